This is an optimization exercise on Yosys and OpenROAD, whose aim is small area, not a production implementation. RTL that was checked went through simulation tests only; none was proved equivalent to the original. Order is by start time. A run may have started before the one above it ended, and the first run may already hold edits. Some runs may be left out. An edit can pass the tests and still lose a function that they never use. Only the layout flow was run in runs 6 and 7; the RTL was not checked for function there.

### design/flow/config.mk
export PLATFORM = sky130hd
export DESIGN_NAME = iot_filter_engine
export DESIGN_NICKNAME = iot_filter_engine
export VERILOG_FILES = /design/flow/design.v
export SDC_FILE = /design/flow/constraint.sdc
export NUM_CORES = 4
export LEC_CHECK = 0
export CAP_MARGIN = 20
export CORE_MARGIN = 2
export CORE_UTILIZATION = 40
export SLEW_MARGIN = 20
### design/flow/constraint.sdc
create_clock -name core_clock -period 9.0 [get_ports {clk}]
set_input_delay 1.8000 -clock core_clock [delete_from_list [all_inputs] [get_ports {clk}]]
set_output_delay 1.8000 -clock core_clock [all_outputs]
set_load 0.01 [all_outputs]
### design/flow/design.v
module iot_filter_engine #(
    parameter int DATA_W  = 128,
    parameter int IN_W    = 8,
    parameter int GROUP_N = 8,
    parameter int FRAME_N = 96
) (
    input  logic                clk,
    input  logic                rst,
    input  logic                in_en,
    input  logic [IN_W-1:0]     iot_in,
    input  logic [2:0]          fn_sel,
    input  logic [DATA_W-1:0]   thr_lo,
    input  logic [DATA_W-1:0]   thr_hi,
    output logic                busy,
    output logic                valid,
    output logic [DATA_W-1:0]   iot_out,
    output logic                frame_done
);
    localparam int BEATS = DATA_W / IN_W;
    localparam int BW    = (BEATS > 1) ? $clog2(BEATS) : 1;
    localparam int LG    = $clog2(GROUP_N);
    localparam int WW    = $clog2(FRAME_N);
    localparam int AW    = DATA_W + LG;
    localparam logic [2:0] M_PASS    = 3'b000;
    localparam logic [2:0] M_MAX     = 3'b001;
    localparam logic [2:0] M_MIN     = 3'b010;
    localparam logic [2:0] M_AVG     = 3'b011;
    localparam logic [2:0] M_EXTRACT = 3'b100;
    localparam logic [2:0] M_EXCLUDE = 3'b101;
    localparam logic [2:0] M_PMAX    = 3'b110;
    localparam logic [2:0] M_PMIN    = 3'b111;
    logic [DATA_W-1:0] sr_q, sr_d;
    logic [BW-1:0]     beat_q, beat_d;
    logic [WW-1:0]     asm_word_q, asm_word_d;
    logic              word_vld_q, word_vld_d;
    logic [WW-1:0]     word_idx_q, word_idx_d;
    logic [2:0]        mode_q, mode_d;
    logic [DATA_W-1:0] lo_q, lo_d;
    logic [DATA_W-1:0] hi_q, hi_d;
    logic [DATA_W-1:0] ext_q, ext_d;
    logic [AW-1:0]     acc_q, acc_d;
    logic [DATA_W-1:0] peak_q, peak_d;
    logic              peak_have_q, peak_have_d;
    logic              busy_q, busy_d;
    logic              valid_q, valid_d;
    logic              fdone_q, fdone_d;
    logic [DATA_W-1:0] out_q, out_d;
    logic              accept;
    logic              grp_last;
    logic              frm_last;
    logic              in_rng;
    logic              min_type;
    logic              emit;
    logic [LG-1:0]     pos;
    logic [DATA_W-1:0] cur_ext;
    logic [DATA_W-1:0] res;
    logic [AW-1:0]     cur_sum;
    always_comb begin
        sr_d        = sr_q;
        beat_d      = beat_q;
        asm_word_d  = asm_word_q;
        word_vld_d  = 1'b0;
        word_idx_d  = word_idx_q;
        mode_d      = mode_q;
        lo_d        = lo_q;
        hi_d        = hi_q;
        ext_d       = ext_q;
        acc_d       = acc_q;
        peak_d      = peak_q;
        peak_have_d = peak_have_q;
        busy_d      = busy_q;
        valid_d     = 1'b0;
        fdone_d     = 1'b0;
        out_d       = out_q;
        emit        = 1'b0;
        res         = sr_q;
        accept   = in_en && !busy_q;
        pos      = word_idx_q[LG-1:0];
        grp_last = (pos == LG'(GROUP_N - 1));
        frm_last = (word_idx_q == WW'(FRAME_N - 1));
        in_rng   = (sr_q >= lo_q) && (sr_q <= hi_q);
        min_type = (mode_q == M_MIN) || (mode_q == M_PMIN);
        if (pos == '0) begin
            cur_ext = sr_q;
        end else if (min_type) begin
            cur_ext = (sr_q < ext_q) ? sr_q : ext_q;
        end else begin
            cur_ext = (sr_q > ext_q) ? sr_q : ext_q;
        end
        cur_sum = (pos == '0) ? AW'(sr_q) : (acc_q + AW'(sr_q));
        if (fdone_q) begin
            busy_d = 1'b0;
        end
        if (word_vld_q) begin
            ext_d = cur_ext;
            acc_d = cur_sum;
            case (mode_q)
                M_PASS: begin
                    emit = 1'b1;
                    res  = sr_q;
                end
                M_MAX, M_MIN: begin
                    emit = grp_last;
                    res  = cur_ext;
                end
                M_AVG: begin
                    emit = grp_last;
                    res  = DATA_W'(cur_sum >> LG);
                end
                M_EXTRACT: emit = in_rng;
                M_EXCLUDE: emit = !in_rng;
                M_PMAX, M_PMIN: begin
                    if (grp_last && (!peak_have_q ||
                        (min_type ? (cur_ext < peak_q) : (cur_ext > peak_q)))) begin
                        emit        = 1'b1;
                        res         = cur_ext;
                        peak_d      = cur_ext;
                        peak_have_d = 1'b1;
                    end
                end
                default: emit = 1'b0;
            endcase
            valid_d = emit;
            fdone_d = frm_last;
            if (emit) begin
                out_d = res;
            end
        end
        if (accept) begin
            sr_d = (sr_q << IN_W) | DATA_W'(iot_in);
            if (beat_q == '0 && asm_word_q == '0) begin
                mode_d      = fn_sel;
                lo_d        = thr_lo;
                hi_d        = thr_hi;
                peak_d      = '0;
                peak_have_d = 1'b0;
            end
            if (beat_q == BW'(BEATS - 1)) begin
                beat_d     = '0;
                word_vld_d = 1'b1;
                word_idx_d = asm_word_q;
                if (asm_word_q == WW'(FRAME_N - 1)) begin
                    asm_word_d = '0;
                    busy_d     = 1'b1;
                end else begin
                    asm_word_d = asm_word_q + 1'b1;
                end
            end else begin
                beat_d = beat_q + 1'b1;
            end
        end
    end
    always_ff @(posedge clk or negedge rst) begin
        if (!rst) begin
            sr_q        <= '0;
            beat_q      <= '0;
            asm_word_q  <= '0;
            word_vld_q  <= 1'b0;
            word_idx_q  <= '0;
            mode_q      <= M_PASS;
            lo_q        <= '0;
            hi_q        <= '0;
            ext_q       <= '0;
            acc_q       <= '0;
            peak_q      <= '0;
            peak_have_q <= 1'b0;
            busy_q      <= 1'b0;
            valid_q     <= 1'b0;
            fdone_q     <= 1'b0;
            out_q       <= '0;
        end else begin
            sr_q        <= sr_d;
            beat_q      <= beat_d;
            asm_word_q  <= asm_word_d;
            word_vld_q  <= word_vld_d;
            word_idx_q  <= word_idx_d;
            mode_q      <= mode_d;
            lo_q        <= lo_d;
            hi_q        <= hi_d;
            ext_q       <= ext_d;
            acc_q       <= acc_d;
            peak_q      <= peak_d;
            peak_have_q <= peak_have_d;
            busy_q      <= busy_d;
            valid_q     <= valid_d;
            fdone_q     <= fdone_d;
            out_q       <= out_d;
        end
    end
    assign busy       = busy_q;
    assign valid      = valid_q;
    assign iot_out    = out_q;
    assign frame_done = fdone_q;
endmodule
### design/flow/run.sh
#!/bin/bash
# synth_recipe.tcl (not shown) runs the flow's synth.tcl, then flattens the netlist and writes it again
# the make line also repeats each setting of config.mk as NAME=value (left out here)
make -C /OpenROAD-flow-scripts/flow DESIGN_CONFIG=/design/flow/config.mk WORK_HOME=/design/flow/orfs CLKGATE_MAP_FILE= SYNTH_SCRIPT=/design/flow/synth_recipe.tcl finish
==> results of run 1 <==
## flip-flops by register name, indices dropped and copies added, names as in the netlist
register	cells
acc_q	131
asm_word_q	7
beat_q	4
busy_q	1
ext_q	128
fdone_q	1
hi_q	128
lo_q	128
mode_q	3
out_q	128
peak_have_q	1
peak_q	128
sr_q	128
valid_q	1
word_idx_q	7
word_vld_q	1
## cell usage after synthesis, drive strengths merged (13+ instances only)
| library cell | instances |
|---|---|
| dfrtp | 925 |
| nand2 | 742 |
| inv | 721 |
| nor2 | 719 |
| a21oi | 692 |
| ha | 644 |
| o21ai | 599 |
| clkbuf | 282 |
| mux2 | 182 |
| a21o | 181 |
| a211oi | 159 |
| nand4 | 156 |
| mux2i | 125 |
| nor3 | 88 |
| a31oi | 86 |
| xnor2 | 74 |
| buf | 73 |
| nand3 | 65 |
| o21bai | 52 |
| xor2 | 47 |
| a221oi | 42 |
| o31ai | 39 |
| a222oi | 38 |
| nor2b | 32 |
| o21a | 30 |
| o211ai | 29 |
| nor4 | 27 |
| nand2b | 24 |
| and4 | 22 |
| or3 | 22 |
| a221o | 18 |
| and3 | 18 |
| a2111oi | 13 |
## through the flow
step | util | TNS, ns | cells | cell area, sq um | hold WS [ns]
finish | 0.4782 | 0 | 9694 | 72550 | 0.4724
global route | 0.4782 | 0 | 9694 | 72550 | 0.5062
CTS | 0.4775 | 0 | 9689 | 72450 | 0.4771
detailed placement | 0.4535 | -113.99 | 9495 | 68800 | 0.4627
global placement | 0.4534 | -92.05 | 9495 | 68790 | 0.4617
floorplan | - | 0 | 7122 | 61040 | 0.4370
## placed cells by master (no fill, tap or decap), drive strengths merged, types with 22 or more instances in the layout
| cell | n |
|---|---|
| nand4 | 156 |
| ha | 644 |
| o21a | 30 |
| o31ai | 39 |
| nor4 | 27 |
| inv | 725 |
| a221oi | 42 |
| and4 | 22 |
| mux2 | 182 |
| nand3 | 65 |
| buf | 304 |
| a211oi | 159 |
| o211ai | 29 |
| mux2i | 125 |
| dfrtp | 925 |
| clkbuf | 162 |
| nand2 | 742 |
| o21bai | 52 |
| clkdlybuf4s50 | 399 |
| nand2b | 24 |
| a31oi | 86 |
| a21o | 181 |
| xnor2 | 74 |
| a21oi | 692 |
| nor2 | 719 |
| xor2 | 47 |
| nor3 | 88 |
| o21ai | 599 |
| a222oi | 38 |
| or3 | 22 |
| nor2b | 32 |
## critical path, delay by kind of cell (launching register included)
kind / cells / cell delay, ns
AND/OR/NAND/NOR: 13 / 3.50
multiplexers: 1 / 0.27
adder cells (fa/ha/maj): 2 / 0.72
flip-flops: 1 / 0.54
buffers and inverters: 8 / 1.61
AO/OA/AOI/OAI: 6 / 1.77
## how the worst max path moves through the flow
| stage | startpoint | end | slack, ns | depth (start not counted) |
|---|---|---|---|---|
| 3_3_place_gp | sr_q[95]$_DFFE_PN0P_ | out_q[19]$_DFFE_PN0P_ | -0.71 | 28 |
| 3_5_place_dp | sr_q[120]$_DFFE_PN0P_ | out_q[19]$_DFFE_PN0P_ | -0.85 | 29 |
| 2_1_floorplan | sr_q[45]$_DFFE_PN0P_ | peak_q[100]$_DFF_PN0_ | 2.01 | 29 |
| 6_report | sr_q[95]$_DFFE_PN0P_ | out_q[19]$_DFFE_PN0P_ | 0.30 | 30 |
| 5_1_grt | sr_q[95]$_DFFE_PN0P_ | out_q[19]$_DFFE_PN0P_ | 0.0004 | 29 |
| 4_1_cts | sr_q[120]$_DFFE_PN0P_ | out_q[19]$_DFFE_PN0P_ | 0.03 | 29 |
## kinds of logic (layout without fill, tap and decap cells)
| family | after synthesis | count (layout) | synth area share |
|---|---|---|---|
| simple gates | 1954 | 1955 | 0.1391 |
| buf+inv | 1076 | 1617 | 0.06851 |
| xor+xnor | 121 | 121 | 0.01736 |
| fa+ha+maj | 645 | 645 | 0.1323 |
| flops | 925 | 925 | 0.3792 |
| mux | 307 | 307 | 0.05432 |
| compound gates | 2094 | 2094 | 0.2092 |
## cell type report
| class | instances | area (sq um) | area share |
|---|---|---|---|
| clock buffer | 162 | 3159 | 0.04354 |
| clock inverter | 31 | 450.4 | 0.006208 |
| inverter | 721 | 2709 | 0.03734 |
| multi-input combinational | 5122 | 33890 | 0.4671 |
| sequential | 925 | 23150 | 0.3191 |
| tap | 2030 | 2540 | 0.03501 |
| timing repair buffer | 703 | 6654 | 0.09171 |
## routing by layer
metal | part of all wire | up-vias
li1 | - | 26000
met1 | 0.44 | 26700
met2 | 0.45 | 1921
met3 | 0.068 | 388
met4 | 0.039 | 4
met5 | 0.00013 | -
## timing repair
action	in CTS	in global routing
pin swaps	1	1
setup buffers	0	4
setup endpoints to repair	257	183
gates cloned	1	0
gates resized for setup	5	9
==> results.toml, run 1 <==
[grt]
grtUsageMet3 = 0.03993
met1_usage = 0.3792
grtUsageTotal = 0.2725
antenna_found_initial = 5
grt_max_degree = 226
grt_busiest_layer = "met2"
gr-usage-met2 = 0.4297
grt_pass1_vias = 53640
grt_pass1_wl_um = 329700
grt_overflow_total = 0

[critical_path]
crit_path_frequent_cell = "buf_4"
regToRegSetupSlack_ns = 0.30
timing.rr.start = "sr_q[95]$_DFFE_PN0P_"
cp-end-kind = "flip-flop"
reg2reg_depth = 30
startpoint_type = "flip-flop"
worstPathMaxFanout = 42
crit_required_ns = 9.60
critPathKind = "flip-flop to flip-flop"
slowest_delay_ns = 0.70
arrival_ns = 9.30
reg2reg_to = "out_q[19]$_DFFE_PN0P_"
cpMaxStageDelayCell = "a222oi_1"

[outcome]
status = "complete, no violations"

[sta]
hold_viol = 0
finalCritPeriodShare = 0.9666
max_clock_freq_mhz = 114.9
worst_slack_ns = 0.3005
finalClockSkew_ns = 0.03243
timing.final.crit_period_ns = 8.699
rsz0062_at_grt = "false"
slew_violations = 0
tightestPinTransition_ns = 1.212
max_slew_margin = 0.1902
setup_violations = 0

[clock_network]
cts_tree = "done"
clkSinkCount = 925
cts_root_buf = "clkbuf_16"
cts_made_buffers = 108
clock_path_buffers = 3
clk_pin_slew_worst_paths_ns = 0.06
htreeDepth = 3
hold_buffers = 0
clk-insertion-delay-late_ns = 0.77

[floorplanning]
die_height_um = 394.6
die_area_sq_um = 155700
die-width_um = 394.6
ioPinCount = 401
initial_core_util = 0.4023
core.rowCount = 143
coreArea_sq_um = 151700

[hold_path]
holdPathEnd = "word_idx_q[5]$_DFFE_PN0P_"
min_from = "word_idx_q[5]$_DFFE_PN0P_"
hold_path_class = "flip-flop to flip-flop"
hold_depth = 2

[detailed_routing]
drc = 0
drt_iter0_drc = 4902
first_pass_iters = 6
drt.antenna.violating_nets = 0
drt-total-wl_um = 217000
vias = 55010
wire_per_inst_um = 22.39
drt-vias-per-instance = 5.675

[yosys]
syn_nets = 8037
yosys.area.top_type = "dfrtp_1"
synth_area_sq_um = 61040
synth_top_area_frac = 0.3792
ys_top_cells_by_area = "dfrtp_1 38%, ha_1 13%, a21oi_1 5.7%"
synth.yosys.seq_area_share = 0.3792
ys_types = 84
ys_seq_elements = 925
synthArstFlopShare = 1.000
synth_flop_cell = "dfrtp_1"
avgSynthCellArea_sq_um = 8.570
synth_edf_count = 0
ys_warn_count = 1
syn-instance-count = 7122

[flow_run]
drv_cap = 0

[final_layout]
nets = 8496
diodes = 0
fill_cells = 14660
area.growth.synth_to_final_pct = 18.87
drive_gt1_frac = 0.09094

[placement]
port_buffers = 400
routabilityCongestion = 0.9854
post-place-ws_ns = -0.8466
post-dp-hpwl_um = 161800
Power of run 1 is not shown: the default activity estimate is doubtful for this run.
==> inputs of run 2 (changes only) <==
==> design/flow/design.v (replaced) <==
module iot_filter_engine #(
    parameter int DATA_W  = 128,
    parameter int IN_W    = 8,
    parameter int GROUP_N = 8,
    parameter int FRAME_N = 96
) (
    input  logic                clk,
    input  logic                rst,
    input  logic                in_en,
    input  logic [IN_W-1:0]     iot_in,
    input  logic [2:0]          fn_sel,
    input  logic [DATA_W-1:0]   thr_lo,
    input  logic [DATA_W-1:0]   thr_hi,
    output logic                busy,
    output logic                valid,
    output logic [DATA_W-1:0]   iot_out,
    output logic                frame_done
);
    localparam int BEATS = DATA_W / IN_W;
    localparam int BW    = (BEATS > 1) ? $clog2(BEATS) : 1;
    localparam int LG    = $clog2(GROUP_N);
    localparam int WW    = $clog2(FRAME_N);
    localparam int AW    = DATA_W + LG;
    localparam logic [2:0] M_PASS    = 3'b000;
    localparam logic [2:0] M_MAX     = 3'b001;
    localparam logic [2:0] M_MIN     = 3'b010;
    localparam logic [2:0] M_AVG     = 3'b011;
    localparam logic [2:0] M_EXTRACT = 3'b100;
    localparam logic [2:0] M_EXCLUDE = 3'b101;
    localparam logic [2:0] M_PMAX    = 3'b110;
    localparam logic [2:0] M_PMIN    = 3'b111;
    logic [BW-1:0]     beat_q;
    logic [WW-1:0]     wcnt_q;       
    logic              word_vld_q;   
    logic              busy_q, valid_q, fdone_q;
    logic [DATA_W-1:0] out_q;
    logic [DATA_W-1:0] sr_q;
    logic [2:0]        mode_q;
    logic [AW-1:0]     a_q;
    logic [DATA_W-1:0] b_q;
    logic              have_q;       
    logic              flag_q;       
    function automatic logic [1:0] cmp(input logic [DATA_W-1:0] x, input logic [DATA_W-1:0] y);
        logic [DATA_W-1:0] g, l;
        g = x & ~y;
        l = ~x & y;
        for (int w = DATA_W / 2; w >= 1; w = w / 2) begin
            for (int i = 0; i < w; i++) begin
                g[i] = g[2*i+1] | (~l[2*i+1] & g[2*i]);
                l[i] = l[2*i+1] | (~g[2*i+1] & l[2*i]);
            end
        end
        cmp = {g[0], l[0]};
    endfunction
    logic          accept, start, wlast;
    logic          pos0, grp_last, frm_last;
    logic          is_max, is_min, is_ext, is_avg, is_peak, is_rng;
    logic [1:0]    ca, cb;
    logic          lt_a, gt_b, lt_b;
    logic          take, ga, gs;
    logic [AW-1:0] sum;
    logic          hit, flag_d, emit;
    assign accept   = in_en && !busy_q;
    assign start    = accept && (beat_q == '0) && (wcnt_q == '0);
    assign wlast    = accept && (beat_q == BW'(BEATS - 1));
    assign pos0     = (wcnt_q[LG-1:0] == LG'(1));
    assign grp_last = (wcnt_q[LG-1:0] == '0);
    assign frm_last = (wcnt_q == '0);
    assign is_max  = (mode_q == M_MAX) || (mode_q == M_PMAX);
    assign is_min  = (mode_q == M_MIN) || (mode_q == M_PMIN);
    assign is_ext  = is_max || is_min;
    assign is_avg  = (mode_q == M_AVG);
    assign is_peak = mode_q[2] && mode_q[1];
    assign is_rng  = mode_q[2] && !mode_q[1];
    assign ca   = cmp(sr_q, a_q[DATA_W-1:0]);
    assign cb   = cmp(sr_q, b_q);
    assign lt_a = ca[0];
    assign gt_b = cb[1];
    assign lt_b = cb[0];
    assign take = pos0 || (is_max ? !lt_a : lt_a);
    assign ga   = is_ext ? !take : (is_avg && !pos0);
    assign gs   = is_ext ? take : 1'b1;
    assign sum  = (a_q & {AW{ga}}) + (AW'(sr_q) & {AW{gs}});
    assign hit    = mode_q[0] ? lt_b : gt_b;
    assign flag_d = (flag_q && !pos0) || hit;
    always_comb begin
        case (mode_q)
            M_PASS:               emit = 1'b1;
            M_EXTRACT:            emit = !lt_a && !gt_b;
            M_EXCLUDE:            emit = lt_a || gt_b;
            M_PMAX, M_PMIN:       emit = grp_last && (!have_q || flag_d);
            default:              emit = grp_last;
        endcase
    end
    always_ff @(posedge clk or negedge rst) begin
        if (!rst) begin
            beat_q     <= '0;
            wcnt_q     <= '0;
            word_vld_q <= 1'b0;
            busy_q     <= 1'b0;
            valid_q    <= 1'b0;
            fdone_q    <= 1'b0;
            out_q      <= '0;
        end else begin
            word_vld_q <= wlast;
            valid_q    <= word_vld_q && emit;
            fdone_q    <= word_vld_q && frm_last;
            if (fdone_q) busy_q <= 1'b0;
            if (accept) begin
                beat_q <= beat_q + 1'b1;
                if (wlast) begin
                    if (wcnt_q == WW'(FRAME_N - 1)) begin
                        wcnt_q <= '0;
                        busy_q <= 1'b1;
                    end else begin
                        wcnt_q <= wcnt_q + 1'b1;
                    end
                end
            end
            if (word_vld_q && emit) out_q <= is_avg ? sum[AW-1:LG] : sum[DATA_W-1:0];
        end
    end
    always_ff @(posedge clk) begin
        if (accept) sr_q <= {sr_q[DATA_W-IN_W-1:0], iot_in};
        if (start) begin
            mode_q <= fn_sel;
            a_q    <= AW'(thr_lo);
            b_q    <= thr_hi;
            have_q <= 1'b0;
        end else if (word_vld_q) begin
            if (mode_q != M_PASS && !is_rng) a_q <= sum;
            if (is_peak) begin
                flag_q <= flag_d;
                if (emit) begin
                    b_q    <= sum[DATA_W-1:0];
                    have_q <= 1'b1;
                end
            end
        end
    end
    assign busy       = busy_q;
    assign valid      = valid_q;
    assign iot_out    = out_q;
    assign frame_done = fdone_q;
endmodule
==> results.toml, run 2 <==
[flow_run]
drv_cap = 0

[sta]
finalCritPeriodShare = 0.9395
timing.final.crit_period_ns = 8.455
tightestPinTransition_ns = 1.094
finalClockSkew_ns = 0.03118
fin_worst_hold_slack_ns = 0.4847
setup_violations = 0
max_slew_margin = 0.2706
slew_violations = 0
rsz0062_at_grt = "false"
hold_viol = 0
max_clock_freq_mhz = 118.3

[detailed_routing]
drt_iter0_drc = 2719
vias = 31980
drt-vias-per-instance = 5.469
wire_per_inst_um = 22.01
drt.antenna.violating_nets = 0
drt-total-wl_um = 128700
first_pass_iters = 6
drc = 0

[yosys]
synth_top_area_frac = 0.3058
syn_nets = 4597
synth_flop_cell = "edfxtp_1"
ys_top_cells_by_count = "801 x nand2_1, 388 x edfxtp_1, 297 x a21oi_1"
synth_area_sq_um = 38110
ys_warn_count = 1
synth.most_common_cell = "nand2_1"
ys_types = 81
avgSynthCellArea_sq_um = 9.088
synth_edf_count = 388
yosys.area.top_type = "edfxtp_1"
synth.yosys.seq_area_share = 0.4018
syn-instance-count = 4193
synthArstFlopShare = 0.2673
ys_seq_elements = 535
ys_top_cells_by_area = "edfxtp_1 31%, dfrtp_1 9.4%, nand2_1 7.9%"

[critical_path]
crit_path_frequent_cell = "o21ai_0"
cp-end-kind = "flip-flop"
arrival_ns = 8.83
worstPathMaxFanout = 24
slowest_delay_ns = 0.58
startpoint_type = "flip-flop"
crit_required_ns = 9.37
cpMaxStageDelayCell = "a21boi_4"
critPathKind = "flip-flop to flip-flop"

[clock_network]
hold_buffers = 0
clk_pin_slew_worst_paths_ns = 0.06
cts_made_buffers = 66
htreeDepth = 3
clock_path_buffers = 3
cts_tree = "done"
cts_root_buf = "clkbuf_16"
clkSinkCount = 535
clk-insertion-delay-late_ns = 0.63

[floorplanning]
die_area_sq_um = 97750
ioPinCount = 401
die_height_um = 312.6
initial_core_util = 0.4023
die-width_um = 312.6
coreArea_sq_um = 94730
core.rowCount = 113

[final_layout]
drive_gt1_frac = 0.07662
final_common_cell = "nand2_1"
area.growth.synth_to_final_pct = 19.50
final_cell_mix = "798 x nand2_1, 399 x clkdlybuf4s50_1, 388 x edfxtp_1"
nets = 4932
largest_register_ffs = 131
final_util = 0.4807
largest_register = "a_q"

[grt]
grt_pass1_wl_um = 194400
antenna_found_initial = 1
grt_pass1_vias = 31710
grt_overflow_total = 0
grtUsageTotal = 0.2576
grt_max_degree = 213

[placement]
routabilityCongestion = 0.9264
port_buffers = 400
post-dp-hpwl_um = 98120

[outcome]
status = "complete, no violations"

[hold_path]
hold_path_class = "flip-flop to flip-flop"
-- run 2: cell types whose count changed in the layout (fill, tap and decap cells not counted), sizes merged, moves of 257 or more --
cell    change
buf       -267
inv       -535
ha        -511
a21oi     -395
edfxtp    +388
nor2      -530
dfrtp     -782
o21ai     -345
and2      +257
-- run 2: path summary, 6_finish.rpt --
kind | from | endpoint | slack (ns) | depth (start not counted)
worst max-delay path | sr_q[24]$_DFFE_PP_ | b_q[122]$_DFFE_PP_ | 0.54 | 28
worst max register to register | sr_q[24]$_DFFE_PP_ | b_q[122]$_DFFE_PP_ | 0.54 | 28
min in group asynchronous | rst | out_q[101]$_DFFE_PN0P_ | 1.09 | 1
max in group asynchronous | rst | out_q[48]$_DFFE_PN0P_ | 6.10 | 3
worst min-delay path | sr_q[97]$_DFFE_PP_ | sr_q[105]$_DFFE_PP_ | 0.48 | 0
worst min register to register | sr_q[97]$_DFFE_PP_ | sr_q[105]$_DFFE_PP_ | 0.48 | 0
-- run 2: per-stage QoR --
stage	setup TNS [ns]	instances	setup slack, ns	instance area, sq um
after detailed placement	-1.713	5722	-0.2450	43250
after global routing	0	5846	0.07727	45530
final	0	5847	0.5448	45540
after floorplan	0	4193	1.109	38110
after CTS	0	5843	0.1505	45460
after global placement	-0.8588	5722	-0.1899	43250
-- run 2: cell families (layout without fill, tap and decap cells) --
group	count (synthesis)	in the layout	synth area share
simple gates	1718	1718	0.2165
compound gates	933	934	0.1502
flops	535	535	0.4018
fa+ha+maj	362	362	0.1042
buf+inv	354	741	0.03999
mux	157	157	0.05658
xor+xnor	134	134	0.03080
other cells	0	1	0
-- run 2: what timing repair did --
item                                    in CTS  in global routing
cloned                                       0                  1
resized for setup                            2                  8
pin swaps                                    0                  2
setup buffers                                0                  1
endpoints found under the setup margin      17                 50
-- run 2: metal layers --
metal  global-route usage  wire [um]  vias up
li1                     -          -    15400
met4              0.07297       3188        0
met2               0.4183      59410     1010
met3              0.03685       7678      155
met5                    0          0        -
met1               0.3582      58410    15420
-- run 2: cell type report --
| type | count | area, sq um |
|---|---|---|
| well taps | 1265 | 1583 |
| flip-flops and latches | 535 | 15310 |
| inverters | 184 | 690.7 |
| diodes | 1 | 2.502 |
| multi-input cells | 3305 | 21400 |
| repair buffers | 436 | 4350 |
| fillers | 9140 | 49190 |
| clock buffers | 90 | 1918 |
| clock inverters | 31 | 282.8 |
-- run 2: critical path: cells and delay by family (launching register included) --
kind / cells / cell delay [ns]
xor gates and xnor gates: 1 / 0.35
DFF: 1 / 0.48
AOI/OAI and AO/OA: 14 / 3.79
buffers and inverters: 2 / 0.54
adders and majority gates: 4 / 1.38
and+or+nand+nor: 7 / 1.66
Power of run 2 is not shown: the default activity estimate is doubtful for this run.
==> inputs of run 3 (changes only) <==
--- a/design/flow/design.v
+++ b/design/flow/design.v
@@ -42,22 +42,34 @@
     logic              flag_q;       
-    function automatic logic [1:0] cmp(input logic [DATA_W-1:0] x, input logic [DATA_W-1:0] y);
-        logic [DATA_W-1:0] g, l;
-        g = x & ~y;
-        l = ~x & y;
-        for (int w = DATA_W / 2; w >= 1; w = w / 2) begin
-            for (int i = 0; i < w; i++) begin
-                g[i] = g[2*i+1] | (~l[2*i+1] & g[2*i]);
-                l[i] = l[2*i+1] | (~g[2*i+1] & l[2*i]);
+    logic              agt_q, alt_q;  
+    logic              bgt_q, blt_q;  
+    localparam int K  = 8;
+    localparam int NB = (AW + K - 1) / K;
+    function automatic logic [AW-1:0] add(input logic [AW-1:0] x, input logic [AW-1:0] y);
+        logic [AW-1:0] s0, s;
+        logic          c, pre, cb;
+        cb = 1'b0;
+        for (int b = 0; b < NB; b++) begin
+            c   = 1'b0;
+            pre = 1'b1;
+            for (int i = b * K; i < (b + 1) * K && i < AW; i++) begin
+                s0[i] = x[i] ^ y[i] ^ c;
+                c     = (x[i] & y[i]) | (c & (x[i] ^ y[i]));
             end
+            for (int i = b * K; i < (b + 1) * K && i < AW; i++) begin
+                s[i] = s0[i] ^ (cb & pre);
+                pre  = pre & s0[i];
+            end
+            cb = c | (pre & cb);
         end
-        cmp = {g[0], l[0]};
+        add = s;
     endfunction
-    logic          accept, start, wlast;
-    logic          pos0, grp_last, frm_last;
-    logic          is_max, is_min, is_ext, is_avg, is_peak, is_rng;
-    logic [1:0]    ca, cb;
-    logic          lt_a, gt_b, lt_b;
-    logic          take, ga, gs;
-    logic [AW-1:0] sum;
-    logic          hit, flag_d, emit;
+    logic              accept, start, wlast;
+    logic              pos0, grp_last, frm_last;
+    logic              is_max, is_ext, is_avg, is_peak, is_rng;
+    logic              take, ga, gs;
+    logic [AW-1:0]     ya, sum;
+    logic [IN_W-1:0]   ext_top, ta, tb;
+    logic [BW-1:0]     lane;
+    logic              hit, flag_d, emit;
+    logic              a_first, b_first;
     assign accept   = in_en && !busy_q;
@@ -69,4 +81,3 @@
     assign is_max  = (mode_q == M_MAX) || (mode_q == M_PMAX);
-    assign is_min  = (mode_q == M_MIN) || (mode_q == M_PMIN);
-    assign is_ext  = is_max || is_min;
+    assign is_ext  = (mode_q == M_MAX) || (mode_q == M_MIN) || is_peak;
     assign is_avg  = (mode_q == M_AVG);
@@ -74,12 +85,8 @@
     assign is_rng  = mode_q[2] && !mode_q[1];
-    assign ca   = cmp(sr_q, a_q[DATA_W-1:0]);
-    assign cb   = cmp(sr_q, b_q);
-    assign lt_a = ca[0];
-    assign gt_b = cb[1];
-    assign lt_b = cb[0];
-    assign take = pos0 || (is_max ? !lt_a : lt_a);
+    assign take = pos0 || (is_max ? !alt_q : alt_q);
     assign ga   = is_ext ? !take : (is_avg && !pos0);
     assign gs   = is_ext ? take : 1'b1;
-    assign sum  = (a_q & {AW{ga}}) + (AW'(sr_q) & {AW{gs}});
-    assign hit    = mode_q[0] ? lt_b : gt_b;
+    assign ya   = is_avg ? AW'(sr_q) : ({sr_q, LG'(0)} & {AW{gs}});
+    assign sum  = add(a_q & {AW{ga}}, ya);
+    assign hit    = mode_q[0] ? blt_q : bgt_q;
     assign flag_d = (flag_q && !pos0) || hit;
@@ -88,4 +95,4 @@
             M_PASS:               emit = 1'b1;
-            M_EXTRACT:            emit = !lt_a && !gt_b;
-            M_EXCLUDE:            emit = lt_a || gt_b;
+            M_EXTRACT:            emit = !alt_q && !bgt_q;
+            M_EXCLUDE:            emit = alt_q || bgt_q;
             M_PMAX, M_PMIN:       emit = grp_last && (!have_q || flag_d);
@@ -94,2 +101,14 @@
     end
+    assign lane    = ~beat_q;
+    assign ext_top = take ? sr_q[DATA_W-1 -: IN_W] : a_q[AW-1 -: IN_W];
+    always_comb begin
+        if (start)                           ta = thr_lo[DATA_W-1 -: IN_W];
+        else if (word_vld_q && is_ext)       ta = ext_top;
+        else                                 ta = a_q[LG + IN_W * lane +: IN_W];
+        if (start)                           tb = thr_hi[DATA_W-1 -: IN_W];
+        else if (word_vld_q && is_peak && emit) tb = ext_top;
+        else                                 tb = b_q[IN_W * lane +: IN_W];
+    end
+    assign a_first = (beat_q == '0) || (!agt_q && !alt_q);
+    assign b_first = (beat_q == '0) || (!bgt_q && !blt_q);
     always_ff @(posedge clk or negedge rst) begin
@@ -119,3 +138,3 @@
             end
-            if (word_vld_q && emit) out_q <= is_avg ? sum[AW-1:LG] : sum[DATA_W-1:0];
+            if (word_vld_q && emit) out_q <= sum[AW-1:LG];
         end
@@ -123,6 +142,16 @@
     always_ff @(posedge clk) begin
-        if (accept) sr_q <= {sr_q[DATA_W-IN_W-1:0], iot_in};
+        if (accept) begin
+            sr_q <= {sr_q[DATA_W-IN_W-1:0], iot_in};
+            if (a_first) begin
+                agt_q <= iot_in > ta;
+                alt_q <= iot_in < ta;
+            end
+            if (b_first) begin
+                bgt_q <= iot_in > tb;
+                blt_q <= iot_in < tb;
+            end
+        end
         if (start) begin
             mode_q <= fn_sel;
-            a_q    <= AW'(thr_lo);
+            a_q    <= {thr_lo, LG'(0)};
             b_q    <= thr_hi;
@@ -130,3 +159,3 @@
         end else if (word_vld_q) begin
-            if (mode_q != M_PASS && !is_rng) a_q <= sum;
+            if (is_ext || is_avg) a_q <= sum;
             if (is_peak) begin
@@ -134,3 +163,3 @@
                 if (emit) begin
-                    b_q    <= sum[DATA_W-1:0];
+                    b_q    <= sum[AW-1:LG];
                     have_q <= 1'b1;
==> results.toml, run 3 <==
[yosys]
synth.most_common_cell = "nand2_1"
synth_flop_cell = "edfxtp_1"
synth_edf_count = 392
yosys.area.top_type = "edfxtp_1"
syn_nets = 2953
ys_types = 75
syn-instance-count = 2516
ys_top_cells_by_count = "435 x nand2_1, 392 x edfxtp_1, 221 x o21ai_0"
ys_warn_count = 1
ys_seq_elements = 539
synthArstFlopShare = 0.2653
synth.yosys.seq_area_share = 0.5202
ys_top_cells_by_area = "edfxtp_1 40%, dfrtp_1 12%, fa_1 7.6%"
synth_area_sq_um = 29660
avgSynthCellArea_sq_um = 11.79
synth_top_area_frac = 0.3968

[final_layout]
diodes = 0
drive_gt1_frac = 0.1034
fill_cells = 6410
nets = 3310
final_cell_mix = "431 x nand2_1, 399 x clkdlybuf4s50_1, 392 x edfxtp_1"
area.growth.synth_to_final_pct = 24.16
final_common_cell = "nand2_1"
largest_register = "a_q"
largest_register_ffs = 131

[outcome]
status = "complete, no violations"

[floorplanning]
die_area_sq_um = 76350
coreArea_sq_um = 73210
die_height_um = 276.3
die-width_um = 276.3
core.rowCount = 99
initial_core_util = 0.4052
ioPinCount = 401

[hold_path]
min_from = "a_q[0]$_SDFFE_PP0P_"
hold_path_class = "flip-flop to flip-flop"

[sta]
finalClockSkew_ns = 0.01592
tightestPinTransition_ns = 0.9877
timing.final.crit_period_ns = 8.619
max_clock_freq_mhz = 116.0
slew_violations = 0
setup_violations = 0
worst_slack_ns = 0.3808
finalCritPeriodShare = 0.9577
max_slew_margin = 0.3416
hold_viol = 0

[critical_path]
cp-end-kind = "flip-flop"
critPathKind = "flip-flop to flip-flop"
cp-startpoint = "mode_q[1]$_DFFE_PP_"
timing.rr.start = "mode_q[1]$_DFFE_PP_"
worstPathMaxFanout = 11
arrival_ns = 8.95
crit_required_ns = 9.33
crit_path_frequent_cell = "fa_1"
cpMaxStageDelayCell = "edfxtp_1"
startpoint_type = "flip-flop"
slowest_delay_ns = 0.54

[grt]
antenna_found_initial = 2
grt_busiest_layer = "met2"
grtUsageMet3 = 0.04200
grt_overflow_total = 0
grt_pass1_wl_um = 152100
gr-usage-met2 = 0.4206
grt_pass1_vias = 22720
grtUsageTotal = 0.2676
met1_usage = 0.3773
grt_max_degree = 135

[clock_network]
clk_pin_slew_worst_paths_ns = 0.06
clock_path_buffers = 3
cts_root_buf = "clkbuf_16"
cts_tree = "done"
cts_made_buffers = 60
clk-insertion-delay-late_ns = 0.63
clkSinkCount = 539
hold_buffers = 0
htreeDepth = 2

[detailed_routing]
drc = 0
vias = 22440
drt-vias-per-instance = 5.781
wire_per_inst_um = 26.82
drt.antenna.violating_nets = 0
drt-total-wl_um = 104100
first_pass_iters = 6
drt_iter0_drc = 2395

[flow_run]
drv_cap = 0

[placement]
port_buffers = 400
post-place-ws_ns = 0.2543
post-dp-hpwl_um = 77790
routabilityCongestion = 0.9552
==> run 3: cell type report <==
cell class	instances	area [sq um]	area share
clock buffers	90	1839	0.04994
inverters	42	162.7	0.004416
flip-flops and latches	539	15430	0.4191
clock inverters	21	153.9	0.004179
repair buffers	445	4405	0.1196
well taps	959	1200	0.03258
multi-input cells	1785	13630	0.3702
==> run 3: repair_timing <==
action / in CTS / in global routing
setup endpoints to repair: 0 / 18
gates resized for setup: 0 / 8
setup buffers: 0 / 1
==> run 3: cells by family after synthesis <==
kind of cell / count (synthesis) / share of synthesized area
mux: 115 / 0.07365
fa+ha+maj: 168 / 0.09938
flops: 539 / 0.5202
buf+inv: 194 / 0.02543
simple gates: 842 / 0.1311
xor+xnor: 110 / 0.03248
compound gates: 548 / 0.1178
==> run 3: final timing paths <==
check                                         endpoint  depth (start not counted)  slack, ns
min in group asynchronous       out_q[106]$_DFFE_PN0P_                          1       1.12
max in group asynchronous        beat_q[0]$_DFFE_PN0P_                          2       6.58
worst min-delay path               a_q[0]$_SDFFE_PP0P_                          2       0.45
worst min register to register     a_q[0]$_SDFFE_PP0P_                          2       0.45
worst max-delay path                 b_q[86]$_DFFE_PP_                         25       0.38
worst max register to register       b_q[86]$_DFFE_PP_                         25       0.38
==> run 3: stage by stage <==
| stage | TNS (ns) | area (sq um) | hold WS [ns] | util | cells |
|---|---|---|---|---|---|
| after floorplan | 0 | 29660 | 0.4266 | - | 2516 |
| after global placement | 0 | 34750 | 0.4406 | 0.4747 | 3767 |
| after detailed placement | 0 | 34750 | 0.4504 | 0.4747 | 3767 |
| after CTS | 0 | 36750 | 0.4571 | 0.5019 | 3878 |
| after global routing | -0.02507 | 36830 | 0.4709 | 0.5031 | 3881 |
| final | 0 | 36830 | 0.4539 | 0.5031 | 3881 |
==> run 3: metal layers <==
| layer | vias to the layer above | share of wire |
|---|---|---|
| met4 | 2 | 0.038 |
| met1 | 11400 | 0.42 |
| met2 | 1021 | 0.46 |
| li1 | 9846 | - |
| met5 | - | 0.00012 |
| met3 | 162 | 0.075 |
==> run 3: critical path: cells and delay by family, from the launching register on <==
kind | cells | cell delay (ns)
AO/OA/AOI/OAI | 7 | 1.72
adder cells (fa/ha/maj) | 10 | 4.07
buffers and inverters | 1 | 0.08
flip-flops | 1 | 0.54
AND/OR/NAND/NOR | 6 | 1.73
XOR/XNOR | 1 | 0.16
Power of run 3 is not shown: the default activity estimate is doubtful for this run.
==> inputs of run 4 (changes only) <==
--- a/design/flow/config.mk
+++ b/design/flow/config.mk
@@ -9,3 +9,3 @@
 export CORE_MARGIN = 2
-export CORE_UTILIZATION = 40
+export CORE_UTILIZATION = 60
 export SLEW_MARGIN = 20
==> results.toml, run 4 <==
[critical_path]
cp-end-kind = "flip-flop"
cp-startpoint = "mode_q[2]$_DFFE_PP_"
reg2reg_depth = 26
worstPathMaxFanout = 11
critPathKind = "flip-flop to flip-flop"
arrival_ns = 8.99
startpoint_type = "flip-flop"
endpoint = "a_q[129]$_DFFE_PP_"
reg2reg_to = "a_q[129]$_DFFE_PP_"
timing.rr.start = "mode_q[2]$_DFFE_PP_"
crit_required_ns = 9.35
regToRegSetupSlack_ns = 0.37

[yosys]
ys_warn_count = 1
synthArstFlopShare = 0.2653
ys_top_cells_by_count = "435 x nand2_1, 392 x edfxtp_1, 221 x o21ai_0"
synth_edf_count = 392
ys_top_cells_by_area = "edfxtp_1 40%, dfrtp_1 12%, fa_1 7.6%"
ys_types = 75
yosys.area.top_type = "edfxtp_1"
ys_seq_elements = 539
synth_flop_cell = "edfxtp_1"
synth_top_area_frac = 0.3968
synth_area_sq_um = 29660
avgSynthCellArea_sq_um = 11.79
synth.yosys.seq_area_share = 0.5202
synth.most_common_cell = "nand2_1"
syn-instance-count = 2516
syn_nets = 2953

[sta]
finalClockSkew_ns = 0.01919
finalCritPeriodShare = 0.9592
max_slew_margin = 0.2478
max_clock_freq_mhz = 115.8
slew_violations = 0
rsz0062_at_grt = "true"
timing.final.crit_period_ns = 8.633
hold_viol = 0
tightestPinTransition_ns = 1.121
setup_violations = 0

[detailed_routing]
dr_wl_met2_um = 44580
drt.antenna.violating_nets = 0
drt-vias-per-instance = 6.443
first_pass_iters = 6
vias = 23030
wl_met3_um = 10840
wl_met1_um = 37350
wire_per_inst_um = 27.08
drt_iter0_drc = 3026
top_layer_used = "met4"
drc = 0
drt-total-wl_um = 96830

[grt]
grtUsageTotal = 0.3771
grt_pass1_vias = 22540
grt_max_degree = 95
grt_pass1_wl_um = 141000
grt_overflow_total = 0
antenna_found_initial = 3

[final_layout]
stdcell_count = 3575
nets = 3298
largest_register = "a_q"
final_common_cell = "nand2_1"
drive_gt1_frac = 0.09625
area.growth.synth_to_final_pct = 22.27
largest_register_ffs = 131
final_cell_mix = "431 x nand2_1, 399 x clkdlybuf4s50_1, 392 x edfxtp_1"

[floorplanning]
die_height_um = 226.4
initial_core_util = 0.6072
die-width_um = 226.4
die_area_sq_um = 51230
coreArea_sq_um = 48850
core.rowCount = 81
ioPinCount = 401

[clock_network]
hold_buffers = 0
clk-insertion-delay-late_ns = 0.63
clock_path_buffers = 3
cts_made_buffers = 56
clkSinkCount = 539
clk_pin_slew_worst_paths_ns = 0.07
cts_root_buf = "clkbuf_16"
cts_tree = "done"
htreeDepth = 2

[flow_run]
drv_cap = 0

[placement]
port_buffers = 400
routabilityCongestion = 0.9594
post-dp-hpwl_um = 70930
dpl.cell_count = 3464

[outcome]
status = "complete, no violations"

[hold_path]
hold_path_class = "flip-flop to flip-flop"
hold_depth = 2
==> run 4: final cells by class <==
cell class | count | area [sq um]
Tap cell | 664 | 830.8
Sequential cell | 539 | 15440
Clock inverter | 32 | 345.3
Multi-Input combinational cell | 1785 | 13610
Timing Repair Buffer | 437 | 4320
Antenna cell | 2 | 5.005
Inverter | 42 | 162.7
Fill cell | 3311 | 12580
Clock buffer | 74 | 1562
==> run 4: through the flow <==
stage	worst slack, ns	hold WS [ns]	setup TNS [ns]	area, sq um	util
after floorplan	0.9614	0.4266	0	29660	-
after global placement	0.4662	0.4368	0	34280	0.7017
after detailed placement	0.2078	0.4437	0	34280	0.7017
after CTS	0.1792	0.4519	0	36180	0.7407
after global routing	-0.03027	0.4760	-0.04936	36260	0.7424
final	0.3669	0.4572	0	36270	0.7425
==> run 4: metal layers <==
metal	vias to the layer above	global-route usage
met5	-	0
met4	0	0.1498
met3	219	0.08980
met2	1468	0.5815
met1	11530	0.5221
li1	9819	-
==> run 4: repair_timing <==
item / in CTS / in global routing
gates resized for setup: 0 / 4
setup buffers: 0 / 1
endpoints found under the setup margin: 0 / 63
==> run 4: kinds of logic after synthesis <==
| logic type | count (synthesis) | share of synthesized area |
|---|---|---|
| AOI/OAI and AO/OA | 548 | 0.1178 |
| xor gates and xnor gates | 110 | 0.03248 |
| and+or+nand+nor | 842 | 0.1311 |
| muxes | 115 | 0.07365 |
| buffers and inverters | 194 | 0.02543 |
| adders and majority gates | 168 | 0.09938 |
| DFF | 539 | 0.5202 |
==> run 4: worst min path at each step <==
stage,from,slack (ns),to
after floorplan,have_q$_SDFFE_PP0P_,0.43,have_q$_SDFFE_PP0P_
after global placement,a_q[0]$_SDFFE_PP0P_,0.44,a_q[0]$_SDFFE_PP0P_
after detailed placement,a_q[0]$_SDFFE_PP0P_,0.44,a_q[0]$_SDFFE_PP0P_
after CTS,a_q[0]$_SDFFE_PP0P_,0.45,a_q[0]$_SDFFE_PP0P_
after global routing,a_q[0]$_SDFFE_PP0P_,0.48,a_q[0]$_SDFFE_PP0P_
final,a_q[0]$_SDFFE_PP0P_,0.46,a_q[0]$_SDFFE_PP0P_
==> run 4: worst max-delay path: stages (launching register included) <==
cell and delay, ns:
edfxtp_1 0.53, and3b_1 0.27, nor3_1 0.30, o21ai_4 0.20, maj3_4 0.50, buf_4 0.22
a22o_1 0.19, ha_1 0.22, fa_1 0.45, fa_1 0.46, fa_1 0.47, fa_1 0.47
fa_1 0.46, fa_1 0.42, inv_1 0.09, fa_1 0.42, nand2b_1 0.20, nor3_1 0.27
nand4_1 0.27, a311oi_2 0.55, nor3_2 0.18, o31ai_4 0.50, a21oi_2 0.13, inv_1 0.10
ha_1 0.18, xnor2_1 0.17, o31ai_1 0.11
Power of run 4 is not shown: the default activity estimate is doubtful for this run.
==> inputs of run 5 (changes only) <==
==> design/flow/flow/run.sh (new file) <==
#!/bin/bash
set -euo pipefail
export BUFFER_PORTS_ARGS="-buffer_cell sky130_fd_sc_hd__buf_1"
bash standard.sh > standard_flow.log 2>&1
==> design/flow/standard.sh (new file) <==
#!/bin/bash
# synth_recipe.tcl (not shown) runs the flow's synth.tcl, then flattens the netlist and writes it again
# the make line also repeats each setting of config.mk as NAME=value (left out here)
make -C /OpenROAD-flow-scripts/flow DESIGN_CONFIG=/design/flow/config.mk WORK_HOME=/design/flow/orfs CLKGATE_MAP_FILE= SYNTH_SCRIPT=/design/flow/synth_recipe.tcl "${@:-finish}"
--- a/design/flow/config.mk
+++ b/design/flow/config.mk
@@ -9,3 +9,3 @@
 export CORE_MARGIN = 2
-export CORE_UTILIZATION = 60
+export CORE_UTILIZATION = 40
 export SLEW_MARGIN = 20
removed: design/flow/run.sh
==> results.toml, run 5 <==
[sta]
setup_tns_ns = 0
rsz0062_at_grt = "false"
setup_violations = 0
max_clock_freq_mhz = 116.7
finalCritPeriodShare = 0.9525
max_slew_margin = 0.3200
finalClockSkew_ns = 0.02512
slew_violations = 0
tightestPinTransition_ns = 1.020
fin_worst_hold_slack_ns = 0.4577
hold_viol = 0
timing.final.crit_period_ns = 8.572

[final_layout]
final_cell_mix = "431 x nand2_1, 399 x buf_1, 392 x edfxtp_1"
final_common_cell = "nand2_1"
multi_input_area_sq_um = 13620
fill_cells = 6699
largest_register = "a_q"
diodes = 0
regArea_sq_um = 15430
largest_register_ffs = 131
area.growth.synth_to_final_pct = 15.87
drive_gt1_frac = 0.1040
nets = 3311

[yosys]
synth.yosys.seq_area_share = 0.5202
synth.most_common_cell = "nand2_1"
yosys.area.top_type = "edfxtp_1"
syn-instance-count = 2516
synth_edf_count = 392
synth_flop_cell = "edfxtp_1"
ys_seq_elements = 539
ys_top_cells_by_count = "435 x nand2_1, 392 x edfxtp_1, 221 x o21ai_0"
ys_warn_count = 1
synth_top_area_frac = 0.3968
syn_nets = 2953
synthArstFlopShare = 0.2653
ys_top_cells_by_area = "edfxtp_1 40%, dfrtp_1 12%, fa_1 7.6%"
synth_area_sq_um = 29660
avgSynthCellArea_sq_um = 11.79
ys_types = 75

[hold_path]
holdPathEnd = "have_q$_SDFFE_PP0P_"
hold_path_class = "flip-flop to flip-flop"
hold_depth = 2
min_from = "have_q$_SDFFE_PP0P_"

[grt]
grt_pass1_vias = 22240
grt_max_degree = 94
grt_pass1_wl_um = 149600
grtUsageTotal = 0.2621
antenna_found_initial = 5
grt_overflow_total = 0

[critical_path]
regToRegSetupSlack_ns = 0.43
reg2reg_depth = 26
critPathKind = "flip-flop to flip-flop"
worstPathMaxFanout = 29
cp-end-kind = "flip-flop"
reg2reg_to = "b_q[126]$_DFFE_PP_"
arrival_ns = 8.91
startpoint_type = "flip-flop"
crit_required_ns = 9.34
timing.rr.start = "mode_q[2]$_DFFE_PP_"

[floorplanning]
coreArea_sq_um = 73210
die-width_um = 276.3
die_area_sq_um = 76350
core.rowCount = 99
initial_core_util = 0.4052
die_height_um = 276.3
ioPinCount = 401

[outcome]
status = "complete, no violations"

[placement]
port_buffers = 400
routabilityCongestion = 0.9551
post-dp-hpwl_um = 76050

[clock_network]
clk-insertion-delay-late_ns = 0.63
htreeDepth = 2
clock_path_buffers = 3
cts_made_buffers = 58
clk_pin_slew_worst_paths_ns = 0.07
clkSinkCount = 539
cts_tree = "done"
cts_root_buf = "clkbuf_16"
hold_buffers = 0

[detailed_routing]
vias = 22220
drt-total-wl_um = 100900
first_pass_iters = 6
drc = 0
drt-vias-per-instance = 5.723
wire_per_inst_um = 26.00
drt_iter0_drc = 2339
drt.antenna.violating_nets = 0

[flow_run]
drv_cap = 0
==> run 5: cell types whose count changed in the layout (fill, tap and decap cells not counted), moves of 3 or more <==
cell / before / now
buf_1: 0 / 399
clkdlybuf4s50_1: 399 / 0
buf_4: 34 / 44
clkinv_1: 12 / 4
clkbuf_8: 5 / 10
clkinv_2: 6 / 11
clkbuf_16: 58 / 61
nor4_1: 6 / 3
nor4_2: 3 / 6
==> run 5: cell families after synthesis <==
| kind of cell | after synthesis | share of synthesized area |
|---|---|---|
| buffers and inverters | 194 | 0.02543 |
| adder cells (fa/ha/maj) | 168 | 0.09938 |
| flip-flops | 539 | 0.5202 |
| AO/OA/AOI/OAI | 548 | 0.1178 |
| AND/OR/NAND/NOR | 842 | 0.1311 |
| XOR/XNOR | 110 | 0.03248 |
| multiplexers | 115 | 0.07365 |
==> run 5: worst max-delay path, cell delays in order (launching register included) <==
cell and delay [ns]:
edfxtp_1 0.52, nor3b_2 0.34, o21a_1 0.20, o21ai_4 0.16, maj3_4 0.48, buf_12 0.20
a22o_1 0.19, ha_1 0.21, fa_1 0.45, fa_1 0.46, fa_1 0.46, fa_1 0.46
fa_1 0.46, fa_1 0.42, inv_1 0.08, fa_1 0.42, nand2b_1 0.19, nor3_1 0.30
nand4_1 0.32, a311oi_2 0.61, nor3_2 0.20, o31ai_4 0.53, a21oi_2 0.12, inv_1 0.08
ha_1 0.15, xnor2_1 0.16, a21oi_1 0.11
==> run 5: layout make-up <==
cell class              count  share of cell area
clock buffers              81             0.04951
clock inverters            28            0.009792
inverters                  42            0.004732
multi-input cells        1785              0.3962
flip-flops and latches    539              0.4491
well taps                 959             0.03491
repair buffers            448             0.05573
==> run 5: layer usage <==
metal	share of wire	wire [um]	GRT usage	vias to the layer above
met3	0.078	7923	0.04825	132
met2	0.48	48100	0.4243	1018
li1	-	-	-	9833
met5	0.00024	24	0	-
met1	0.42	42510	0.3679	11230
met4	0.024	2385	0.05857	4
==> run 5: what timing repair did <==
action | in CTS | in global routing
setup buffers | 0 | 4
endpoints found under the setup margin | 0 | 27
gates resized for setup | 0 | 7
==> run 5: metrics by stage <==
stage | util | setup slack, ns | std cells | cell area [sq um]
after floorplan | - | 0.9614 | 2516 | 29660
after global placement | 0.4403 | 0.4409 | 3767 | 32230
after detailed placement | 0.4403 | 0.2030 | 3767 | 32230
after CTS | 0.4682 | 0.1915 | 3876 | 34270
after global routing | 0.4695 | 0.05447 | 3882 | 34370
final | 0.4695 | 0.4278 | 3882 | 34370
==> run 5: worst max path at each step <==
| stage | from | to | slack, ns | cells past startpoint |
|---|---|---|---|---|
| 6_report | mode_q[2]$_DFFE_PP_ | b_q[126]$_DFFE_PP_ | 0.43 | 26 |
| 5_1_grt | mode_q[2]$_DFFE_PP_ | b_q[126]$_DFFE_PP_ | 0.05 | 25 |
| 4_1_cts | mode_q[1]$_DFFE_PP_ | b_q[86]$_DFFE_PP_ | 0.19 | 25 |
| 3_5_place_dp | mode_q[1]$_DFFE_PP_ | b_q[86]$_DFFE_PP_ | 0.20 | 25 |
| 3_3_place_gp | mode_q[1]$_DFFE_PP_ | b_q[126]$_DFFE_PP_ | 0.44 | 25 |
| 2_1_floorplan | mode_q[2]$_DFFE_PP_ | b_q[86]$_DFFE_PP_ | 0.96 | 29 |
Power of run 5 is not shown: the default activity estimate is doubtful for this run.
==> inputs of run 6 (changes only) <==
--- a/design/flow/design.v
+++ b/design/flow/design.v
@@ -39,3 +39,3 @@
     logic [AW-1:0]     a_q;
-    logic [DATA_W-1:0] b_q;
+    logic [DATA_W-1:0] b_q;          
     logic              have_q;       
@@ -86,5 +86,6 @@
     assign take = pos0 || (is_max ? !alt_q : alt_q);
-    assign ga   = is_ext ? !take : (is_avg && !pos0);
+    assign ga   = word_vld_q && (is_ext ? !take : (is_avg && !pos0));
     assign gs   = is_ext ? take : 1'b1;
-    assign ya   = is_avg ? AW'(sr_q) : ({sr_q, LG'(0)} & {AW{gs}});
+    assign ya   = !word_vld_q ? {thr_lo, LG'(0)} :
+                  is_avg      ? AW'(sr_q) : ({sr_q, LG'(0)} & {AW{gs}});
     assign sum  = add(a_q & {AW{ga}}, ya);
@@ -109,2 +110,3 @@
         else if (word_vld_q && is_peak && emit) tb = ext_top;
+        else if (is_peak)                    tb = out_q[IN_W * lane +: IN_W];
         else                                 tb = b_q[IN_W * lane +: IN_W];
@@ -155,3 +157,3 @@
             mode_q <= fn_sel;
-            a_q    <= {thr_lo, LG'(0)};
+            a_q    <= sum;
             b_q    <= thr_hi;
@@ -162,6 +164,3 @@
                 flag_q <= flag_d;
-                if (emit) begin
-                    b_q    <= sum[AW-1:LG];
-                    have_q <= 1'b1;
-                end
+                if (emit) have_q <= 1'b1;
             end
--- a/design/flow/config.mk
+++ b/design/flow/config.mk
@@ -10,2 +10,4 @@
 export CORE_UTILIZATION = 40
+export CTS_BUF_LIST = sky130_fd_sc_hd__clkbuf_4
+export CTS_CLUSTER_SIZE = 20
 export SLEW_MARGIN = 20
==> results.toml, run 6 <==
[outcome]
status = "complete, no violations"

[detailed_routing]
drt-vias-per-instance = 5.667
drc = 0
drt_iter0_drc = 2684
vias = 21770
drt-total-wl_um = 106700
drt.antenna.violating_nets = 0
wire_per_inst_um = 27.78
first_pass_iters = 6

[critical_path]
startpoint_type = "flip-flop"
slowest_delay_ns = 0.48
reg2reg_to = "out_q[126]$_DFFE_PN0P_"
worstPathMaxFanout = 59
reg2reg_depth = 31
regToRegSetupSlack_ns = 0.40
crit_required_ns = 9.87
critPathKind = "flip-flop to flip-flop"
timing.rr.start = "mode_q[0]$_DFFE_PP_"
cp-end-kind = "flip-flop"
arrival_ns = 9.47
crit_path_frequent_cell = "fa_1"
cpMaxStageDelayCell = "fa_1"

[yosys]
synthArstFlopShare = 0.2653
yosys.area.top_type = "edfxtp_1"
ys_top_cells_by_area = "edfxtp_1 40%, dfrtp_1 12%, mux4_2 9.2%"
syn_nets = 2713
synth.most_common_cell = "edfxtp_1"
ys_warn_count = 1
synth_edf_count = 395
synth_flop_cell = "edfxtp_1"
synth_area_sq_um = 29360
ys_top_cells_by_count = "395 x edfxtp_1, 221 x nand2_1, 215 x nor2_1"
ys_types = 67
syn-instance-count = 2276
avgSynthCellArea_sq_um = 12.90
synth.yosys.seq_area_share = 0.5265
synth_top_area_frac = 0.4040
ys_seq_elements = 539

[sta]
finalCritPeriodShare = 0.9560
setup_violations = 0
finalClockSkew_ns = 0.05689
tightestPinTransition_ns = 1.089
hold_viol = 0
slew_violations = 0
fin_worst_hold_slack_ns = 0.4476
max_clock_freq_mhz = 116.2
timing.final.crit_period_ns = 8.604
setup_tns_ns = 0
max_slew_margin = 0.2739

[flow_run]
drv_cap = 0

[grt]
grt_pass1_wl_um = 149500
grt_max_degree = 117
grt_overflow_total = 0
grtUsageTotal = 0.2814
grt_pass1_vias = 21360
antenna_found_initial = 6

[floorplanning]
coreArea_sq_um = 72830
die-width_um = 274.9
die_area_sq_um = 75590
core.rowCount = 99
die_height_um = 274.9
initial_core_util = 0.4031
ioPinCount = 401

[clock_network]
cts_root_buf = "clkbuf_4"
cts_made_buffers = 151
clk-insertion-delay-late_ns = 1.02
hold_buffers = 0
htreeDepth = 4
clock_path_buffers = 3
cts_tree = "done"
clkSinkCount = 539
clk_pin_slew_worst_paths_ns = 0.06

[placement]
post-dp-hpwl_um = 81400
routabilityCongestion = 0.9617
port_buffers = 400
dpl.cell_count = 3563

[final_layout]
drive_gt1_frac = 0.1885
nets = 3196
final_cell_mix = "399 x buf_1, 395 x edfxtp_1, 238 x clkbuf_4"
largest_register = "a_q"
largest_register_ffs = 131
final_util = 0.4704
area.growth.synth_to_final_pct = 16.67
final_common_cell = "buf_1"
stdcell_count = 3841

[hold_path]
holdPathEnd = "busy_q$_DFF_PN0_"
hold_depth = 1
min_from = "fdone_q$_DFF_PN0_"
hold_path_class = "flip-flop to flip-flop"
-- run 6: layout make-up --
cell class / count / area [sq um]
Antenna cell: 1 / 2.502
Tap cell: 959 / 1200
Sequential cell: 539 / 15470
Clock inverter: 38 / 336.6
Fill cell: 6744 / 38580
Multi-Input combinational cell: 1531 / 13210
Timing Repair Buffer: 457 / 1962
Clock buffer: 237 / 1779
Inverter: 79 / 304.0
-- run 6: metal layers --
layer  vias up  GRT usage  routed length [um]
met4         2     0.1037                3209
met5         -          0                  17
met1     11050     0.4185               46080
met2      1199     0.3986               46380
met3       165    0.06852               11020
li1       9352          -                   -
-- run 6: critical path: cells and delay by family (launching register included) --
kind | cells | cell delay [ns]
xor gates and xnor gates | 1 | 0.09
buffers and inverters | 4 | 0.47
muxes | 1 | 0.26
adders and majority gates | 9 | 3.46
DFF | 1 | 0.47
AOI/OAI and AO/OA | 10 | 2.00
and+or+nand+nor | 6 | 1.68
-- run 6: worst max path at each step --
stage / start / to / slack (ns) / cells after the start
after floorplan: mode_q[0]$_DFFE_PP_ / out_q[94]$_DFFE_PN0P_ / 0.09 / 33
after global placement: thr_lo[21] / out_q[94]$_DFFE_PN0P_ / 0.18 / 24
after detailed placement: thr_lo[21] / out_q[94]$_DFFE_PN0P_ / 0.15 / 24
after CTS: mode_q[0]$_DFFE_PP_ / out_q[124]$_DFFE_PN0P_ / 0.23 / 29
after global routing: mode_q[0]$_DFFE_PP_ / out_q[94]$_DFFE_PN0P_ / -0.03 / 31
final: mode_q[0]$_DFFE_PP_ / out_q[126]$_DFFE_PN0P_ / 0.40 / 31
-- run 6: per-stage QoR --
stage               setup WS, ns  area (sq um)
floorplan                0.09491         29360
global placement          0.1751         32090
detailed placement        0.1465         32090
CTS                       0.2290         34210
global route            -0.02545         34260
finish                    0.3957         34260
-- run 6: kinds of logic after synthesis --
group / Yosys count / synth area share
muxes: 215 / 0.1278
buffers and inverters: 206 / 0.02633
DFF: 539 / 0.5265
xor gates and xnor gates: 111 / 0.03311
and+or+nand+nor: 672 / 0.1064
adders and majority gates: 168 / 0.1004
AOI/OAI and AO/OA: 365 / 0.07943
-- run 6: what timing repair did --
item	in CTS	in global routing
setup endpoints to repair	0	89
setup buffers	0	2
gates resized for setup	0	8
Power of run 6 is not shown: the default activity estimate is doubtful for this run.
==> inputs of run 7 (changes only) <==
==> design/flow/flow/run.sh (replaced) <==
#!/bin/bash
set -euo pipefail
export BUFFER_PORTS_ARGS="-buffer_cell sky130_fd_sc_hd__buf_1"
export CTS_ARGS="-sink_clustering_enable -repair_clock_nets -dont_use_dummy_load -buf_list sky130_fd_sc_hd__clkbuf_4 -sink_clustering_size 20"
bash standard.sh > standard_flow.log 2>&1
--- a/design/flow/config.mk
+++ b/design/flow/config.mk
@@ -10,4 +10,2 @@
 export CORE_UTILIZATION = 40
-export CTS_BUF_LIST = sky130_fd_sc_hd__clkbuf_4
-export CTS_CLUSTER_SIZE = 20
 export SLEW_MARGIN = 20
==> results.toml, run 7 <==
[detailed_routing]
drt-vias-per-instance = 5.771
drt-total-wl_um = 106100
drt_iter0_drc = 2679
vias = 21460
wire_per_inst_um = 28.53
drc = 0
drt.antenna.violating_nets = 0
first_pass_iters = 6

[floorplanning]
initial_core_util = 0.4031
core.rowCount = 99
die_area_sq_um = 75590
coreArea_sq_um = 72830
die_height_um = 274.9
die-width_um = 274.9
ioPinCount = 401

[final_layout]
nets = 3196
largest_register = "a_q"
fill_cells = 6783
final_common_cell = "buf_1"
final_cell_mix = "399 x buf_1, 395 x edfxtp_1, 218 x nand2_1"
largest_register_ffs = 131
area.growth.synth_to_final_pct = 13.33
drive_gt1_frac = 0.1600

[sta]
timing.final.crit_period_ns = 8.591
tightestPinTransition_ns = 1.120
finalClockSkew_ns = 0.08937
slew_violations = 0
max_clock_freq_mhz = 116.4
worst_slack_ns = 0.4089
setup_violations = 0
max_slew_margin = 0.2454
finalCritPeriodShare = 0.9546
hold_viol = 0

[yosys]
synth_top_area_frac = 0.4040
synthArstFlopShare = 0.2653
syn_nets = 2713
synth.yosys.seq_area_share = 0.5265
ys_seq_elements = 539
ys_types = 67
ys_warn_count = 1
yosys.area.top_type = "edfxtp_1"
synth_flop_cell = "edfxtp_1"
synth_edf_count = 395
ys_top_cells_by_count = "395 x edfxtp_1, 221 x nand2_1, 215 x nor2_1"
ys_top_cells_by_area = "edfxtp_1 40%, dfrtp_1 12%, mux4_2 9.2%"
syn-instance-count = 2276
synth_area_sq_um = 29360
synth.most_common_cell = "edfxtp_1"
avgSynthCellArea_sq_um = 12.90

[critical_path]
crit_path_frequent_cell = "fa_1"
cp-startpoint = "mode_q[0]$_DFFE_PP_"
critPathKind = "flip-flop to flip-flop"
worstPathMaxFanout = 59
slowest_delay_ns = 0.49
cp-end-kind = "flip-flop"
cpMaxStageDelayCell = "fa_1"
crit_required_ns = 9.81
startpoint_type = "flip-flop"
timing.rr.start = "mode_q[0]$_DFFE_PP_"
arrival_ns = 9.41

[clock_network]
clkSinkCount = 539
cts_made_buffers = 151
clock_path_buffers = 3
cts_tree = "done"
htreeDepth = 4
cts_root_buf = "clkbuf_4"
clk-insertion-delay-late_ns = 1.00
hold_buffers = 0
clk_pin_slew_worst_paths_ns = 0.06

[grt]
grtUsageTotal = 0.2801
grt_pass1_wl_um = 148600
grt_overflow_total = 0
grt_max_degree = 117
antenna_found_initial = 7
grt_pass1_vias = 21120

[placement]
post-place-ws_ns = 0.1465
port_buffers = 400
routabilityCongestion = 0.9617
post-dp-hpwl_um = 81400

[outcome]
status = "complete, no violations"

[hold_path]
hold_path_class = "flip-flop to flip-flop"
min_from = "fdone_q$_DFF_PN0_"

[flow_run]
drv_cap = 0
-- run 7: critical path: cells and delay by family, from the launching register on --
family                   cells  cell delay [ns]
flip-flops                   1             0.46
multiplexers                 1             0.26
buffers and inverters        4             0.47
AO/OA/AOI/OAI               10             2.05
AND/OR/NAND/NOR              6             1.66
adder cells (fa/ha/maj)      9             3.48
XOR/XNOR                     1             0.08
-- run 7: kinds of logic (layout without fill, tap and decap cells) --
| kind of cell | after synthesis | in the layout | synth area share |
|---|---|---|---|
| buffers and inverters | 206 | 687 | 0.02633 |
| flip-flops | 539 | 539 | 0.5265 |
| AO/OA/AOI/OAI | 365 | 365 | 0.07943 |
| adder cells (fa/ha/maj) | 168 | 168 | 0.1004 |
| multiplexers | 215 | 215 | 0.1278 |
| AND/OR/NAND/NOR | 672 | 672 | 0.1064 |
| XOR/XNOR | 111 | 111 | 0.03311 |
| other | 0 | 2 | 0 |
-- run 7: final timing paths --
| path | end | slack (ns) | cells past startpoint |
|---|---|---|---|
| setup / recovery | out_q[126]$_DFFE_PN0P_ | 0.41 | 31 |
| max in group asynchronous | word_vld_q$_DFF_PN0_ | 6.75 | 2 |
| setup reg to reg | out_q[126]$_DFFE_PN0P_ | 0.41 | 31 |
| hold / removal | busy_q$_DFF_PN0_ | 0.45 | 1 |
| hold reg to reg | busy_q$_DFF_PN0_ | 0.45 | 1 |
| min in group asynchronous | out_q[17]$_DFFE_PN0P_ | 0.80 | 1 |
-- run 7: final cells by class --
| class | instances | area (sq um) | area share |
|---|---|---|---|
| inverters | 79 | 304.0 | 0.009137 |
| diodes | 2 | 5.005 | 0.0001504 |
| repair buffers | 457 | 1962 | 0.05896 |
| flip-flops and latches | 539 | 15470 | 0.4648 |
| well taps | 959 | 1200 | 0.03606 |
| clock buffers | 151 | 1134 | 0.03407 |
| multi-input cells | 1531 | 13200 | 0.3968 |
-- run 7: timing repair --
item | CTS | global route
setup buffers | 0 | 2
resized for setup | 0 | 7
setup endpoints to repair | 0 | 87
-- run 7: routing by layer --
layer / GRT usage / wire length (um) / vias to the layer above
met3: 0.07454 / 10940 / 157
met4: 0.09616 / 3028 / 2
li1: - / - / 9234
met2: 0.3988 / 46290 / 1148
met5: 0 / 16 / -
met1: 0.4134 / 45810 / 10910
-- run 7: per-stage QoR --
stage,TNS [ns],area (sq um),hold slack (ns),cells,util
2_1_floorplan,0,29360,0.4266,2276,-
3_3_place_gp,0,32090,0.4408,3563,0.4406
3_5_place_dp,0,32090,0.4476,3563,0.4406
4_1_cts,0,33230,0.4567,3714,0.4562
5_1_grt,-0.02037,33270,0.4744,3717,0.4568
6_report,0,33280,0.4480,3718,0.4569
Power of run 7 is not shown: the default activity estimate is doubtful for this run.
==> inputs of run 8 (changes only) <==
--- a/design/flow/design.v
+++ b/design/flow/design.v
@@ -85,3 +85,3 @@
     assign is_rng  = mode_q[2] && !mode_q[1];
-    assign take = pos0 || (is_max ? !alt_q : alt_q);
+    assign take = (pos0 && !(is_peak && have_q)) || (is_max ? !alt_q : alt_q);
     assign ga   = word_vld_q && (is_ext ? !take : (is_avg && !pos0));
@@ -91,3 +91,3 @@
     assign sum  = add(a_q & {AW{ga}}, ya);
-    assign hit    = mode_q[0] ? blt_q : bgt_q;
+    assign hit    = mode_q[0] ? alt_q : agt_q;
     assign flag_d = (flag_q && !pos0) || hit;
@@ -109,4 +109,2 @@
         if (start)                           tb = thr_hi[DATA_W-1 -: IN_W];
-        else if (word_vld_q && is_peak && emit) tb = ext_top;
-        else if (is_peak)                    tb = out_q[IN_W * lane +: IN_W];
         else                                 tb = b_q[IN_W * lane +: IN_W];
==> design/flow/flow/run.sh (replaced) <==
#!/bin/bash
set -euo pipefail
export BUFFER_PORTS_ARGS="-buffer_cell sky130_fd_sc_hd__buf_1"
export CTS_ARGS="-sink_clustering_enable -repair_clock_nets -dont_use_dummy_load -buf_list sky130_fd_sc_hd__clkbuf_16 -sink_clustering_size 30 -sink_clustering_max_diameter 100"
bash standard.sh > standard_flow.log 2>&1
==> results.toml, run 8 <==
[outcome]
status = "complete, no violations"

[sta]
timing.final.crit_period_ns = 8.596
max_clock_freq_mhz = 116.3
hold_viol = 0
setup_violations = 0
worst_slack_ns = 0.4036
setup_tns_ns = 0
finalClockSkew_ns = 0.07339
tightestPinTransition_ns = 1.014
max_slew_margin = 0.3238
finalCritPeriodShare = 0.9552
rsz0062_at_grt = "false"
slew_violations = 0

[critical_path]
arrival_ns = 9.10
worstPathMaxFanout = 36
cpMaxStageDelayCell = "fa_1"
timing.rr.start = "wcnt_q[1]$_DFFE_PN0P_"
cp.buffers_inverters = 8
regToRegSetupSlack_ns = 0.40
startpoint_type = "flip-flop"
critPathKind = "flip-flop to flip-flop"
cp-startpoint = "wcnt_q[1]$_DFFE_PN0P_"
slowest_delay_ns = 0.48
reg2reg_to = "out_q[102]$_DFFE_PN0P_"
crit_required_ns = 9.50
crit_path_frequent_cell = "fa_1"
cp-end-kind = "flip-flop"
cp.depth = 35
crit_family = "adder cells"
endpoint = "out_q[102]$_DFFE_PN0P_"
reg2reg_depth = 35

[floorplanning]
die-width_um = 272.1
ioPinCount = 401
core.rowCount = 98
die_area_sq_um = 74010
die_height_um = 272.1
initial_core_util = 0.4027
coreArea_sq_um = 71360

[yosys]
synth_edf_count = 395
ys_seq_elements = 539
syn_nets = 2697
avgSynthCellArea_sq_um = 12.72
ys_top_cells_by_area = "edfxtp_1 41%, dfrtp_1 12%, fa_1 7.9%"
ys_types = 74
synth_comb_area_leader = "simple AND/OR/NAND/NOR gates"
synth_fa_ha_area_frac = 0.1022
synth_flop_cell = "edfxtp_1"
synth-compound-area-share = 0.09098
syn-instance-count = 2260
synthArstFlopShare = 0.2653
synth_top_area_frac = 0.4127
synth.most_common_cell = "edfxtp_1"
synthMuxAreaShare = 0.09455
synth.yosys.seq_area_share = 0.5379
ys_warn_count = 1
yosys.area_share.simple = 0.1135
yosys.area.top_type = "edfxtp_1"
synth_area_sq_um = 28740
synth_xor_area_frac = 0.03396
ys_top_cells_by_count = "395 x edfxtp_1, 234 x nand2_1, 188 x nor2_1"

[clock_network]
htreeDepth = 1
cts_tree = "done"
clk-insertion-delay-late_ns = 0.63
post_cts_buffers = 0
cts_root_buf = "clkbuf_16"
cts_made_buffers = 27
clk_pin_slew_worst_paths_ns = 0.12
clkSinkCount = 539
clock_path_buffers = 3

[final_layout]
largest_register_ffs = 131
largest_register = "a_q"
drive_gt1_frac = 0.09992
fill_cells = 6679
final_util = 0.4501
final_cell_mix = "399 x buf_1, 395 x edfxtp_1, 233 x nand2_1"
area.growth.synth_to_final_pct = 11.77
final_common_cell = "buf_1"
nets = 3051

[grt]
grt_pass1_vias = 20170
antenna_found_initial = 5
grt_overflow_total = 0
grt_max_degree = 93
grt_pass1_wl_um = 129200
grtUsageTotal = 0.2315

[detailed_routing]
first_pass_iters = 5
drt_iter0_drc = 1854
wire_per_inst_um = 24.41
vias = 20010
drt.antenna.violating_nets = 0
drt-vias-per-instance = 5.612
drc = 0
drt-total-wl_um = 87030

[placement]
post-place-ws_ns = 0.2636
post-dp-hpwl_um = 65670
port_buffers = 400
routabilityCongestion = 0.9118

[flow_run]
drv_cap = 0

[hold_path]
hold_path_class = "flip-flop to flip-flop"
## run 8: cell types whose count changed in the layout (fill, tap and decap cells not counted), moves of 6 or more
cell and change:
a211oi_1 +8, buf_4 -11, clkbuf_16 +27, clkbuf_4 -151, mux2_2 -13, mux4_2 -40, nand2_1 +15, nand3_1 +11
nand3b_1 +9, nor2_1 -26, o211ai_1 +6, o21ai_0 -11, xor2_1 -6
## run 8: routing by layer
metal  track usage  part of all wire  routed length, um
met5             0                 0                  0
met2        0.3959              0.50              43550
met3       0.02707             0.057               4990
met4       0.05437             0.022               1914
met1        0.3167              0.42              36580
## run 8: kinds of logic (layout without fill, tap and decap cells)
family,count (synthesis),in the layout
XOR/XNOR,109,109
flip-flops,539,539
adder cells (fa/ha/maj),167,167
multiplexers,163,163
AND/OR/NAND/NOR,686,686
AO/OA/AOI/OAI,392,392
other,0,4
buffers and inverters,204,556
## run 8: worst min path at each step
stage | start | end | slack, ns | depth (start not counted)
finish | fdone_q$_DFF_PN0_ | busy_q$_DFF_PN0_ | 0.47 | 1
CTS | fdone_q$_DFF_PN0_ | busy_q$_DFF_PN0_ | 0.47 | 1
detailed placement | fdone_q$_DFF_PN0_ | busy_q$_DFF_PN0_ | 0.46 | 1
floorplan | sr_q[0]$_DFFE_PP_ | sr_q[8]$_DFFE_PP_ | 0.44 | 0
global route | fdone_q$_DFF_PN0_ | busy_q$_DFF_PN0_ | 0.50 | 1
global placement | fdone_q$_DFF_PN0_ | busy_q$_DFF_PN0_ | 0.44 | 1
## run 8: repair_timing
item,CTS,global route
endpoints found under the setup margin,0,7
hold buffers,0,0
gates resized for setup,0,2
## run 8: area by class of cell
type	count	area (sq um)	share of cell area
timing repair buffer	448	1911	0.05948
tap	950	1189	0.03700
inverter	81	306.5	0.009543
clock buffer	27	675.6	0.02103
multi-input combinational	1517	12560	0.3911
sequential	539	15470	0.4815
antenna	4	10.01	0.0003116
## run 8: through the flow
step | std cells | instance area [sq um] | hold slack (ns)
2_1_floorplan | 2260 | 28750 | 0.4426
3_3_place_gp | 3535 | 31420 | 0.4393
3_5_place_dp | 3535 | 31420 | 0.4551
4_1_cts | 3562 | 32090 | 0.4735
5_1_grt | 3566 | 32120 | 0.5010
6_report | 3566 | 32120 | 0.4652
## run 8: worst reg2reg max path: cells and delay by family (launching register included)
| kind | cells | cell delay (ns) |
|---|---|---|
| fa+ha+maj | 10 | 3.38 |
| compound gates | 7 | 1.66 |
| simple gates | 8 | 1.53 |
| buf+inv | 8 | 1.13 |
| flops | 1 | 0.42 |
| mux | 1 | 0.27 |
| xor+xnor | 1 | 0.10 |
Power of run 8 is not shown: the default activity estimate is doubtful for this run.
==> inputs of run 9 (changes only) <==
==> design/flow/flow/run.sh (replaced) <==
#!/bin/bash
set -euo pipefail
export BUFFER_PORTS_ARGS="-buffer_cell sky130_fd_sc_hd__buf_1"
export CTS_ARGS="-sink_clustering_enable -repair_clock_nets -dont_use_dummy_load -buf_list sky130_fd_sc_hd__clkbuf_8 -sink_clustering_size 16 -sink_clustering_max_diameter 80"
bash standard.sh > standard_flow.log 2>&1
==> results.toml, run 9 <==
[grt]
grtUsageTotal = 0.2336
grt_max_degree = 93
grt_overflow_total = 0
grt_pass1_wl_um = 129800
grt_pass1_vias = 20350
antenna_found_initial = 6

[yosys]
avgSynthCellArea_sq_um = 12.72
yosys.area.top_type = "edfxtp_1"
synthArstFlopShare = 0.2653
ys_types = 74
ys_seq_elements = 539
synth.most_common_cell = "edfxtp_1"
syn-instance-count = 2260
synth_top_area_frac = 0.4127
synth_edf_count = 395
synth.yosys.seq_area_share = 0.5379
syn_nets = 2697
synth_area_sq_um = 28740
synth_flop_cell = "edfxtp_1"
ys_top_cells_by_count = "395 x edfxtp_1, 234 x nand2_1, 188 x nor2_1"
ys_warn_count = 1
ys_top_cells_by_area = "edfxtp_1 41%, dfrtp_1 12%, fa_1 7.9%"

[critical_path]
reg2reg_depth = 28
slowest_delay_ns = 0.57
regToRegSetupSlack_ns = 0.45
cpMaxStageDelayCell = "or4_4"
cp.buffers_inverters = 2
timing.rr.start = "mode_q[2]$_DFFE_PP_"
cp-end-kind = "flip-flop"
critPathKind = "flip-flop to flip-flop"
crit_required_ns = 9.51
arrival_ns = 9.06
reg2reg_to = "out_q[118]$_DFFE_PN0P_"
startpoint_type = "flip-flop"
crit_path_frequent_cell = "fa_1"
crit_family = "adder cells"
worstPathMaxFanout = 8

[sta]
finalClockSkew_ns = 0.09184
max_slew_margin = 0.3216
worst_slack_ns = 0.4465
max_clock_freq_mhz = 116.9
setup_tns_ns = 0
timing.final.crit_period_ns = 8.554
rsz0062_at_grt = "false"
finalCritPeriodShare = 0.9504
hold_viol = 0
setup_violations = 0
tightestPinTransition_ns = 1.018
slew_violations = 0

[clock_network]
cts_tree = "done"
clk-insertion-delay-late_ns = 0.69
cts_made_buffers = 41
clk_pin_slew_worst_paths_ns = 0.11
clock_path_buffers = 3
cts_root_buf = "clkbuf_8"
hold_buffers = 0
htreeDepth = 2
clkSinkCount = 539

[final_layout]
final_cell_mix = "399 x buf_1, 395 x edfxtp_1, 233 x nand2_1"
area.growth.synth_to_final_pct = 11.40
drive_gt1_frac = 0.1051
nets = 3065
largest_register = "a_q"
largest_register_ffs = 131
final_util = 0.4486
fill_cells = 6683
final_common_cell = "buf_1"

[floorplanning]
die_area_sq_um = 74010
core.rowCount = 98
coreArea_sq_um = 71360
die-width_um = 272.1
ioPinCount = 401
initial_core_util = 0.4027
die_height_um = 272.1

[placement]
routabilityCongestion = 0.9118
post-dp-hpwl_um = 65670
port_buffers = 400
post-place-ws_ns = 0.2636

[hold_path]
hold_depth = 0
hold_path_class = "flip-flop to flip-flop"
holdPathEnd = "sr_q[46]$_DFFE_PP_"
min_from = "sr_q[38]$_DFFE_PP_"

[detailed_routing]
drt-total-wl_um = 87700
wire_per_inst_um = 24.49
first_pass_iters = 6
drt_iter0_drc = 1942
drt.antenna.violating_nets = 0
drc = 0
vias = 20200
drt-vias-per-instance = 5.641

[outcome]
status = "complete, no violations"

[flow_run]
drv_cap = 0
==> run 9: cell type report <==
class	instances	area, sq um	area share
antenna	5	12.51	0.0003908
multi-input combinational	1517	12570	0.3925
tap	950	1189	0.03713
sequential	539	15470	0.4831
clock buffer	41	564.3	0.01762
inverter	81	306.5	0.009574
timing repair buffer	448	1911	0.05967
==> run 9: through the flow <==
step           std cells  hold slack (ns)  instance area (sq um)
2_1_floorplan       2260           0.4426                  28750
6_report            3581           0.4453                  32020
4_1_cts             3576           0.4269                  31980
3_5_place_dp        3535           0.4551                  31420
5_1_grt             3581           0.4582                  32020
3_3_place_gp        3535           0.4393                  31420
==> run 9: logic make-up after synthesis <==
| family | after synthesis | share of synthesized area |
|---|---|---|
| buf+inv | 204 | 0.02690 |
| mux | 163 | 0.09455 |
| flops | 539 | 0.5379 |
| fa+ha+maj | 167 | 0.1022 |
| compound gates | 392 | 0.09098 |
| simple gates | 686 | 0.1135 |
| xor+xnor | 109 | 0.03396 |
==> run 9: how the worst max path moves through the flow <==
stage | from | end | slack [ns] | cells past startpoint
2_1_floorplan | thr_lo[29] | out_q[118]$_DFFE_PN0P_ | 0.92 | 25
3_3_place_gp | thr_lo[45] | out_q[102]$_DFFE_PN0P_ | 0.42 | 25
3_5_place_dp | thr_lo[45] | out_q[102]$_DFFE_PN0P_ | 0.26 | 25
4_1_cts | mode_q[2]$_DFFE_PP_ | out_q[102]$_DFFE_PN0P_ | 0.31 | 32
5_1_grt | mode_q[2]$_DFFE_PP_ | out_q[102]$_DFFE_PN0P_ | 0.08 | 28
6_report | mode_q[2]$_DFFE_PP_ | out_q[118]$_DFFE_PN0P_ | 0.45 | 28
==> run 9: per-layer routing <==
metal | routed length [um] | track usage | up-vias | share of wire
met4 | 2126 | 0.05798 | 0 | 0.024
met1 | 36350 | 0.3158 | 10380 | 0.41
li1 | - | - | 8924 | -
met3 | 5459 | 0.03359 | 119 | 0.062
met2 | 43760 | 0.3978 | 774 | 0.50
met5 | 0 | 0 | - | 0
==> run 9: timing repair <==
action                                  in CTS  in global routing
gates resized for setup                      0                  3
setup buffers                                0                  0
endpoints found under the setup margin       0                 10
==> run 9: worst reg2reg max path, delay by kind of cell, from the launching register on <==
kind	cells	cell delay (ns)
DFF	1	0.53
buffers and inverters	2	0.14
and+or+nand+nor	6	1.30
muxes	1	0.26
xor gates and xnor gates	2	0.32
AOI/OAI and AO/OA	8	2.46
adders and majority gates	9	3.39
Power of run 9 is not shown: the default activity estimate is doubtful for this run.
==> inputs of run 10 (changes only) <==
==> design/flow/flow/run.sh (replaced) <==
#!/bin/bash
set -euo pipefail
export BUFFER_PORTS_ARGS="-buffer_cell sky130_fd_sc_hd__buf_1"
export CTS_ARGS="-sink_clustering_enable -repair_clock_nets -dont_use_dummy_load -buf_list sky130_fd_sc_hd__clkbuf_4 -sink_buffer_max_cap_derate 0.3"
bash standard.sh > standard_flow.log 2>&1
==> results.toml, run 10 <==
[hold_path]
hold_path_class = "flip-flop to flip-flop"
hold_depth = 1

[yosys]
synth.most_common_cell = "edfxtp_1"
synth_edf_count = 395
ys_seq_elements = 539
synth_top_area_frac = 0.4127
synth_flop_cell = "edfxtp_1"
synthArstFlopShare = 0.2653
avgSynthCellArea_sq_um = 12.72
syn_nets = 2697
yosys.area.top_type = "edfxtp_1"
synth_area_sq_um = 28740
ys_top_cells_by_count = "395 x edfxtp_1, 234 x nand2_1, 188 x nor2_1"
ys_top_cells_by_area = "edfxtp_1 41%, dfrtp_1 12%, fa_1 7.9%"
synth.yosys.seq_area_share = 0.5379
ys_types = 74
syn-instance-count = 2260
ys_warn_count = 1

[placement]
port_buffers = 400
routabilityCongestion = 0.9118
dpl.cell_count = 3535
post-dp-hpwl_um = 65670

[detailed_routing]
vias = 20820
drt-total-wl_um = 89000
drc = 0
drt-vias-per-instance = 5.636
drt_iter0_drc = 1822
drt.antenna.violating_nets = 0
wire_per_inst_um = 24.09
first_pass_iters = 5

[final_layout]
final_cell_mix = "399 x buf_1, 395 x edfxtp_1, 233 x nand2_1"
nets = 3176
drive_gt1_frac = 0.1407
largest_register = "a_q"
area.growth.synth_to_final_pct = 13.45
largest_register_ffs = 131
final_common_cell = "buf_1"
stdcell_count = 3694

[clock_network]
clock_path_buffers = 3
htreeDepth = 4
clkSinkCount = 539
cts_tree = "done"
clk_pin_slew_worst_paths_ns = 0.06
cts_made_buffers = 151
cts_root_buf = "clkbuf_4"
clk-insertion-delay-late_ns = 0.99

[critical_path]
reg2reg_depth = 28
crit_path_frequent_cell = "fa_1"
cpMaxStageDelayCell = "or4_1"
arrival_ns = 9.42
critPathKind = "flip-flop to flip-flop"
crit_required_ns = 9.81
slowest_delay_ns = 0.54
cp-end-kind = "flip-flop"
worstPathMaxFanout = 24
startpoint_type = "flip-flop"

[floorplanning]
ioPinCount = 401
die-width_um = 272.1
die_area_sq_um = 74010
core.rowCount = 98
coreArea_sq_um = 71360
initial_core_util = 0.4027
die_height_um = 272.1

[grt]
grt_overflow_total = 0
grtUsageTotal = 0.2400
grt_pass1_wl_um = 132200
grt_max_degree = 93
antenna_found_initial = 7
grt_pass1_vias = 21170

[sta]
finalClockSkew_ns = 0.09620
max_clock_freq_mhz = 116.1
hold_viol = 0
tightestPinTransition_ns = 1.035
finalCritPeriodShare = 0.9567
slew_violations = 0
max_slew_margin = 0.3100
timing.final.crit_period_ns = 8.610
setup_tns_ns = 0
setup_violations = 0

[outcome]
status = "complete, no violations"

[flow_run]
drv_cap = 0
[run 10: cell families (layout without fill, tap and decap cells)]
| kind of cell | count (synthesis) | in the layout | synth area share |
|---|---|---|---|
| AO/OA/AOI/OAI | 392 | 392 | 0.09098 |
| adder cells (fa/ha/maj) | 167 | 167 | 0.1022 |
| other | 0 | 7 | 0 |
| XOR/XNOR | 109 | 109 | 0.03396 |
| multiplexers | 163 | 163 | 0.09455 |
| buffers and inverters | 204 | 681 | 0.02690 |
| AND/OR/NAND/NOR | 686 | 686 | 0.1135 |
| flip-flops | 539 | 539 | 0.5379 |
[run 10: path summary, 6_finish.rpt]
| kind | startpoint | end | slack, ns |
|---|---|---|---|
| setup / recovery | mode_q[2]$_DFFE_PP_ | out_q[102]$_DFFE_PN0P_ | 0.39 |
| hold / removal | fdone_q$_DFF_PN0_ | busy_q$_DFF_PN0_ | 0.47 |
| setup reg to reg | mode_q[2]$_DFFE_PP_ | out_q[102]$_DFFE_PN0P_ | 0.39 |
| hold reg to reg | fdone_q$_DFF_PN0_ | busy_q$_DFF_PN0_ | 0.47 |
| max in group asynchronous | rst | word_vld_q$_DFF_PN0_ | 6.85 |
| min in group asynchronous | rst | out_q[61]$_DFFE_PN0P_ | 0.76 |
[run 10: worst max-delay path, delay by kind of cell (launching register included)]
kind	cells	cell delay, ns
flip-flops	1	0.50
multiplexers	1	0.26
buffers and inverters	3	0.42
AO/OA/AOI/OAI	8	2.07
XOR/XNOR	1	0.09
AND/OR/NAND/NOR	7	1.95
adder cells (fa/ha/maj)	8	3.15
[run 10: per-layer routing]
layer  up-vias  global-route usage  wire [um]
met3       159             0.05201       5773
met4         0             0.07765       2441
met2       827              0.3986      44040
met5         -                   0          0
li1       9215                   -          -
met1     10620              0.3142      36740
[run 10: what timing repair did]
action                     in CTS  in global routing
setup endpoints to repair       0                  1
resized for setup               0                  1
hold buffers                    0                  0
setup buffers                   0                  0
[run 10: through the flow]
stage / utilization / setup WS, ns / hold slack [ns] / cell area, sq um
finish: 0.4569 / 0.3900 / 0.4651 / 32610
global route: 0.4569 / -0.01288 / 0.4906 / 32610
CTS: 0.4562 / 0.3743 / 0.4686 / 32550
detailed placement: 0.4403 / 0.2636 / 0.4551 / 31420
global placement: 0.4403 / 0.4174 / 0.4393 / 31420
floorplan: - / 0.9240 / 0.4426 / 28750
[run 10: final cells by class]
type | count | area (sq um)
repair buffers | 449 | 1934
flip-flops and latches | 539 | 15470
inverters | 81 | 306.5
multi-input cells | 1517 | 12560
fillers | 6720 | 38760
well taps | 950 | 1189
clock buffers | 151 | 1134
diodes | 7 | 17.52
Power of run 10 is not shown: the default activity estimate is doubtful for this run.
==> inputs of run 11 (changes only) <==
==> design/flow/design.v (replaced) <==
module iot_filter_engine #(
    parameter int DATA_W  = 128,
    parameter int IN_W    = 8,
    parameter int GROUP_N = 8,
    parameter int FRAME_N = 96
) (
    input  logic                clk,
    input  logic                rst,
    input  logic                in_en,
    input  logic [IN_W-1:0]     iot_in,
    input  logic [2:0]          fn_sel,
    input  logic [DATA_W-1:0]   thr_lo,
    input  logic [DATA_W-1:0]   thr_hi,
    output logic                busy,
    output logic                valid,
    output logic [DATA_W-1:0]   iot_out,
    output logic                frame_done
);
    localparam int BEATS = DATA_W / IN_W;
    localparam int BW    = (BEATS > 1) ? $clog2(BEATS) : 1;
    localparam int LG    = $clog2(GROUP_N);
    localparam int WW    = $clog2(FRAME_N);
    localparam int AW    = DATA_W + LG;
    localparam logic [2:0] M_PASS    = 3'b000;
    localparam logic [2:0] M_MAX     = 3'b001;
    localparam logic [2:0] M_MIN     = 3'b010;
    localparam logic [2:0] M_AVG     = 3'b011;
    localparam logic [2:0] M_EXTRACT = 3'b100;
    localparam logic [2:0] M_EXCLUDE = 3'b101;
    localparam logic [2:0] M_PMAX    = 3'b110;
    localparam logic [2:0] M_PMIN    = 3'b111;
    localparam int LW = IN_W + LG;   
    logic [BW-1:0]     beat_q;
    logic [WW-1:0]     wcnt_q;       
    logic              word_vld_q;   
    logic              busy_q, valid_q, fdone_q;
    logic [DATA_W-1:0] out_q;
    logic [2:0]        mode_q;
    logic [AW-1:0]     a_q;
    logic [BEATS-1:1]  c_q;          
    logic [DATA_W-1:0] lo_q, hi_q;
    logic              have_q;       
    logic              flag_q;       
    logic              agt_q, alt_q;  
    logic              bgt_q, blt_q;  
    function automatic logic [AW-1:0] resolve(input logic [AW-1:0] s, input logic [BEATS-1:1] c);
        logic [AW-1:0] r;
        logic          cin, ck, cc, all1, g, p;
        cin = 1'b0;
        for (int k = 0; k <= BEATS; k++) begin
            ck = (k >= 1 && k <= BEATS - 1) ? c[k] : 1'b0;
            r[IN_W * k] = s[IN_W * k] ^ ck ^ cin;
            cc    = (s[IN_W * k] & ck) | (s[IN_W * k] & cin) | (ck & cin);
            all1  = 1'b1;
            for (int i = 1; i < IN_W; i++) begin
                if (IN_W * k + i < AW) begin
                    r[IN_W * k + i] = s[IN_W * k + i] ^ cc;
                    cc   = s[IN_W * k + i] & cc;
                    all1 = all1 & s[IN_W * k + i];
                end
            end
            g   = all1 & s[IN_W * k] & ck;
            p   = all1 & (s[IN_W * k] | ck);
            cin = g | (p & cin);
        end
        resolve = r;
    endfunction
    logic              accept, start, wlast;
    logic              pos0, grp_last, frm_last, first, fresh;
    logic              is_max, is_ext, is_avg, is_peak, is_rng, avg_b;
    logic [BW-1:0]     lane;
    logic [LW-1:0]     a_lane;
    logic [IN_W-1:0]   ta, tb, a_old;
    logic              c_old, a_eq, b_eq, agt_d, alt_d, bgt_d, blt_d, keep;
    logic [IN_W:0]     lsum;
    logic [LG-1:0]     top_d;
    logic [AW-1:0]     a_d, a_en;
    logic [AW-1:0]     res;
    logic              hit, flag_d, emit;
    assign accept   = in_en && !busy_q;
    assign start    = accept && (beat_q == '0) && (wcnt_q == '0);
    assign wlast    = accept && (beat_q == BW'(BEATS - 1));
    assign first    = (wcnt_q[LG-1:0] == '0);
    assign pos0     = (wcnt_q[LG-1:0] == LG'(1));
    assign grp_last = (wcnt_q[LG-1:0] == '0);
    assign frm_last = (wcnt_q == '0);
    assign is_max  = (mode_q == M_MAX) || (mode_q == M_PMAX);
    assign is_peak = mode_q[2] && mode_q[1];
    assign is_ext  = (mode_q == M_MAX) || (mode_q == M_MIN) || is_peak;
    assign is_avg  = (mode_q == M_AVG);
    assign is_rng  = mode_q[2] && !mode_q[1];
    assign avg_b   = start ? (fn_sel == M_AVG) : is_avg;
    assign fresh   = first && (start || !(is_peak && (have_q || word_vld_q)));
    assign lane   = ~beat_q;
    assign a_lane = a_q[IN_W * lane +: LW];
    assign ta     = start  ? thr_lo[DATA_W-1 -: IN_W] :
                    is_rng ? lo_q[IN_W * lane +: IN_W] : a_lane[LW-1 -: IN_W];
    assign tb     = start  ? thr_hi[DATA_W-1 -: IN_W] : hi_q[IN_W * lane +: IN_W];
    assign a_eq   = (beat_q == '0) || (!agt_q && !alt_q);
    assign b_eq   = (beat_q == '0) || (!bgt_q && !blt_q);
    assign agt_d  = (a_eq && iot_in > ta) || (!a_eq && agt_q);
    assign alt_d  = (a_eq && iot_in < ta) || (!a_eq && alt_q);
    assign bgt_d  = (b_eq && iot_in > tb) || (!b_eq && bgt_q);
    assign blt_d  = (b_eq && iot_in < tb) || (!b_eq && blt_q);
    assign keep   = is_ext && !fresh && (is_max ? alt_d : agt_d);
    assign a_old = first ? '0 : a_lane[IN_W-1:0];
    assign c_old = first ? 1'b0 : ((lane == '0) ? 1'b0 : c_q[lane]);
    assign lsum  = {1'b0, a_old} + {1'b0, iot_in} + (IN_W + 1)'(c_old);
    assign top_d = (first ? '0 : a_q[AW-1:DATA_W]) + LG'(lsum[IN_W]);
    always_comb begin
        for (int i = 0; i < AW; i++) begin
            if (avg_b) begin
                a_d[i]  = (i >= DATA_W) ? top_d[i - DATA_W] : lsum[i % IN_W];
                a_en[i] = accept && (lane == BW'((i >= DATA_W) ? BEATS - 1 : i / IN_W));
            end else begin
                a_d[i]  = (i >= LG) ? iot_in[(i - LG) % IN_W] : 1'b0;
                a_en[i] = accept && !keep && (i >= LG) && (lane == BW'((i - LG) / IN_W));
            end
        end
    end
    assign res = resolve(a_q, is_avg ? c_q : '0);
    assign hit    = mode_q[0] ? alt_q : agt_q;
    assign flag_d = (flag_q && !pos0) || hit;
    always_comb begin
        case (mode_q)
            M_PASS:               emit = 1'b1;
            M_EXTRACT:            emit = !alt_q && !bgt_q;
            M_EXCLUDE:            emit = alt_q || bgt_q;
            M_PMAX, M_PMIN:       emit = grp_last && (!have_q || flag_d);
            default:              emit = grp_last;
        endcase
    end
    always_ff @(posedge clk or negedge rst) begin
        if (!rst) begin
            beat_q     <= '0;
            wcnt_q     <= '0;
            word_vld_q <= 1'b0;
            busy_q     <= 1'b0;
            valid_q    <= 1'b0;
            fdone_q    <= 1'b0;
            out_q      <= '0;
        end else begin
            word_vld_q <= wlast;
            valid_q    <= word_vld_q && emit;
            fdone_q    <= word_vld_q && frm_last;
            if (fdone_q) busy_q <= 1'b0;
            if (accept) begin
                beat_q <= beat_q + 1'b1;
                if (wlast) begin
                    if (wcnt_q == WW'(FRAME_N - 1)) begin
                        wcnt_q <= '0;
                        busy_q <= 1'b1;
                    end else begin
                        wcnt_q <= wcnt_q + 1'b1;
                    end
                end
            end
            if (word_vld_q && emit) out_q <= res[AW-1:LG];
        end
    end
    always_ff @(posedge clk) begin
        for (int i = 0; i < AW; i++) begin
            if (a_en[i]) a_q[i] <= a_d[i];
        end
        if (accept) begin
            agt_q <= agt_d;
            alt_q <= alt_d;
            bgt_q <= bgt_d;
            blt_q <= blt_d;
            if (avg_b && lane != BW'(BEATS - 1)) c_q[lane + 1'b1] <= lsum[IN_W];
        end
        if (start) begin
            mode_q <= fn_sel;
            lo_q   <= thr_lo;
            hi_q   <= thr_hi;
            have_q <= 1'b0;
        end else if (word_vld_q && is_peak) begin
            flag_q <= flag_d;
            if (emit) have_q <= 1'b1;
        end
    end
    assign busy       = busy_q;
    assign valid      = valid_q;
    assign iot_out    = out_q;
    assign frame_done = fdone_q;
endmodule
==> design/flow/flow/run.sh (replaced) <==
#!/bin/bash
set -euo pipefail
export BUFFER_PORTS_ARGS="-buffer_cell sky130_fd_sc_hd__buf_1"
export CTS_ARGS="-sink_clustering_enable -repair_clock_nets -dont_use_dummy_load -buf_list sky130_fd_sc_hd__clkbuf_8 -sink_clustering_size 16 -sink_clustering_max_diameter 80"
bash standard.sh > standard_flow.log 2>&1
==> results.toml, run 11 <==
[final_layout]
largest_register = "a_q"
nets = 2419
largest_register_ffs = 131
drive_gt1_frac = 0.1768
final_common_cell = "edfxtp_1"
final_cell_mix = "410 x edfxtp_1, 399 x buf_1, 146 x ha_1"
area.growth.synth_to_final_pct = 11.77
final_util = 0.4524

[yosys]
ys_warn_count = 1
ys_seq_elements = 554
ys_top_cells_by_area = "edfxtp_1 47%, dfrtp_1 14%, mux4_2 12%"
synth_flop_cell = "edfxtp_1"
synth.most_common_cell = "edfxtp_1"
synthArstFlopShare = 0.2581
synth.yosys.seq_area_share = 0.6098
synth_top_area_frac = 0.4719
avgSynthCellArea_sq_um = 16.29
synth_area_sq_um = 26090
synth_edf_count = 410
syn-instance-count = 1602
ys_top_cells_by_count = "410 x edfxtp_1, 146 x ha_1, 143 x dfrtp_1"
yosys.area.top_type = "edfxtp_1"
syn_nets = 2034
ys_types = 74

[outcome]
status = "complete, no violations"

[floorplanning]
ioPinCount = 401
die_area_sq_um = 67280
core.rowCount = 93
coreArea_sq_um = 64460
initial_core_util = 0.4047
die-width_um = 259.4
die_height_um = 259.4

[sta]
hold_viol = 0
rsz0062_at_grt = "false"
timing.final.crit_period_ns = 6.516
tightestPinTransition_ns = 1.108
worst_slack_ns = 2.484
slew_violations = 0
setup_violations = 0
max_clock_freq_mhz = 153.5
finalCritPeriodShare = 0.7240
max_slew_margin = 0.2547
finalClockSkew_ns = 0.1016
setup_tns_ns = 0

[placement]
routabilityCongestion = 0.8690
post-place-ws_ns = 2.528
post-dp-hpwl_um = 51380
port_buffers = 400

[grt]
grt_overflow_total = 0
grt_max_degree = 145
grtUsageTotal = 0.2069
antenna_found_initial = 9
grt_pass1_vias = 16380
grt_pass1_wl_um = 103600

[clock_network]
cts_tree = "done"
post_cts_buffers = 0
clkSinkCount = 554
hold_buffers = 0
cts_made_buffers = 45
clock_path_buffers = 3
post_cts_resize_count = 0
clk_pin_slew_worst_paths_ns = 0.11
clk-insertion-delay-late_ns = 0.67
cts_root_buf = "clkbuf_8"
htreeDepth = 2

[detailed_routing]
vias = 15800
drt-total-wl_um = 69140
first_pass_iters = 5
wire_per_inst_um = 24.28
drt.antenna.violating_nets = 0
drc = 0
drt-vias-per-instance = 5.551
drt_iter0_drc = 1278

[critical_path]
cp-end-kind = "flip-flop"
startpoint_type = "flip-flop"
crit_required_ns = 9.39
worstPathMaxFanout = 53
critPathKind = "flip-flop to flip-flop"
arrival_ns = 6.90

[hold_path]
hold_path_class = "flip-flop to flip-flop"

[flow_run]
drv_cap = 0
## run 11: cell types whose count changed in the layout (fill, tap and decap cells not counted), sizes merged, moves of 30 or more
| cell | delta |
|---|---|
| nand2 | -152 |
| a22oi | -124 |
| mux2 | +50 |
| mux4 | +58 |
| xnor2 | -48 |
| and2 | -86 |
| fa | -97 |
| a21oi | -78 |
| nor2 | -128 |
| clkbuf | -106 |
| buf | -30 |
| o21ai | -35 |
| inv | -30 |
| ha | +92 |
## run 11: cell families after synthesis
| kind of cell | after synthesis | synth area share |
|---|---|---|
| compound gates | 141 | 0.03578 |
| xor+xnor | 35 | 0.01276 |
| fa+ha+maj | 162 | 0.08229 |
| buf+inv | 135 | 0.02192 |
| flops | 554 | 0.6098 |
| mux | 276 | 0.1777 |
| simple gates | 299 | 0.05971 |
## run 11: worst max-delay path: stages (launching register included)
cell and delay [ns]:
dfrtp_4 1.07, clkinv_1 0.55, ha_1 0.77, mux4_2 0.56, o21ai_0 0.26, nor2_1 0.07
a21oi_1 0.17, a211oi_1 0.11, fa_1 0.45, fa_1 0.41, a21o_1 0.17, a21oi_1 0.22
o21bai_1 0.09, a21oi_1 0.22, o21bai_1 0.09, a21o_1 0.30, ha_1 0.25, ha_1 0.18
xor2_1 0.17, a21oi_1 0.08
## run 11: area by class of cell
class / count / area, sq um
fillers: 5823 / 35300
flip-flops and latches: 554 / 15920
multi-input cells: 913 / 9643
repair buffers: 419 / 1685
well taps: 855 / 1070
clock buffers: 45 / 619.3
inverters: 54 / 206.4
diodes: 7 / 17.52
## run 11: stage by stage
stage / instance area [sq um] / cells / hold slack (ns)
after floorplan: 26090 / 1602 / 0.4587
after global placement: 28500 / 2794 / 0.4842
after detailed placement: 28500 / 2794 / 0.4918
after CTS: 29120 / 2839 / 0.5088
after global routing: 29150 / 2842 / 0.5306
final: 29160 / 2847 / 0.5039
## run 11: metal layers
| metal | part of all wire | global-route usage | up-vias |
|---|---|---|---|
| li1 | - | - | 6981 |
| met3 | 0.090 | 0.05419 | 124 |
| met4 | 0.031 | 0.07184 | 8 |
| met5 | 0.0017 | 0.009259 | - |
| met1 | 0.39 | 0.2661 | 7962 |
| met2 | 0.48 | 0.3387 | 729 |
## run 11: worst paths after layout
check | from | endpoint | slack (ns) | cells past startpoint
setup / recovery | beat_q[0]$_DFFE_PN0P_ | a_q[130]$_DFFE_PP_ | 2.48 | 19
hold / removal | out_q[114]$_DFFE_PN0P_ | out_q[114]$_DFFE_PN0P_ | 0.50 | 1
setup reg to reg | beat_q[0]$_DFFE_PN0P_ | a_q[130]$_DFFE_PP_ | 2.48 | 19
hold reg to reg | out_q[114]$_DFFE_PN0P_ | out_q[114]$_DFFE_PN0P_ | 0.50 | 1
max in group asynchronous | rst | out_q[55]$_DFFE_PN0P_ | 6.70 | 2
min in group asynchronous | rst | out_q[107]$_DFFE_PN0P_ | 1.12 | 1
Power of run 11 is not shown: the default activity estimate is doubtful for this run.
==> inputs of run 12 (changes only) <==
--- a/design/flow/config.mk
+++ b/design/flow/config.mk
@@ -9,3 +9,3 @@
 export CORE_MARGIN = 2
-export CORE_UTILIZATION = 40
+export CORE_UTILIZATION = 60
 export SLEW_MARGIN = 20
==> results.toml, run 12 <==
[sta]
finalCritPeriodShare = 0.7102
finalClockSkew_ns = 0.04850
setup_tns_ns = 0
max_slew_margin = 0.2307
max_clock_freq_mhz = 156.5
slew_violations = 0
hold_viol = 0
rsz0062_at_grt = "false"
setup_violations = 0
tightestPinTransition_ns = 1.154
timing.final.crit_period_ns = 6.392

[detailed_routing]
drt-vias-per-instance = 6.153
drt-total-wl_um = 63890
drt.antenna.violating_nets = 0
drc = 0
drt_iter0_drc = 1689
vias = 15810
first_pass_iters = 5
wire_per_inst_um = 24.87

[flow_run]
drv_cap = 0

[floorplanning]
die_area_sq_um = 45170
die_height_um = 212.5
die-width_um = 212.5
coreArea_sq_um = 42980
initial_core_util = 0.6070
ioPinCount = 401
core.rowCount = 76

[critical_path]
startpoint_type = "flip-flop"
timing.rr.start = "beat_q[0]$_DFFE_PN0P_"
cp-startpoint = "beat_q[0]$_DFFE_PN0P_"
slowest_delay_ns = 0.96
critPathKind = "flip-flop to flip-flop"
regToRegSetupSlack_ns = 2.61
crit_family = "adder cells"
endpoint = "a_q[130]$_DFFE_PP_"
reg2reg_to = "a_q[130]$_DFFE_PP_"
reg2reg_depth = 19
arrival_ns = 6.77
path_cells = "clkinv_1, ha_1, mux4_2, o21ai_0, nor2_1, a21oi_1, a211oi_1, fa_1, fa_1, a21o_1, a21oi_1, o21bai_1, a21oi_1, o21bai_1, a21o_1, ha_1, ha_1, xor2_1, a21oi_1"
cpMaxStageDelayCell = "dfrtp_4"
worstPathMaxFanout = 44
cp-end-kind = "flip-flop"
cp.buffers_inverters = 1
crit_path_frequent_cell = "a21oi_1"
cp.depth = 19
crit_required_ns = 9.38

[grt]
grt_pass1_wl_um = 95670
grtUsageTotal = 0.2896
grt_overflow_total = 0
gr-usage-met2 = 0.4486
grt_pass1_vias = 15880
antenna_found_initial = 6
grt_busiest_layer = "met2"
grtUsageMet3 = 0.06411
grt_max_degree = 203
met1_usage = 0.4174

[clock_network]
clock_path_buffers = 3
htreeDepth = 2
post_cts_resize_count = 0
clk_pin_slew_worst_paths_ns = 0.10
post_cts_buffers = 0
hold_buffers = 0
cts_made_buffers = 41
clk-insertion-delay-late_ns = 0.63
clkSinkCount = 554
cts_root_buf = "clkbuf_8"
cts_tree = "done"

[yosys]
synth_edf_count = 410
synthArstFlopShare = 0.2581
syn_nets = 2034
synth.yosys.seq_area_share = 0.6098
ys_top_cells_by_count = "410 x edfxtp_1, 146 x ha_1, 143 x dfrtp_1"
avgSynthCellArea_sq_um = 16.29
synth_flop_cell = "edfxtp_1"
synth.most_common_cell = "edfxtp_1"
ys_top_cells_by_area = "edfxtp_1 47%, dfrtp_1 14%, mux4_2 12%"
yosys.area.top_type = "edfxtp_1"
synth_top_area_frac = 0.4719
ys_warn_count = 1
ys_types = 74
synth_area_sq_um = 26090
ys_seq_elements = 554
syn-instance-count = 1602

[placement]
post-dp-hpwl_um = 46420
port_buffers = 400
routabilityCongestion = 0.9101

[final_layout]
area.growth.synth_to_final_pct = 10.25
fill_cells = 3161
nets = 2415
drive_gt1_frac = 0.1752
final_cell_mix = "410 x edfxtp_1, 399 x buf_1, 146 x ha_1"
final_common_cell = "edfxtp_1"
multi_input_area_sq_um = 9653
largest_register = "a_q"
regArea_sq_um = 15920
largest_register_ffs = 131

[outcome]
status = "complete, no violations"

[hold_path]
hold_path_class = "flip-flop to flip-flop"
run 12: area by class of cell:
cell class / count / area share
Sequential cell: 554 / 0.5535
Multi-Input combinational cell: 913 / 0.3356
Timing Repair Buffer: 419 / 0.05842
Tap cell: 585 / 0.02545
Clock buffer: 41 / 0.01962
Inverter: 54 / 0.007177
Antenna cell: 3 / 0.0002610
run 12: worst min path at each step:
stage,endpoint,cells past startpoint,start
6_report,out_q[96]$_DFFE_PN0P_,1,out_q[96]$_DFFE_PN0P_
2_1_floorplan,have_q$_SDFFE_PP0P_,2,have_q$_SDFFE_PP0P_
4_1_cts,out_q[111]$_DFFE_PN0P_,1,out_q[111]$_DFFE_PN0P_
3_5_place_dp,out_q[90]$_DFFE_PN0P_,1,out_q[90]$_DFFE_PN0P_
3_3_place_gp,have_q$_SDFFE_PP0P_,2,have_q$_SDFFE_PP0P_
5_1_grt,out_q[111]$_DFFE_PN0P_,1,out_q[111]$_DFFE_PN0P_
run 12: through the flow:
step | setup slack, ns | hold slack [ns] | util | instances | area, sq um
global placement | 2.669 | 0.4817 | 0.6550 | 2524 | 28150
finish | 2.608 | 0.5095 | 0.6692 | 2569 | 28760
floorplan | 1.901 | 0.4587 | - | 1602 | 26090
detailed placement | 2.446 | 0.4950 | 0.6550 | 2524 | 28150
CTS | 2.672 | 0.5157 | 0.6681 | 2565 | 28720
global route | 2.196 | 0.5277 | 0.6691 | 2567 | 28760
run 12: layer usage:
layer / wire length (um) / up-vias
met5: 48 / -
met4: 1587 / 8
met2: 29720 / 775
met1: 26690 / 7962
met3: 5853 / 100
li1: - / 6961
run 12: cells by family after synthesis:
kind of cell,synth area share
mux,0.1777
flops,0.6098
compound gates,0.03578
fa+ha+maj,0.08229
simple gates,0.05971
xor+xnor,0.01276
buf+inv,0.02192
Power of run 12 is not shown: the default activity estimate is doubtful for this run.
==> inputs of run 13 (changes only) <==
--- a/design/flow/design.v
+++ b/design/flow/design.v
@@ -116,3 +116,3 @@
                 a_d[i]  = (i >= LG) ? iot_in[(i - LG) % IN_W] : 1'b0;
-                a_en[i] = accept && !keep && (i >= LG) && (lane == BW'((i - LG) / IN_W));
+                a_en[i] = accept && !keep && (lane == BW'((i >= LG) ? (i - LG) / IN_W : 0));
             end
--- a/design/flow/config.mk
+++ b/design/flow/config.mk
@@ -9,3 +9,3 @@
 export CORE_MARGIN = 2
-export CORE_UTILIZATION = 60
+export CORE_UTILIZATION = 40
 export SLEW_MARGIN = 20
==> results.toml, run 13 <==
[detailed_routing]
drt.antenna.violating_nets = 0
vias = 15550
wire_per_inst_um = 24.19
drt_iter0_drc = 1363
first_pass_iters = 7
drc = 0
drt-vias-per-instance = 5.506
drt-total-wl_um = 68330

[grt]
grt_max_degree = 134
grt_pass1_vias = 16110
grt_overflow_total = 0
grtUsageTotal = 0.2043
antenna_found_initial = 5
grt_pass1_wl_um = 102600

[clock_network]
hold_buffers = 0
clk_pin_slew_worst_paths_ns = 0.07
clkSinkCount = 554
cts_tree = "done"
cts_made_buffers = 44
htreeDepth = 2
post_cts_resize_count = 0
cts_root_buf = "clkbuf_8"
post_cts_buffers = 0
clock_path_buffers = 3
clk-insertion-delay-late_ns = 0.67

[hold_path]
hold_path_class = "flip-flop to flip-flop"

[yosys]
syn_nets = 2019
synth_edf_count = 410
synthArstFlopShare = 0.2581
ys_top_cells_by_area = "edfxtp_1 47%, dfrtp_1 14%, mux4_2 12%"
synth.yosys.seq_area_share = 0.6121
ys_warn_count = 1
ys_types = 72
yosys.area.top_type = "edfxtp_1"
avgSynthCellArea_sq_um = 16.37
syn-instance-count = 1588
synth_top_area_frac = 0.4736
synth_area_sq_um = 25990
synth_flop_cell = "edfxtp_1"
synth.most_common_cell = "edfxtp_1"
ys_seq_elements = 554
ys_top_cells_by_count = "410 x edfxtp_1, 145 x ha_1, 143 x dfrtp_1"

[sta]
setup_violations = 0
slew_violations = 0
tightestPinTransition_ns = 1.074
setup_tns_ns = 0
max_slew_margin = 0.2838
rsz0062_at_grt = "false"
finalCritPeriodShare = 0.6639
finalClockSkew_ns = 0.1244
max_clock_freq_mhz = 167.4
hold_viol = 0
timing.final.crit_period_ns = 5.975

[final_layout]
final_common_cell = "edfxtp_1"
regArea_sq_um = 15920
multi_input_area_sq_um = 9554
area.growth.synth_to_final_pct = 11.71
nets = 2400
fill_cells = 5793
final_cell_mix = "410 x edfxtp_1, 399 x buf_1, 145 x ha_1"
drive_gt1_frac = 0.1734
largest_register_ffs = 131
largest_register = "a_q"

[floorplanning]
die_area_sq_um = 67040
initial_core_util = 0.4040
ioPinCount = 401
core.rowCount = 93
die_height_um = 258.9
coreArea_sq_um = 64350
die-width_um = 258.9

[critical_path]
cp.buffers_inverters = 1
arrival_ns = 6.28
slowest_delay_ns = 1.01
cpMaxStageDelayCell = "dfrtp_4"
startpoint_type = "flip-flop"
crit_family = "adder cells"
path_cells = "inv_1, ha_1, mux4_2, o21ai_0, nor2_1, a21oi_1, a211oi_1, fa_1, fa_1, a21o_1, a21oi_1, o21bai_1, a21oi_1, o21bai_1, a21o_1, ha_1, ha_1, xor2_1, a21oi_1"
crit_required_ns = 9.31
cp-end-kind = "flip-flop"
regToRegSetupSlack_ns = 3.03
critPathKind = "flip-flop to flip-flop"
crit_path_frequent_cell = "a21oi_1"
worstPathMaxFanout = 56

[placement]
port_buffers = 400
post-dp-hpwl_um = 50620
routabilityCongestion = 0.8841

[flow_run]
drv_cap = 0

[outcome]
status = "complete, no violations"
-- run 13: cells by family (layout without fill, tap and decap cells) --
| logic type | count (synthesis) | after routing | synth area share |
|---|---|---|---|
| flops | 554 | 554 | 0.6121 |
| simple gates | 277 | 277 | 0.05646 |
| mux | 276 | 276 | 0.1784 |
| fa+ha+maj | 161 | 161 | 0.08211 |
| compound gates | 147 | 147 | 0.03634 |
| buf+inv | 136 | 515 | 0.02190 |
| xor+xnor | 37 | 37 | 0.01276 |
| other cells | 0 | 3 | 0 |
-- run 13: layout make-up --
cell class / instances / share of cell area
antenna: 3 / 0.0002585
clock buffer: 44 / 0.02085
inverter: 54 / 0.007239
multi-input combinational: 898 / 0.3290
sequential: 554 / 0.5483
tap: 855 / 0.03684
timing repair buffer: 417 / 0.05752
-- run 13: layer usage --
layer	global-route usage	share of wire	vias to the layer above
met3	0.04511	0.081	105
met4	0.04705	0.021	4
met5	0	0.00040	-
li1	-	-	6884
met2	0.3447	0.50	669
met1	0.2705	0.40	7892
-- run 13: metrics by stage --
step / instances / worst slack (ns) / area [sq um] / hold slack, ns / util
after floorplan: 1588 / 0.09512 / 25990 / 0.4587 / -
after detailed placement: 2778 / 3.099 / 28420 / 0.4905 / 0.4417
after global placement: 2778 / 3.192 / 28420 / 0.4817 / 0.4416
after CTS: 2822 / 3.057 / 29030 / 0.5044 / 0.4511
after global routing: 2824 / 2.592 / 29040 / 0.5177 / 0.4512
final: 2825 / 3.025 / 29040 / 0.5004 / 0.4513
-- run 13: worst register-to-register path: stages (launching register included) --
cell and delay [ns]:
dfrtp_4 1.01, inv_1 0.21, ha_1 0.67, mux4_2 0.59, o21ai_0 0.27, nor2_1 0.07
a21oi_1 0.16, a211oi_1 0.10, fa_1 0.45, fa_1 0.42, a21o_1 0.17, a21oi_1 0.21
o21bai_1 0.08, a21oi_1 0.23, o21bai_1 0.10, a21o_1 0.31, ha_1 0.26, ha_1 0.19
xor2_1 0.15, a21oi_1 0.08
-- run 13: final timing paths --
kind | from | endpoint | depth (start not counted)
worst max register to register | beat_q[1]$_DFFE_PN0P_ | a_q[130]$_DFFE_PP_ | 19
worst min-delay path | out_q[119]$_DFFE_PN0P_ | out_q[119]$_DFFE_PN0P_ | 1
worst max-delay path | beat_q[1]$_DFFE_PN0P_ | a_q[130]$_DFFE_PP_ | 19
min in group asynchronous | rst | out_q[86]$_DFFE_PN0P_ | 1
max in group asynchronous | rst | out_q[61]$_DFFE_PN0P_ | 2
worst min register to register | out_q[119]$_DFFE_PN0P_ | out_q[119]$_DFFE_PN0P_ | 1
Power of run 13 is not shown: the default activity estimate is doubtful for this run.
==> inputs of run 14 (changes only) <==
--- a/design/flow/design.v
+++ b/design/flow/design.v
@@ -39,3 +39,3 @@
     logic [AW-1:0]     a_q;
-    logic [BEATS-1:1]  c_q;          
+    logic [BEATS-1:1]  c_q;
     logic [DATA_W-1:0] lo_q, hi_q;
@@ -106,3 +106,3 @@
     assign a_old = first ? '0 : a_lane[IN_W-1:0];
-    assign c_old = first ? 1'b0 : ((lane == '0) ? 1'b0 : c_q[lane]);
+    assign c_old = first ? 1'b0 : ((lane == '0) ? 1'b0 : c_q[BEATS-1]);
     assign lsum  = {1'b0, a_old} + {1'b0, iot_in} + (IN_W + 1)'(c_old);
@@ -169,3 +169,3 @@
             blt_q <= blt_d;
-            if (avg_b && lane != BW'(BEATS - 1)) c_q[lane + 1'b1] <= lsum[IN_W];
+            c_q   <= {c_q[BEATS-2:1], lsum[IN_W]};
         end
==> results.toml, run 14 <==
[critical_path]
arrival_ns = 6.73
path_cells = "buf_1, nand2b_1, nor3_1, nand3_2, clkinvlp_4, nand2_1, o21ai_0, ha_1, nor2b_1, o211ai_1, a21oi_1, o31a_1, o221ai_1, nand3_1, o21ai_1, nor2b_1"
cpMaxStageDelayCell = "clkinvlp_4"
regToRegSetupSlack_ns = 2.86
worstPathMaxFanout = 39
cp-end-kind = "flip-flop"
crit_required_ns = 9.29
critPathKind = "input port to flip-flop"
slowest_delay_ns = 0.86
startpoint_type = "input port"
crit_path_frequent_cell = "nor2b_1"

[yosys]
avgSynthCellArea_sq_um = 16.58
ys_top_cells_by_area = "edfxtp_1 49%, dfrtp_1 14%, mux4_2 12%"
synth_comb_area_leader = "multiplexers"
syn_nets = 1952
synthArstFlopShare = 0.2581
synth-compound-area-share = 0.03217
ys_types = 71
ys_top_cells_by_count = "410 x edfxtp_1, 143 x dfrtp_1, 139 x ha_1"
syn-instance-count = 1527
ys_warn_count = 1
yosys.area.top_type = "edfxtp_1"
synthMuxAreaShare = 0.1713
synth.yosys.seq_area_share = 0.6284
synth_flop_cell = "edfxtp_1"
synth_area_sq_um = 25320
synth.most_common_cell = "edfxtp_1"
synth_xor_area_frac = 0.009687
ys_seq_elements = 554
synth_top_area_frac = 0.4863
yosys.area_share.simple = 0.05822
synth_edf_count = 410
synth_fa_ha_area_frac = 0.08135

[detailed_routing]
vias = 14940
drt.antenna.violating_nets = 0
first_pass_iters = 5
drt_iter0_drc = 1218
drt-total-wl_um = 66620
wire_per_inst_um = 24.02
drt-vias-per-instance = 5.386
drc = 0

[clock_network]
clk_pin_slew_worst_paths_ns = 0.10
clock_path_buffers = 3
htreeDepth = 2
post_cts_buffers = 0
hold_buffers = 0
post_cts_resize_count = 0
cts_made_buffers = 42
cts_root_buf = "clkbuf_8"
clk-insertion-delay-late_ns = 0.66
clkSinkCount = 554
cts_tree = "done"

[floorplanning]
initial_core_util = 0.4028
ioPinCount = 401
coreArea_sq_um = 62850
die_height_um = 255.6
die-width_um = 255.6
core.rowCount = 92
die_area_sq_um = 65320

[sta]
finalCritPeriodShare = 0.7155
rsz0062_at_grt = "false"
tightestPinTransition_ns = 1.103
hold_viol = 0
finalClockSkew_ns = 0.09299
max_clock_freq_mhz = 155.3
timing.final.crit_period_ns = 6.439
setup_tns_ns = 0
setup_violations = 0
slew_violations = 0
max_slew_margin = 0.2644

[placement]
routabilityCongestion = 0.8499
post-dp-hpwl_um = 49630
port_buffers = 400
dpl.cell_count = 2728

[grt]
grtUsageTotal = 0.2034
grt_max_degree = 82
grt_pass1_vias = 15620
grt_overflow_total = 0
antenna_found_initial = 8
grt_pass1_wl_um = 99870

[flow_run]
drv_cap = 0

[final_layout]
fill_cells = 5692
largest_register_ffs = 131
final_util = 0.4515
drive_gt1_frac = 0.1705
final_cell_mix = "410 x edfxtp_1, 399 x buf_1, 140 x dfrtp_1"
largest_register = "a_q"
nets = 2351
final_common_cell = "edfxtp_1"
area.growth.synth_to_final_pct = 12.08
stdcell_count = 2774

[hold_path]
hold_path_class = "flip-flop to flip-flop"

[outcome]
status = "complete, no violations"
==> run 14: cell types whose count changed in the layout (fill, tap and decap cells not counted), moves of 9 or more <==
cell | previous run | this run
a21oi_1 | 38 | 17
mux2_2 | 117 | 107
nand2_1 | 59 | 109
nand3_1 | 36 | 27
nor3b_1 | 12 | 3
==> run 14: final cells by class <==
type                       count  area (sq um)  area share
timing repair buffer         415          1630     0.05746
multi-input combinational    855          8955      0.3156
antenna                        4         10.01   0.0003528
tap                          846          1059     0.03731
sequential                   554         15920      0.5610
clock buffer                  42         578.1     0.02037
inverter                      58         224.0    0.007893
==> run 14: cells by family after synthesis <==
| kind of cell | Yosys count |
|---|---|
| fa+ha+maj | 155 |
| flops | 554 |
| buf+inv | 118 |
| simple gates | 295 |
| compound gates | 122 |
| mux | 255 |
| xor+xnor | 28 |
==> run 14: path summary, 6_finish.rpt <==
kind	from	end	cells after the start
worst min-delay path	fdone_q$_DFF_PN0_	busy_q$_DFF_PN0_	1
min in group asynchronous	rst	out_q[94]$_DFFE_PN0P_	1
worst max-delay path	in_en	a_q[56]$_DFFE_PP_	16
worst min register to register	fdone_q$_DFF_PN0_	busy_q$_DFF_PN0_	1
worst max register to register	beat_q[0]$_DFFE_PN0P_	a_q[56]$_DFFE_PP_	14
max in group asynchronous	rst	out_q[27]$_DFFE_PN0P_	2
==> run 14: per-layer routing <==
layer  global-route usage  vias up  wire, um
li1                     -     6662         -
met3              0.04625       92      4966
met1               0.2522     7593     25660
met5                    0        -        54
met2               0.3616      587     34490
met4              0.04727        8      1443
==> run 14: critical path: cells and delay by family <==
| kind | cells | cell delay [ns] |
|---|---|---|
| fa+ha+maj | 1 | 0.18 |
| buf+inv | 2 | 0.97 |
| compound gates | 6 | 1.52 |
| simple gates | 7 | 2.24 |
==> run 14: stage by stage <==
stage / hold slack, ns / cell area, sq um / worst slack [ns]
after floorplan: 0.4262 / 25320 / 0.6990
after global placement: 0.4400 / 27780 / 2.004
after detailed placement: 0.4427 / 27790 / 1.888
after CTS: 0.4645 / 28360 / 2.546
after global routing: 0.4719 / 28370 / 2.105
final: 0.4615 / 28370 / 2.561
Power of run 14 is not shown: the default activity estimate is doubtful for this run.
==> inputs of run 15 (changes only) <==
--- a/design/flow/config.mk
+++ b/design/flow/config.mk
@@ -7,5 +7,5 @@
 export LEC_CHECK = 0
-export CAP_MARGIN = 20
+export CAP_MARGIN = 0
 export CORE_MARGIN = 2
-export CORE_UTILIZATION = 40
-export SLEW_MARGIN = 20
+export CORE_UTILIZATION = 55
+export SLEW_MARGIN = 0
==> results.toml, run 15 <==
[grt]
grtUsageTotal = 0.2774
grt_overflow_total = 0
grt_pass1_vias = 15340
grt_pass1_wl_um = 96380
grt_max_degree = 112
antenna_found_initial = 12

[final_layout]
multi_input_area_sq_um = 8947
largest_register_ffs = 131
area.growth.synth_to_final_pct = 10.88
final_common_cell = "edfxtp_1"
largest_register = "a_q"
nets = 2351
fill_cells = 3564
regArea_sq_um = 15920
drive_gt1_frac = 0.1694
final_cell_mix = "410 x edfxtp_1, 399 x buf_1, 140 x dfrtp_1"

[clock_network]
clk-insertion-delay-late_ns = 0.67
post_cts_resize_count = 0
cts_tree = "done"
cts_made_buffers = 41
cts_root_buf = "clkbuf_8"
htreeDepth = 2
clkSinkCount = 554
clock_path_buffers = 3
post_cts_buffers = 0
clk_pin_slew_worst_paths_ns = 0.10
hold_buffers = 0

[sta]
hold_viol = 0
setup_tns_ns = 0
slew_violations = 0
setup_violations = 0
finalCritPeriodShare = 0.7440
timing.final.crit_period_ns = 6.696
rsz0062_at_grt = "false"
max_clock_freq_mhz = 149.3
max_slew_margin = 0.2203
finalClockSkew_ns = 0.05522
tightestPinTransition_ns = 1.162

[critical_path]
crit_required_ns = 9.32
cp-end-kind = "flip-flop"
critPathKind = "input port to flip-flop"
startpoint_type = "input port"
arrival_ns = 7.02
worstPathMaxFanout = 49

[yosys]
synth.most_common_cell = "edfxtp_1"
ys_seq_elements = 554
yosys.area.top_type = "edfxtp_1"
synth_edf_count = 410
ys_top_cells_by_count = "410 x edfxtp_1, 143 x dfrtp_1, 139 x ha_1"
synth_top_area_frac = 0.4863
ys_top_cells_by_area = "edfxtp_1 49%, dfrtp_1 14%, mux4_2 12%"
synth.yosys.seq_area_share = 0.6284
avgSynthCellArea_sq_um = 16.58
syn_nets = 1952
synthArstFlopShare = 0.2581
ys_warn_count = 1
synth_flop_cell = "edfxtp_1"
syn-instance-count = 1527
synth_area_sq_um = 25320
ys_types = 71

[floorplanning]
die-width_um = 218.5
coreArea_sq_um = 45380
ioPinCount = 401
core.rowCount = 78
initial_core_util = 0.5579
die_area_sq_um = 47760
die_height_um = 218.5

[detailed_routing]
dr_wl_met2_um = 29770
wire_per_inst_um = 25.55
wl_met3_um = 5687
first_pass_iters = 5
drt_iter0_drc = 1381
wl_met1_um = 27560
drc = 0
drt-vias-per-instance = 5.976
top_layer_used = "met5"
drt-total-wl_um = 64770
vias = 15150
drt.antenna.violating_nets = 0

[flow_run]
drv_cap = 0

[placement]
post-dp-hpwl_um = 47400
port_buffers = 400
routabilityCongestion = 0.8600

[hold_path]
hold_path_class = "flip-flop to flip-flop"

[outcome]
status = "complete, no violations"
[run 15: cell count changes in the layout (fill, tap and decap cells not counted)]
cell,change
o21ai_1,+1
a21oi_2,-1
clkbuf_8,-1
a21oi_1,+1
o21ai_2,-1
diode_2,+7
buf_4,+1
[run 15: cell type report]
type | count | share of cell area
timing repair buffer | 416 | 0.05835
multi-input combinational | 855 | 0.3187
antenna | 11 | 0.0009806
clock buffer | 41 | 0.02010
inverter | 58 | 0.007979
tap | 600 | 0.02674
sequential | 554 | 0.5671
[run 15: logic make-up after synthesis]
group,synth area share
flops,0.6284
simple gates,0.05822
mux,0.1713
fa+ha+maj,0.08135
compound gates,0.03217
buf+inv,0.01878
xor+xnor,0.009686
[run 15: stage by stage]
step	util	setup slack [ns]	instances	hold slack, ns	area (sq um)
after global placement	0.6055	1.821	2483	0.4368	27480
after global routing	0.6182	1.941	2529	0.4801	28060
after floorplan	-	0.6990	1527	0.4262	25320
after CTS	0.6179	2.373	2524	0.4617	28040
after detailed placement	0.6055	1.700	2483	0.4335	27480
final	0.6186	2.304	2535	0.4603	28070
[run 15: per-layer routing]
layer,vias to the layer above,GRT usage
met4,6,0.08254
met2,642,0.4232
met3,115,0.07015
li1,6673,-
met5,-,0
met1,7712,0.3972
[run 15: path summary, 6_finish.rpt]
check / startpoint / slack [ns] / to / depth (start not counted)
worst max register to register: beat_q[1]$_DFFE_PN0P_ / 2.59 / a_q[57]$_DFFE_PP_ / 14
max in group asynchronous: rst / 6.85 / out_q[45]$_DFFE_PN0P_ / 2
worst min register to register: c_q[6]$_DFFE_PP_ / 0.46 / c_q[7]$_DFFE_PP_ / 0
min in group asynchronous: rst / 1.02 / out_q[119]$_DFFE_PN0P_ / 1
worst max-delay path: in_en / 2.30 / a_q[57]$_DFFE_PP_ / 16
worst min-delay path: c_q[6]$_DFFE_PP_ / 0.46 / c_q[7]$_DFFE_PP_ / 0
[run 15: critical path, cell delays in order]
cell,delay (ns)
buf_1,0.09
nand2b_1,0.19
nor3_1,0.54
nand3_2,0.67
clkinvlp_4,1.04
nand2_1,0.10
o21ai_0,0.10
ha_1,0.19
nor2b_1,0.04
o211ai_1,0.15
a21oi_1,0.12
o31a_1,0.30
o221ai_1,0.36
nand3_1,0.46
o21ai_1,0.53
nor2b_1,0.31
Power of run 15 is not shown: the default activity estimate is doubtful for this run.

[afterwards: timing with drivers on the ports]
How much do the figures lean on ideal ports? The routed layouts below were timed once more, with nothing changed but the port constraints.
Step 1, drivers: a clkbuf_16 drives clk and a buf_2 each remaining input, both assumed.
Step 2, shift: input delay + t, output delay - t, t = (earliest + latest rising clock arrival at the registers) / 2. This alone moves slack from input paths to output paths.
a / b / c = ideal ports / drivers / drivers and shift; a / b = the first two.
run | t, ns | setup WS [ns] | pins driven straight from the clock port
run 1 | 0.841 | 0.301 / 0.301 / 0.301 | 1
run 2 | 0.682 | 0.545 / 0.545 / 0.545 | 1
run 3 | 0.689 | 0.381 / 0.381 / 0.381 | 1
run 4 | 0.682 | 0.367 / 0.367 / 0.367 | 1
run 5 | 0.682 | 0.428 / 0.428 / 0.428 | 1
run 6 | 1.050 | 0.396 / 0.396 / 0.197 | 1
run 7 | 1.015 | 0.409 / 0.409 / 0.167 | 1
run 8 | 0.662 | 0.404 / 0.404 / 0.304 | 1
run 9 | 0.704 | 0.446 / 0.447 / 0.332 | 1
run 10 | 0.994 | 0.390 / 0.390 / 0.189 | 1
run 11 | 0.683 | 2.484 / 2.484 / 2.484 | 1
run 12 | 0.664 | 2.608 / 2.608 / 2.297 | 1
run 13 | 0.666 | 3.025 / 3.025 / 3.025 | 1
run 14 | 0.674 | 2.561 / 2.589 / 1.915 | 1
run 15 | 0.696 | 2.304 / 2.338 / 1.642 | 1
After both steps every run listed still meets setup and hold. For run 15, which loses most, drivers alone change the setup slack by +0.034 ns; drivers and shift together by -0.662 ns.
